Background: an optimization exercise with open tools, aiming at small area, a short achievable clock period and few clock cycles per item. Do not read the settings as production practice.
Only simulation tests tie the RTL to the original design; equivalence was not proved.
The runs stand in the order in which they began. Some may have run side by side, so a run need not build on the results above it, and the first need not be the original design.
Not every run is shown, and edits may drop behaviour that the tests do not exercise.
Power is estimated from default activity; no workload was simulated.

`flow/design.v`:
```
package ffpa_pkg;
   localparam int MAX_EXTENTS_DEF     = 64;
   localparam int PAGE_INDEX_BITS_DEF = 20;
   localparam logic [1:0] ST_OK   = 2'd0;
   localparam logic [1:0] ST_MISS = 2'd1;
   localparam logic [1:0] ST_ZERO = 2'd2;
   localparam logic [1:0] ST_FULL = 2'd3;
   localparam logic [1:0] OP_ALLOC = 2'd0;
   localparam logic [1:0] OP_FREE  = 2'd1;
   localparam logic [1:0] OP_ADD   = 2'd2;
   localparam logic [1:0] OP_BAD   = 2'd3;
   localparam logic [3:0] A_NONE     = 4'd0;
   localparam logic [3:0] A_LOAD     = 4'd1;
   localparam logic [3:0] A_READ     = 4'd2;
   localparam logic [3:0] A_STEP     = 4'd3;
   localparam logic [3:0] A_ALLOC_WR = 4'd4;
   localparam logic [3:0] A_MRG_BOTH = 4'd5;
   localparam logic [3:0] A_MRG_PREV = 4'd6;
   localparam logic [3:0] A_MRG_NEXT = 4'd7;
   localparam logic [3:0] A_UP_INIT  = 4'd8;
   localparam logic [3:0] A_UP_RD    = 4'd9;
   localparam logic [3:0] A_UP_WR    = 4'd10;
   localparam logic [3:0] A_INS_WR   = 4'd11;
   localparam logic [3:0] A_RM_INIT  = 4'd12;
   localparam logic [3:0] A_DN_RD    = 4'd13;
   localparam logic [3:0] A_DN_WR    = 4'd14;
   localparam logic [3:0] A_RM_DONE  = 4'd15;
   typedef struct packed {
      logic [3:0] act;
      logic       set_status;
      logic [1:0] status;
      logic       page_set;
      logic       tot_add;
      logic       tot_sub;
   } ffpa_cmd_type;
   typedef struct packed {
      logic op_bad;
      logic is_alloc;
      logic zero_count;
      logic scan_end;
      logic fit;
      logic exact;
      logic past;
      logic with_prev;
      logic with_next;
      logic full;
      logic up_done;
      logic dn_done;
   } ffpa_stat_type;
endpackage
import ffpa_pkg::*;
module ffpa_controller (
   input  logic                    clock,
   input  logic                    reset,
   input  logic                    start,
   output logic                    busy,
   output logic                    rsp_strobe,
   output ffpa_pkg::ffpa_cmd_type  cmd,
   input  ffpa_pkg::ffpa_stat_type stat
);
   localparam logic [3:0] S_IDLE   = 4'd0;
   localparam logic [3:0] S_CHECK  = 4'd1;
   localparam logic [3:0] S_SCAN   = 4'd2;
   localparam logic [3:0] S_EXAM   = 4'd3;
   localparam logic [3:0] S_PLACE  = 4'd4;
   localparam logic [3:0] S_UP     = 4'd5;
   localparam logic [3:0] S_UPW    = 4'd6;
   localparam logic [3:0] S_REMOVE = 4'd7;
   localparam logic [3:0] S_DNW    = 4'd8;
   localparam logic [3:0] S_RESP   = 4'd9;
   logic [3:0] state_ff, state_in;
   always_comb begin
      state_in       = state_ff;
      cmd            = '0;
      cmd.act        = A_NONE;
      case (state_ff)
         S_IDLE: begin
            if (start) begin
               cmd.act  = A_LOAD;
               state_in = S_CHECK;
            end
         end
         S_CHECK: begin
            if (stat.op_bad) begin
               cmd.set_status = 1'b1;
               cmd.status     = ST_MISS;
               state_in       = S_RESP;
            end else if (stat.zero_count) begin
               cmd.set_status = 1'b1;
               cmd.status     = ST_ZERO;
               state_in       = S_RESP;
            end else begin
               state_in = S_SCAN;
            end
         end
         S_SCAN: begin
            if (stat.scan_end) begin
               if (stat.is_alloc) begin
                  cmd.set_status = 1'b1;
                  cmd.status     = ST_MISS;
                  state_in       = S_RESP;
               end else begin
                  state_in = S_PLACE;
               end
            end else begin
               cmd.act  = A_READ;
               state_in = S_EXAM;
            end
         end
         S_EXAM: begin
            if (stat.is_alloc) begin
               if (stat.fit) begin
                  cmd.set_status = 1'b1;
                  cmd.status     = ST_OK;
                  cmd.page_set   = 1'b1;
                  cmd.tot_sub    = 1'b1;
                  if (stat.exact) begin
                     cmd.act  = A_RM_INIT;
                     state_in = S_REMOVE;
                  end else begin
                     cmd.act  = A_ALLOC_WR;
                     state_in = S_RESP;
                  end
               end else begin
                  cmd.act  = A_STEP;
                  state_in = S_SCAN;
               end
            end else if (stat.past) begin
               state_in = S_PLACE;
            end else begin
               cmd.act  = A_STEP;
               state_in = S_SCAN;
            end
         end
         S_PLACE: begin
            cmd.status = ST_OK;
            if (stat.with_prev && stat.with_next) begin
               cmd.act        = A_MRG_BOTH;
               cmd.set_status = 1'b1;
               cmd.tot_add    = 1'b1;
               state_in       = S_REMOVE;
            end else if (stat.with_prev) begin
               cmd.act        = A_MRG_PREV;
               cmd.set_status = 1'b1;
               cmd.tot_add    = 1'b1;
               state_in       = S_RESP;
            end else if (stat.with_next) begin
               cmd.act        = A_MRG_NEXT;
               cmd.set_status = 1'b1;
               cmd.tot_add    = 1'b1;
               state_in       = S_RESP;
            end else if (stat.full) begin
               cmd.set_status = 1'b1;
               cmd.status     = ST_FULL;
               state_in       = S_RESP;
            end else begin
               cmd.act  = A_UP_INIT;
               state_in = S_UP;
            end
         end
         S_UP: begin
            if (stat.up_done) begin
               cmd.act        = A_INS_WR;
               cmd.set_status = 1'b1;
               cmd.status     = ST_OK;
               cmd.tot_add    = 1'b1;
               state_in       = S_RESP;
            end else begin
               cmd.act  = A_UP_RD;
               state_in = S_UPW;
            end
         end
         S_UPW: begin
            cmd.act  = A_UP_WR;
            state_in = S_UP;
         end
         S_REMOVE: begin
            if (stat.dn_done) begin
               cmd.act  = A_RM_DONE;
               state_in = S_RESP;
            end else begin
               cmd.act  = A_DN_RD;
               state_in = S_DNW;
            end
         end
         S_DNW: begin
            cmd.act  = A_DN_WR;
            state_in = S_REMOVE;
         end
         S_RESP: begin
            state_in = S_IDLE;
         end
         default: begin
            state_in = S_IDLE;
         end
      endcase
   end
   always_ff @(posedge clock) begin
      if (reset) begin
         state_ff <= S_IDLE;
      end else begin
         state_ff <= state_in;
      end
   end
   assign busy       = (state_ff != S_IDLE);
   assign rsp_strobe = (state_ff == S_RESP);
endmodule
import ffpa_pkg::*;
module ffpa_datapath #(
   parameter int MAX_EXTENTS     = ffpa_pkg::MAX_EXTENTS_DEF,
   parameter int PAGE_INDEX_BITS = ffpa_pkg::PAGE_INDEX_BITS_DEF
) (
   input  logic                         clock,
   input  logic                         reset,
   input  ffpa_pkg::ffpa_cmd_type       cmd,
   output ffpa_pkg::ffpa_stat_type      stat,
   input  logic [1:0]                   req_opcode,
   input  logic [PAGE_INDEX_BITS-1:0]   req_base_page,
   input  logic [PAGE_INDEX_BITS:0]     req_page_count,
   output logic [1:0]                   rsp_status,
   output logic [PAGE_INDEX_BITS-1:0]   rsp_result_page,
   output logic [PAGE_INDEX_BITS:0]     rsp_free_total
);
   localparam int PW = PAGE_INDEX_BITS;
   localparam int AW = $clog2(MAX_EXTENTS);
   localparam int IW = $clog2(MAX_EXTENTS + 1);
   localparam logic [IW-1:0] MAX_CNT = IW'(MAX_EXTENTS);
   logic [PW+PW:0] mem [MAX_EXTENTS];
   logic [1:0]    op_ff;
   logic [PW-1:0] base_ff;
   logic [PW:0]   count_ff;
   logic [IW-1:0] idx_ff, j_ff, used_ff;
   logic [PW:0]   total_ff;
   logic [PW-1:0] prev_start_ff;
   logic [PW:0]   prev_len_ff;
   logic [PW-1:0] rd_start_ff;
   logic [PW:0]   rd_len_ff;
   logic [1:0]    status_ff;
   logic [PW-1:0] page_ff;
   logic          rd_en, wr_en;
   logic [AW-1:0] rd_addr, wr_addr;
   logic [PW-1:0] wr_start;
   logic [PW:0]   wr_len;
   logic [PW:0]   room, count_in;
   logic [PW+1:0] prev_end, tot_sum;
   logic [IW-1:0] idx_m1, j_m1, j_p1;
   assign idx_m1 = idx_ff - IW'(1);
   assign j_m1   = j_ff - IW'(1);
   assign j_p1   = j_ff + IW'(1);
   assign room     = {1'b1, {PW{1'b0}}} - {1'b0, req_base_page};
   assign count_in = (req_opcode != OP_ALLOC && req_page_count > room) ? room : req_page_count;
   assign prev_end = {1'b0, prev_len_ff} + {2'b00, prev_start_ff};
   assign tot_sum  = {1'b0, total_ff} + {1'b0, count_ff};
   always_comb begin
      stat.op_bad     = (op_ff == OP_BAD);
      stat.is_alloc   = (op_ff == OP_ALLOC);
      stat.zero_count = (count_ff == '0);
      stat.scan_end   = (idx_ff == used_ff);
      stat.fit        = (rd_len_ff >= count_ff);
      stat.exact      = (rd_len_ff == count_ff);
      stat.past       = (rd_start_ff > base_ff);
      stat.with_prev  = (op_ff == OP_FREE) && (idx_ff != '0) && (prev_end == {2'b00, base_ff});
      stat.with_next  = (op_ff == OP_FREE) && (idx_ff != used_ff) &&
                        (({1'b0, base_ff} + count_ff) == {1'b0, rd_start_ff});
      stat.full       = (used_ff == MAX_CNT);
      stat.up_done    = (j_ff == idx_ff);
      stat.dn_done    = (j_p1 >= used_ff);
   end
   always_comb begin
      rd_en    = 1'b0;
      rd_addr  = idx_ff[AW-1:0];
      wr_en    = 1'b0;
      wr_addr  = idx_ff[AW-1:0];
      wr_start = rd_start_ff;
      wr_len   = rd_len_ff;
      case (cmd.act)
         A_READ: begin
            rd_en = 1'b1;
         end
         A_UP_RD: begin
            rd_en   = 1'b1;
            rd_addr = j_m1[AW-1:0];
         end
         A_DN_RD: begin
            rd_en   = 1'b1;
            rd_addr = j_p1[AW-1:0];
         end
         A_ALLOC_WR: begin
            wr_en    = 1'b1;
            wr_start = rd_start_ff + count_ff[PW-1:0];
            wr_len   = rd_len_ff - count_ff;
         end
         A_MRG_BOTH: begin
            wr_en    = 1'b1;
            wr_addr  = idx_m1[AW-1:0];
            wr_start = prev_start_ff;
            wr_len   = prev_len_ff + count_ff + rd_len_ff;
         end
         A_MRG_PREV: begin
            wr_en    = 1'b1;
            wr_addr  = idx_m1[AW-1:0];
            wr_start = prev_start_ff;
            wr_len   = prev_len_ff + count_ff;
         end
         A_MRG_NEXT: begin
            wr_en    = 1'b1;
            wr_start = base_ff;
            wr_len   = rd_len_ff + count_ff;
         end
         A_UP_WR, A_DN_WR: begin
            wr_en   = 1'b1;
            wr_addr = j_ff[AW-1:0];
         end
         A_INS_WR: begin
            wr_en    = 1'b1;
            wr_start = base_ff;
            wr_len   = count_ff;
         end
         default: begin
         end
      endcase
   end
   always_ff @(posedge clock) begin
      if (wr_en) begin
         mem[wr_addr] <= {wr_start, wr_len};
      end
      if (rd_en) begin
         {rd_start_ff, rd_len_ff} <= mem[rd_addr];
      end
   end
   always_ff @(posedge clock) begin
      if (cmd.act == A_LOAD) begin
         op_ff    <= req_opcode;
         base_ff  <= req_base_page;
         count_ff <= count_in;
         page_ff  <= '0;
      end else if (cmd.page_set) begin
         page_ff <= rd_start_ff;
      end
      if (cmd.act == A_STEP) begin
         prev_start_ff <= rd_start_ff;
         prev_len_ff   <= rd_len_ff;
      end
      if (cmd.set_status) begin
         status_ff <= cmd.status;
      end
   end
   always_ff @(posedge clock) begin
      if (reset) begin
         idx_ff   <= '0;
         j_ff     <= '0;
         used_ff  <= '0;
         total_ff <= '0;
      end else begin
         case (cmd.act)
            A_LOAD:     idx_ff <= '0;
            A_STEP:     idx_ff <= idx_ff + IW'(1);
            A_UP_INIT:  j_ff <= used_ff;
            A_UP_WR:    j_ff <= j_m1;
            A_INS_WR:   used_ff <= used_ff + IW'(1);
            A_MRG_BOTH, A_RM_INIT: j_ff <= idx_ff;
            A_DN_WR:    j_ff <= j_p1;
            A_RM_DONE:  used_ff <= used_ff - IW'(1);
            default: begin
            end
         endcase
         if (cmd.tot_add) begin
            total_ff <= tot_sum[PW+1] ? {(PW+1){1'b1}} : tot_sum[PW:0];
         end else if (cmd.tot_sub) begin
            total_ff <= (total_ff > count_ff) ? total_ff - count_ff : '0;
         end
      end
   end
   assign rsp_status      = status_ff;
   assign rsp_result_page = page_ff;
   assign rsp_free_total  = total_ff;
endmodule
import ffpa_pkg::*;
module first_fit_page_allocator #(
   parameter int MAX_EXTENTS     = ffpa_pkg::MAX_EXTENTS_DEF,
   parameter int PAGE_INDEX_BITS = ffpa_pkg::PAGE_INDEX_BITS_DEF
) (
   input  logic                         clock,
   input  logic                         reset,
   input  logic                         start,
   output logic                         busy,
   input  logic [1:0]                   req_opcode,
   input  logic [PAGE_INDEX_BITS-1:0]   req_base_page,
   input  logic [PAGE_INDEX_BITS:0]     req_page_count,
   output logic                         rsp_strobe,
   output logic [1:0]                   rsp_status,
   output logic [PAGE_INDEX_BITS-1:0]   rsp_result_page,
   output logic [PAGE_INDEX_BITS:0]     rsp_free_total
);
   ffpa_pkg::ffpa_cmd_type  cmd;
   ffpa_pkg::ffpa_stat_type stat;
   ffpa_controller u_ctrl (
      .clock      (clock),
      .reset      (reset),
      .start      (start),
      .busy       (busy),
      .rsp_strobe (rsp_strobe),
      .cmd        (cmd),
      .stat       (stat)
   );
   ffpa_datapath #(
      .MAX_EXTENTS     (MAX_EXTENTS),
      .PAGE_INDEX_BITS (PAGE_INDEX_BITS)
   ) u_dp (
      .clock           (clock),
      .reset           (reset),
      .cmd             (cmd),
      .stat            (stat),
      .req_opcode      (req_opcode),
      .req_base_page   (req_base_page),
      .req_page_count  (req_page_count),
      .rsp_status      (rsp_status),
      .rsp_result_page (rsp_result_page),
      .rsp_free_total  (rsp_free_total)
   );
endmodule
```
`flow/run.sh`:
```
#!/bin/bash
# synth_recipe.tcl (not shown) runs the flow's synth.tcl, then flattens the netlist and writes it again
# the make line also repeats each setting of config.mk as NAME=value (left out here)
make -C /OpenROAD-flow-scripts/flow DESIGN_CONFIG=/design/flow/config.mk WORK_HOME=/design/flow/orfs CLKGATE_MAP_FILE= SYNTH_SCRIPT=/design/flow/synth_recipe.tcl finish
```
`flow/config.mk`:
```
export PLATFORM = sky130hd
export DESIGN_NAME = first_fit_page_allocator
export DESIGN_NICKNAME = first_fit_page_allocator
export VERILOG_FILES = /design/flow/design.v
export SDC_FILE = /design/flow/constraint.sdc
export NUM_CORES = 4
export LEC_CHECK = 0
export CAP_MARGIN = 20
export CORE_MARGIN = 2
export CORE_UTILIZATION = 40
export PLACE_DENSITY = 0.6
export SLEW_MARGIN = 20
```
`flow/constraint.sdc`:
```
create_clock -name core_clock -period 10.0 [get_ports {clock}]
set_input_delay 2.0000 -clock core_clock [delete_from_list [all_inputs] [get_ports {clock}]]
set_output_delay 2.0000 -clock core_clock [all_outputs]
set_load 0.01 [all_outputs]
```
==> results.py, run 1 <==
metrics = {
    "placement": {
        "place.port_buffers": 90,
        "gp_congestion": 0.9372,
        "place_hpwl_um": 225300,
        "post-place-ws_ns": -0.03142,
    },
    "synth": {
        "synth_ff_type": "edfxtp_1",
        "async_flop_share_pct": 0,
        "synth_top_area_share_pct": 68.94,
        "synth_edf_count": 2751,
        "netlist_area_um2": 119800,
        "syn_avg_cell_area_um2": 16.28,
        "ys_ff_latch": 2817,
        "synth_nets": 7640,
        "synthTopCellsByArea": "edfxtp_1, mux4_2, ha_1, nand2_1, a22o_1",
        "synth_area_leader_cell": "edfxtp_1",
        "ys.warnings.count": 2,
        "synth-seq-area-share_pct": 70.04,
        "synth_cell_types": 103,
        "syn_inst": 7360,
    },
    "setup_path": {
        "r2r_start": "u_dp.prev_len_ff[0]",
        "cp_slowest_stage_delay_ns": 0.56,
        "worst_ep_arrival_time_ns": 10.30,
        "cp_slowest_cell": "or4_1",
        "crit_fanout": 40,
        "crit_path_start_kind": "flip-flop",
        "crit_type": "reg -> reg",
        "end_kind": "flip-flop",
        "cp.required_ns": 10.68,
        "critPathLaunch": "u_dp.prev_len_ff[0]",
        "reg2reg_slack_ns": 0.38,
    },
    "final_layout": {
        "syn_to_final_growth_pct": 15.33,
        "nets": 8004,
        "final_cell_mix": "edfxtp_1, nand2_1, mux4_2",
        "drive_gt1_share_pct": 18.18,
        "layout_commonest_cell": "edfxtp_1",
        "final.fill_count": 25120,
    },
    "sta": {
        "clock.fmax_mhz": 103.9,
        "slew_violations": 0,
        "hold_viol": 0,
        "rsz0062_at_grt": "no",
        "worstMarginPinSlew_ns": 1.192,
        "fin_crit_sh_pct": 96.22,
        "slew-limit-headroom_pct": 20.23,
        "worst_clock_skew_ns": 0.04042,
        "setup_slack_ns": 0.3781,
        "post-route-min-period_ns": 9.622,
        "setup_viol": 0,
    },
    "power_and_ir_drop": {
        "p_leak_nw": 45.97,
        "switching_share_pct": 29.41,
        "power.total_mw": 31.75,
        "intPower_mw": 22.41,
        "ir_drop_mv": 0.1238,
        "p_comb_share_pct": 23.6,
        "seqPwrFrac_pct": 43.7,
        "clkPwrFrac_pct": 32.6,
        "power_density_nw_per_um2": 229.7,
        "p_sw_mw": 9.337,
    },
    "route": {
        "wl_met2_um": 176000,
        "drtIter0Drc": 8943,
        "drc_errors": 0,
        "first_pass_iters": 6,
        "dr_wl_met3_um": 31020,
        "wl_met1_um": 146700,
        "via_per_inst": 6.008,
        "wl_per_cell_um": 31.15,
        "dr.max_layer_used": "met5",
        "drt_wl_total_um": 370200,
        "vias": 71400,
        "postRouteAntennaNets": 0,
    },
    "global_route": {
        "grt.overflow.total": 0,
        "grt_pass1_vias": 70020,
        "grt_max_degree": 87,
        "grt_usage_pct": 23.95,
        "grt_pass1_wl_um": 519600,
        "antenna_found_initial": 14,
    },
    "cts": {
        "ctsHoldBuffers": 0,
        "numCtsBuffers": 297,
        "cts-root-buf": "clkbuf_16",
        "cts_sinks": 2817,
        "cts_buffer_depth": 4,
        "cts_tree": "built",
        "cts.htree.levels": 5,
        "insertion_delay_ns": 0.87,
        "clk_pin_slew_ns": 0.06,
    },
    "floorplanning": {
        "rows": 200,
        "core_um2": 297500,
        "start_util_pct": 40.28,
        "die_area_um2": 304000,
        "die_h_um": 551.3,
        "num_io_pins": 91,
        "die_w_um": 551.3,
    },
    "flow_run": {
        "drv_cap": 0,
    },
    "outcome": {
        "outcome": "timing/DRC/antenna clean",
    },
    "min_path": {
        "min_from": "u_dp.page_ff[6]",
        "worstHoldPathType": "reg -> reg",
    },
}
final cells by class:
type / instances / area (um^2) / share of cell area (%)
clock inverter: 136 / 949.7 / 0.6872
tap: 3939 / 4928 / 3.566
clock buffer: 372 / 7958 / 5.758
multi-input combinational: 4008 / 34800 / 25.18
inverter: 140 / 525.5 / 0.3802
sequential: 2817 / 83930 / 60.73
antenna: 13 / 32.53 / 0.02354
timing repair buffer: 460 / 5075 / 3.672
power by group through the flow:
| stage | sequential [mW] | combinational [mW] | clock (mW) |
|---|---|---|---|
| finish | 13.9 | 7.49 | 10.4 |
| global route | 13.9 | 8.01 | 11.0 |
| floorplan | 14.1 | 4.88 | 0 |
| global placement | 14.1 | 7.32 | 0 |
| CTS | 13.9 | 7.43 | 10.5 |
| detailed placement | 14.1 | 7.40 | 0 |
synth_stat cells (64+ instances only):
cell / n
a22o_1: 165
ha_1: 225
nand3_1: 156
clkbuf_1: 243
inv_1: 139
o31ai_1: 95
nand2_1: 677
nor2_1: 364
a22oi_1: 92
mux4_2: 490
edfxtp_1: 2751
xnor2_1: 147
nor3_1: 82
o21ai_0: 261
buf_2: 128
mux2i_1: 130
a21o_1: 95
xor2_1: 64
a21oi_1: 255
dfxtp_1: 66
a31oi_1: 112
nand4_1: 75
worst max-delay path: cells and delay by family (launching register included):
family          cells  cell delay, ns
simple gates        9            2.33
compound gates     17            3.92
flops               1            0.41
fa+ha+maj           4            1.25
mux                 1            0.37
buf+inv             4            0.81
xor+xnor            2            0.33
layer usage:
metal  vias up  global-route usage (%)
li1      30040                       -
met2      3398                   39.13
met1     37350                   31.90
met4         6                   9.717
met5         -                       0
met3       606                   4.056
cell families after synthesis:
group / after synthesis / synth area share [%]
flops: 2817 / 70.04
compound gates: 1371 / 7.833
simple gates: 1551 / 5.751
mux: 640 / 10.48
fa+ha+maj: 234 / 2.500
buf+inv: 536 / 1.851
xor+xnor: 211 / 1.542
state kept, by name, summed over array words and instances (netlist names):
| name | count |
|---|---|
| u_dp.idx_ff | 7 |
| u_dp.j_ff | 7 |
| u_dp.prev_len_ff | 21 |
| u_dp.prev_start_ff | 20 |
| u_dp.rd_len_ff | 21 |
| u_dp.used_ff | 7 |
| u_dp.page_ff | 20 |
| u_dp.mem | 2624 |
| u_dp.total_ff | 21 |
| u_dp.count_ff | 21 |
| u_dp.op_ff | 2 |
| u_dp.status_ff | 2 |
| u_ctrl.state_ff | 4 |
| u_dp.base_ff | 20 |
| u_dp.rd_start_ff | 20 |
worst paths after layout:
path	end	depth (start not counted)
setup / recovery	u_dp.mem[33][19]	37
setup reg to reg	u_dp.mem[33][19]	37
hold / removal	u_dp.page_ff[6]	2
hold reg to reg	u_dp.page_ff[6]	2
per-stage QoR:
step                      TNS [ns]  cells  hold slack, ns  cell area (um^2)  utilization (%)
after floorplan             -31.72   7360          0.4808            119900                -
final                            0  11890          0.4961            138200            46.45
after detailed placement    -1.028  11360          0.4899            129200            43.41
after CTS                        0  11870          0.5049            138100            46.41
after global routing             0  11870          0.5386            138200            46.44
after global placement      -2.271  11360          0.4770            129100            43.40
repair_timing:
| item | 4_1_cts | 5_1_grt |
|---|---|---|
| pin swaps | 2 | 1 |
| resized for setup | 0 | 8 |
| endpoints found under the setup margin | 40 | 365 |
| setup buffers | 2 | 2 |
| cloned | 1 | 0 |
Testbench counts, summed over its fixed seeds: cycles 601,746, requests 12,000.
==> run 2: changes to the inputs <==
==> flow/design.v (replaced) <==
package ffpa_pkg;
   localparam int MAX_EXTENTS_DEF     = 64;
   localparam int PAGE_INDEX_BITS_DEF = 20;
   localparam logic [1:0] ST_OK   = 2'd0;
   localparam logic [1:0] ST_MISS = 2'd1;
   localparam logic [1:0] ST_ZERO = 2'd2;
   localparam logic [1:0] ST_FULL = 2'd3;
   localparam logic [1:0] OP_ALLOC = 2'd0;
   localparam logic [1:0] OP_FREE  = 2'd1;
   localparam logic [1:0] OP_ADD   = 2'd2;
   localparam logic [1:0] OP_BAD   = 2'd3;
endpackage
module ffpa_cmp #(
   parameter int W = 8
) (
   input  logic [W-1:0] a,
   input  logic [W-1:0] b,
   input  logic         ci,
   output logic         co
);
   localparam int LG = (W > 1) ? $clog2(W) : 1;
   logic [W-1:0] g [LG+1];
   logic [W-1:0] p [LG+1];
   assign g[0] = a & ~b;
   assign p[0] = a | ~b;
   for (genvar l = 0; l < LG; l++) begin : g_lvl
      for (genvar i = 0; i < W; i++) begin : g_bit
         if (i >= (1 << l)) begin : g_op
            assign g[l+1][i] = g[l][i] | (p[l][i] & g[l][i - (1 << l)]);
            assign p[l+1][i] = p[l][i] & p[l][i - (1 << l)];
         end else begin : g_pass
            assign g[l+1][i] = g[l][i];
            assign p[l+1][i] = p[l][i];
         end
      end
   end
   assign co = g[LG][W-1] | (p[LG][W-1] & ci);
endmodule
module ffpa_add #(
   parameter int W = 8
) (
   input  logic [W-1:0] a,
   input  logic [W-1:0] b,
   input  logic         ci,
   output logic [W-1:0] s
);
   localparam int LG = (W > 1) ? $clog2(W) : 1;
   logic [W-1:0] g [LG+1];
   logic [W-1:0] p [LG+1];
   logic [W-1:0] c;
   assign g[0] = a & b;
   assign p[0] = a | b;
   for (genvar l = 0; l < LG; l++) begin : g_lvl
      for (genvar i = 0; i < W; i++) begin : g_bit
         if (i >= (1 << l)) begin : g_op
            assign g[l+1][i] = g[l][i] | (p[l][i] & g[l][i - (1 << l)]);
            assign p[l+1][i] = p[l][i] & p[l][i - (1 << l)];
         end else begin : g_pass
            assign g[l+1][i] = g[l][i];
            assign p[l+1][i] = p[l][i];
         end
      end
   end
   assign c[0] = ci;
   for (genvar i = 1; i < W; i++) begin : g_c
      assign c[i] = g[LG][i-1] | (p[LG][i-1] & ci);
   end
   assign s = a ^ b ^ c;
endmodule
import ffpa_pkg::*;
module ffpa_datapath #(
   parameter int MAX_EXTENTS     = ffpa_pkg::MAX_EXTENTS_DEF,
   parameter int PAGE_INDEX_BITS = ffpa_pkg::PAGE_INDEX_BITS_DEF
) (
   input  logic                         clock,
   input  logic                         reset,
   input  logic                         start,
   output logic                         busy,
   input  logic [1:0]                   req_opcode,
   input  logic [PAGE_INDEX_BITS-1:0]   req_base_page,
   input  logic [PAGE_INDEX_BITS:0]     req_page_count,
   output logic                         rsp_strobe,
   output logic [1:0]                   rsp_status,
   output logic [PAGE_INDEX_BITS-1:0]   rsp_result_page,
   output logic [PAGE_INDEX_BITS:0]     rsp_free_total
);
   localparam int N  = MAX_EXTENTS;
   localparam int PW = PAGE_INDEX_BITS;
   localparam int LW = PAGE_INDEX_BITS + 1;
   localparam int LG = $clog2(MAX_EXTENTS);
   logic [PW-1:0] st_q [N];
   logic [LW-1:0] ln_q [N];
   logic [N-1:0]  vld_q;
   logic [LW-1:0] total_q;
   logic          strobe_q;
   logic [1:0]    status_q;
   logic [PW-1:0] page_q;
   logic          s2_q;                   
   logic [1:0]    op_q;
   logic [PW-1:0] base_q;
   logic [LW-1:0] req_q, cnt_q;
   logic [N-1:0]  ge_q;
   logic          in_alloc;
   logic [LW-1:0] room, in_cnt;
   logic          over;
   assign in_alloc = (req_opcode == OP_ALLOC);
   ffpa_add #(.W(LW)) u_room (
      .a ({1'b1, {PW{1'b0}}}), .b ({1'b1, ~req_base_page}), .ci (1'b1), .s (room)
   );
   ffpa_cmp #(.W(LW)) u_over (.a (req_page_count), .b (room), .ci (1'b0), .co (over));
   assign in_cnt = (!in_alloc && over) ? room : req_page_count;
   logic [LW-1:0] cmp_q;
   logic [N-1:0]  f, key, in_ge;
   assign cmp_q = in_alloc ? req_page_count : {1'b0, req_base_page};
   for (genvar i = 0; i < N; i++) begin : g_cmp
      ffpa_cmp #(.W(LW)) u_cmp (
         .a  (in_alloc ? ln_q[i] : {1'b0, st_q[i]}),
         .b  (cmp_q),
         .ci (in_alloc),
         .co (f[i])
      );
      assign key[i] = in_alloc ? (vld_q[i] & f[i]) : (~vld_q[i] | f[i]);
   end
   logic [N-1:0] pre [LG+1];
   assign pre[0] = key;
   for (genvar l = 0; l < LG; l++) begin : g_lvl
      for (genvar i = 0; i < N; i++) begin : g_bit
         if (i >= (1 << l)) begin : g_or
            assign pre[l+1][i] = pre[l][i] | pre[l][i - (1 << l)];
         end else begin : g_pass
            assign pre[l+1][i] = pre[l][i];
         end
      end
   end
   assign in_ge = pre[LG];
   always_ff @(posedge clock) begin
      op_q   <= req_opcode;
      base_q <= req_base_page;
      req_q  <= req_page_count;
      cnt_q  <= in_cnt;
      ge_q   <= in_ge;
   end
   always_ff @(posedge clock) begin
      if (reset) begin
         s2_q <= 1'b0;
      end else begin
         s2_q <= start & ~s2_q;
      end
   end
   assign busy = s2_q;
   logic          go, is_alloc, is_free, is_bad, zero;
   logic [N-1:0]  ge, oh, pm;
   assign go       = s2_q & ~reset;
   assign is_alloc = (op_q == OP_ALLOC);
   assign is_free  = (op_q == OP_FREE);
   assign is_bad   = (op_q == OP_BAD);
   assign zero     = (cnt_q == '0);
   assign ge = ge_q;                             
   assign oh = ge & ~{ge[N-2:0], 1'b0};          
   assign pm = {1'b1, ge[N-1:1]} & ~ge;          
   logic [PW-1:0] cur_st, prv_st;
   logic [LW-1:0] cur_ln, prv_ln;
   logic          cur_vld;
   always_comb begin
      cur_st  = '0;
      cur_ln  = '0;
      prv_st  = '0;
      prv_ln  = '0;
      for (int i = 0; i < N; i++) begin
         cur_st = cur_st | (st_q[i] & {PW{oh[i]}});
         cur_ln = cur_ln | (ln_q[i] & {LW{oh[i]}});
         prv_st = prv_st | (st_q[i] & {PW{pm[i]}});
         prv_ln = prv_ln | (ln_q[i] & {LW{pm[i]}});
      end
   end
   assign cur_vld = |(oh & vld_q);
   logic [PW+1:0] pa, pb, pk, pr;
   logic [LW-1:0] na, nb, nk, nr;
   logic          prev_eq, next_eq;
   always_comb begin
      pa = {2'b00, prv_st};
      pb = {1'b0, prv_ln};
      pk = {2'b00, base_q};
      pr[0] = 1'b0;
      for (int i = 1; i < PW + 2; i++) begin
         pr[i] = (pa[i-1] ^ pb[i-1]) ? ~pk[i-1] : pa[i-1];
      end
      prev_eq = ((pa ^ pb ^ pk) == pr);
      na = {1'b0, base_q};
      nb = cnt_q;
      nk = {1'b0, cur_st};
      nr[0] = 1'b0;
      for (int i = 1; i < LW; i++) begin
         nr[i] = (na[i-1] ^ nb[i-1]) ? ~nk[i-1] : na[i-1];
      end
      next_eq = ((na ^ nb ^ nk) == nr);
   end
   logic hit, exact, prev_m, next_m, full;
   assign hit    = ge[N-1];
   assign exact  = (cur_ln == req_q);
   assign prev_m = is_free & ~ge[0] & prev_eq;
   assign next_m = is_free & cur_vld & next_eq;
   assign full   = vld_q[N-1];
   logic ok, a_upd, a_rm, fa, both, ponly, nonly, ins;
   assign ok    = go & ~is_bad & ~zero;
   assign a_upd = ok & is_alloc & hit & ~exact;
   assign a_rm  = ok & is_alloc & hit & exact;
   assign fa    = ok & ~is_alloc;
   assign both  = fa & prev_m & next_m;
   assign ponly = fa & prev_m & ~next_m;
   assign nonly = fa & ~prev_m & next_m;
   assign ins   = fa & ~prev_m & ~next_m & ~full;
   logic [PW-1:0] w_st;
   logic [LW-1:0] w_ln, a_ln, p_ln, pn_ln, n_ln;
   logic [PW-1:0] a_st;
   logic [LW-1:0] cs_s, cs_c;
   ffpa_add #(.W(PW)) u_ast (.a (cur_st), .b (req_q[PW-1:0]), .ci (1'b0), .s (a_st));
   ffpa_add #(.W(LW)) u_aln (.a (cur_ln), .b (~req_q), .ci (1'b1), .s (a_ln));
   ffpa_add #(.W(LW)) u_pln (.a (prv_ln), .b (cnt_q), .ci (1'b0), .s (p_ln));
   ffpa_add #(.W(LW)) u_nln (.a (cur_ln), .b (cnt_q), .ci (1'b0), .s (n_ln));
   assign cs_s = prv_ln ^ cnt_q ^ cur_ln;
   assign cs_c = {(prv_ln[LW-2:0] & cnt_q[LW-2:0]) | (prv_ln[LW-2:0] & cur_ln[LW-2:0]) |
                  (cnt_q[LW-2:0] & cur_ln[LW-2:0]), 1'b0};
   ffpa_add #(.W(LW)) u_pnln (.a (cs_s), .b (cs_c), .ci (1'b0), .s (pn_ln));
   always_comb begin
      if (is_alloc) begin
         w_st = a_st;
         w_ln = a_ln;
      end else if (prev_m) begin
         w_st = prv_st;
         w_ln = next_m ? pn_ln : p_ln;
      end else begin
         w_st = base_q;
         w_ln = next_m ? n_ln : cnt_q;
      end
   end
   logic [N-1:0] sel_w, sel_dn, sel_up, sel_h;
   assign sel_w  = ({N{a_upd | nonly | ins}} & oh) | ({N{both | ponly}} & pm);
   assign sel_dn = {N{a_rm | both}} & ge;
   assign sel_up = {N{ins}} & {ge[N-2:0], 1'b0};
   assign sel_h  = ~(sel_w | sel_dn | sel_up);
   for (genvar i = 0; i < N; i++) begin : g_ent
      localparam int UP = (i + 1 < N) ? i + 1 : i;
      localparam int DN = (i > 0) ? i - 1 : i;
      always_ff @(posedge clock) begin
         st_q[i] <= (w_st & {PW{sel_w[i]}}) | (st_q[UP] & {PW{sel_dn[i]}}) |
                    (st_q[DN] & {PW{sel_up[i]}}) | (st_q[i] & {PW{sel_h[i]}});
         ln_q[i] <= (w_ln & {LW{sel_w[i]}}) | (ln_q[UP] & {LW{sel_dn[i]}}) |
                    (ln_q[DN] & {LW{sel_up[i]}}) | (ln_q[i] & {LW{sel_h[i]}});
      end
   end
   always_ff @(posedge clock) begin
      if (reset) begin
         vld_q    <= '0;
         total_q  <= '0;
         strobe_q <= 1'b0;
      end else begin
         strobe_q <= s2_q;
         if (ins) begin
            vld_q <= {vld_q[N-2:0], 1'b1};
         end else if (a_rm | both) begin
            vld_q <= {1'b0, vld_q[N-1:1]};
         end
         if (a_upd | a_rm) begin
            total_q <= (total_q > req_q) ? total_q - req_q : '0;
         end else if (fa & (prev_m | next_m | ~full)) begin
            total_q <= ({1'b0, total_q} + {1'b0, cnt_q} > {1'b0, {LW{1'b1}}}) ? {LW{1'b1}}
                                                                           : total_q + cnt_q;
         end
      end
   end
   always_ff @(posedge clock) begin
      if (go) begin
         if (is_bad) begin
            status_q <= ST_MISS;
         end else if (zero) begin
            status_q <= ST_ZERO;
         end else if (is_alloc) begin
            status_q <= hit ? ST_OK : ST_MISS;
         end else begin
            status_q <= (prev_m | next_m | ~full) ? ST_OK : ST_FULL;
         end
         page_q <= (is_alloc & ~is_bad & ~zero & hit) ? cur_st : '0;
      end
   end
   assign rsp_strobe      = strobe_q;
   assign rsp_status      = status_q;
   assign rsp_result_page = page_q;
   assign rsp_free_total  = total_q;
endmodule
import ffpa_pkg::*;
module first_fit_page_allocator #(
   parameter int MAX_EXTENTS     = ffpa_pkg::MAX_EXTENTS_DEF,
   parameter int PAGE_INDEX_BITS = ffpa_pkg::PAGE_INDEX_BITS_DEF
) (
   input  logic                         clock,
   input  logic                         reset,
   input  logic                         start,
   output logic                         busy,
   input  logic [1:0]                   req_opcode,
   input  logic [PAGE_INDEX_BITS-1:0]   req_base_page,
   input  logic [PAGE_INDEX_BITS:0]     req_page_count,
   output logic                         rsp_strobe,
   output logic [1:0]                   rsp_status,
   output logic [PAGE_INDEX_BITS-1:0]   rsp_result_page,
   output logic [PAGE_INDEX_BITS:0]     rsp_free_total
);
   ffpa_datapath #(
      .MAX_EXTENTS     (MAX_EXTENTS),
      .PAGE_INDEX_BITS (PAGE_INDEX_BITS)
   ) u_dp (
      .clock           (clock),
      .reset           (reset),
      .start           (start),
      .busy            (busy),
      .req_opcode      (req_opcode),
      .req_base_page   (req_base_page),
      .req_page_count  (req_page_count),
      .rsp_strobe      (rsp_strobe),
      .rsp_status      (rsp_status),
      .rsp_result_page (rsp_result_page),
      .rsp_free_total  (rsp_free_total)
   );
endmodule
==> results.py, run 2 <==
metrics = {
    "cts": {
        "ctsHoldBuffers": 0,
        "cts_setup_buffers": 0,
        "cts.htree.levels": 5,
        "numCtsBuffers": 361,
        "cts-root-buf": "clkbuf_16",
        "cts_buffer_depth": 4,
        "cts_resized": 0,
        "cts_sinks": 2861,
    },
    "floorplanning": {
        "start_util_pct": 40.21,
        "rows": 266,
        "num_io_pins": 91,
        "die_h_um": 730.6,
        "die_w_um": 730.6,
    },
    "synth": {
        "syn_avg_cell_area_um2": 7.610,
        "ys_ff_latch": 2861,
        "synth_nets": 28060,
        "synth_cell_types": 114,
        "async_flop_share_pct": 0,
        "synth_edf_count": 22,
        "ys_top_cells_by_count": "a21oi_1, dfxtp_1, nand2_1",
        "synth.most_common_cell": "a21oi_1",
        "ys.warnings.count": 13,
        "syn_inst": 27750,
        "synthTopCellsByArea": "dfxtp_1, a22o_1, a21oi_1, nand2_1, a22oi_1",
        "synth_area_leader_cell": "dfxtp_1",
        "netlist_area_um2": 211200,
        "synth_top_area_share_pct": 26.91,
        "synth_ff_type": "dfxtp_1",
        "synth-seq-area-share_pct": 27.22,
    },
    "placement": {
        "dp_cells": 34400,
        "place_hpwl_um": 1961000,
        "gp_congestion": 1.485,
        "place.port_buffers": 90,
    },
    "outcome": {
        "error_line": "[ERROR GRT-0116] Global routing finished with congestion. Check the congestion regions in the DRC Viewer.",
        "stop_stage": "global routing",
        "outcome": "aborted with a tool error",
    },
    "global_route": {
        "grt_usage_pct": 101.9,
        "grt_pass1_wl_um": 3765000,
        "grt_pass1_vias": 340600,
        "grt_max_degree": 125,
        "grt.overflow.total": 26710,
    },
}
-- run 2: changes by cell type after synthesis, sizes merged, moves of 1488 or more --
cell | previous run | this run
a21oi | 258 | 2864
a22o | 165 | 2036
clkbuf | 244 | 1732
dfxtp | 66 | 2839
edfxtp | 2751 | 22
nand2 | 678 | 2596
o21ai | 277 | 1984
-- run 2: cells by family after synthesis --
group                      synth area share, %
adders and majority gates                3.644
xor gates and xnor gates                0.9770
buffers and inverters                    7.214
DFF                                      27.22
muxes                                    3.117
AOI/OAI and AO/OA                        36.90
and+or+nand+nor                          20.92
-- run 2: worst max path at each step --
stage,from,endpoint,slack [ns],cells after the start
2_1_floorplan,req_opcode[1],u_dp.ge_q[63],3.22,20
3_3_place_gp,req_base_page[1],u_dp.ge_q[61],-2.32,20
3_5_place_dp,req_opcode[1],u_dp.ge_q[63],-0.19,21
4_1_cts,u_dp.ge_q[43],u_dp.ln_q[5][18],0.83,18
-- run 2: power by group through the flow --
stage	logic, mW	registers (mW)	clock network (mW)
global placement	9.24	13.2	0
CTS	9.41	13.0	14.7
detailed placement	9.37	13.2	0
floorplan	4.06	12.5	0
-- run 2: metal layers --
| metal | track usage [%] | GRT overflow |
|---|---|---|
| met1 | 99.63 | 4693 |
| met2 | 107.9 | 11240 |
| met3 | 98.90 | 4860 |
| met4 | 102.4 | 5388 |
| met5 | 90.74 | 530 |
-- run 2: stage by stage --
stage,cell area (um^2),setup WS [ns]
after floorplan,211200,3.217
after global placement,237700,-2.318
after detailed placement,238500,-0.1913
after CTS,251400,0.8291
Testbench counts for the RTL of run 2, summed over its fixed seeds: cycles 24,008, requests 12,000.
==> run 3: changes to the inputs <==
--- a/flow/config.mk
+++ b/flow/config.mk
@@ -8,5 +8,5 @@
 export CAP_MARGIN = 20
 export CORE_MARGIN = 2
-export CORE_UTILIZATION = 40
-export PLACE_DENSITY = 0.6
+export CORE_UTILIZATION = 27
+export PLACE_DENSITY = 0.35
 export SLEW_MARGIN = 20
==> results.py, run 3 <==
metrics = {
    "outcome": {
        "outcome": "aborted with a tool error",
        "stop_stage": "global routing",
        "error_line": "[ERROR GRT-0116] Global routing finished with congestion. Check the congestion regions in the DRC Viewer.",
    },
    "synth": {
        "syn_inst": 27750,
        "synth_cell_types": 114,
        "synth_nets": 28060,
        "synth_area_leader_cell": "dfxtp_1",
        "async_flop_share_pct": 0,
        "synth.most_common_cell": "a21oi_1",
        "synthTopCellsByArea": "dfxtp_1, a22o_1, a21oi_1, nand2_1, a22oi_1",
        "netlist_area_um2": 211200,
        "synth_top_area_share_pct": 26.91,
        "ys.warnings.count": 13,
        "synth_ff_type": "dfxtp_1",
        "synth-seq-area-share_pct": 27.22,
        "synth_edf_count": 22,
        "ys_ff_latch": 2861,
        "syn_avg_cell_area_um2": 7.610,
        "ys_top_cells_by_count": "a21oi_1, dfxtp_1, nand2_1",
    },
    "placement": {
        "dp_cells": 38900,
        "gp_congestion": 1.317,
        "place.port_buffers": 90,
        "place_hpwl_um": 2500000,
    },
    "cts": {
        "ctsHoldBuffers": 0,
        "cts_buffer_depth": 4,
        "numCtsBuffers": 398,
        "cts_sinks": 2861,
        "cts.htree.levels": 5,
        "cts-root-buf": "clkbuf_16",
    },
    "global_route": {
        "grt.overflow.total": 184,
        "grt_pass1_vias": 329600,
        "grt_pass1_wl_um": 4362000,
        "grt_usage_pct": 84.92,
        "grt_max_degree": 97,
    },
    "floorplanning": {
        "die_w_um": 888.4,
        "num_io_pins": 91,
        "rows": 324,
        "die_h_um": 888.4,
        "start_util_pct": 27.12,
    },
}
-- run 3: cell counts after synthesis --
Identical to the previous run, type by type.
-- run 3: worst min-delay path by stage --
stage	end	startpoint	cells past startpoint	slack, ns
CTS	u_dp.st_q[49][6]	u_dp.st_q[49][6]	2	0.48
global placement	u_dp.st_q[49][6]	u_dp.st_q[49][6]	2	0.47
floorplan	u_dp.st_q[13][12]	u_dp.st_q[13][12]	2	0.45
detailed placement	u_dp.st_q[49][6]	u_dp.st_q[49][6]	2	0.47
-- run 3: kinds of logic after synthesis --
logic type	synth area share [%]
multiplexers	3.117
flip-flops	27.22
buffers and inverters	7.214
adder cells (fa/ha/maj)	3.644
AO/OA/AOI/OAI	36.90
XOR/XNOR	0.9770
AND/OR/NAND/NOR	20.92
-- run 3: power groups by stage --
stage / clock network, mW / logic [mW] / registers, mW
global placement: 0 / 11.5 / 13.2
CTS: 16.3 / 11.5 / 12.9
detailed placement: 0 / 11.5 / 13.2
floorplan: 0 / 4.06 / 12.5
-- run 3: timing repair --
action | in CTS
pin swaps | 0
setup buffers | 1
resized for setup | 3
setup endpoints to repair | 1
-- run 3: metal layers --
layer,GRT overflow,global-route usage (%)
met2,45,90.96
met5,2,69.78
met4,68,79.41
met3,58,79.47
met1,11,86.74
-- run 3: stage by stage --
step	hold WS, ns	TNS (ns)	utilization (%)	setup slack, ns	instance area, um^2
2_1_floorplan	0.4491	0	-	3.217	211200
3_3_place_gp	0.4684	-19.97	32.61	-1.365	253900
3_5_place_dp	0.4718	-0.7247	32.77	-0.2151	255200
4_1_cts	0.4816	0	34.60	0.1356	269400
==> run 4: changes to the inputs <==
==> flow/design.v (replaced) <==
package ffpa_pkg;
   localparam int MAX_EXTENTS_DEF     = 64;
   localparam int PAGE_INDEX_BITS_DEF = 20;
   localparam logic [1:0] ST_OK   = 2'd0;
   localparam logic [1:0] ST_MISS = 2'd1;
   localparam logic [1:0] ST_ZERO = 2'd2;
   localparam logic [1:0] ST_FULL = 2'd3;
   localparam logic [1:0] OP_ALLOC = 2'd0;
   localparam logic [1:0] OP_FREE  = 2'd1;
   localparam logic [1:0] OP_ADD   = 2'd2;
   localparam logic [1:0] OP_BAD   = 2'd3;
   localparam logic [3:0] A_NONE     = 4'd0;
   localparam logic [3:0] A_LOAD     = 4'd1;
   localparam logic [3:0] A_READ     = 4'd2;
   localparam logic [3:0] A_STEP     = 4'd3;
   localparam logic [3:0] A_ALLOC_WR = 4'd4;
   localparam logic [3:0] A_MRG_BOTH = 4'd5;
   localparam logic [3:0] A_MRG_PREV = 4'd6;
   localparam logic [3:0] A_MRG_NEXT = 4'd7;
   localparam logic [3:0] A_UP_INIT  = 4'd8;
   localparam logic [3:0] A_UP_RD    = 4'd9;
   localparam logic [3:0] A_UP_WR    = 4'd10;
   localparam logic [3:0] A_INS_WR   = 4'd11;
   localparam logic [3:0] A_RM_INIT  = 4'd12;
   localparam logic [3:0] A_DN_RD    = 4'd13;
   localparam logic [3:0] A_DN_WR    = 4'd14;
   localparam logic [3:0] A_RM_DONE  = 4'd15;
   typedef struct packed {
      logic [3:0] act;
      logic       set_status;
      logic [1:0] status;
      logic       page_set;
      logic       tot_add;
      logic       tot_sub;
      logic       rd2;
   } ffpa_cmd_type;
   typedef struct packed {
      logic op_bad;
      logic is_alloc;
      logic zero_count;
      logic scan_end;
      logic fit;
      logic exact;
      logic past;
      logic with_prev;
      logic with_next;
      logic full;
      logic up_done;
      logic dn_done;
      logic scan_last;
      logic up_last;
      logic dn_last;
   } ffpa_stat_type;
endpackage
import ffpa_pkg::*;
module ffpa_controller (
   input  logic                    clock,
   input  logic                    reset,
   input  logic                    start,
   output logic                    busy,
   output logic                    rsp_strobe,
   output ffpa_pkg::ffpa_cmd_type  cmd,
   input  ffpa_pkg::ffpa_stat_type stat
);
   localparam logic [3:0] S_IDLE   = 4'd0;
   localparam logic [3:0] S_CHECK  = 4'd1;
   localparam logic [3:0] S_SCAN   = 4'd2;
   localparam logic [3:0] S_EXAM   = 4'd3;
   localparam logic [3:0] S_PLACE  = 4'd4;
   localparam logic [3:0] S_UP     = 4'd5;
   localparam logic [3:0] S_UPW    = 4'd6;
   localparam logic [3:0] S_REMOVE = 4'd7;
   localparam logic [3:0] S_DNW    = 4'd8;
   localparam logic [3:0] S_RESP   = 4'd9;
   logic [3:0] state_ff, state_in;
   always_comb begin
      state_in       = state_ff;
      cmd            = '0;
      cmd.act        = A_NONE;
      case (state_ff)
         S_IDLE: begin
            if (start) begin
               cmd.act  = A_LOAD;
               state_in = S_CHECK;
            end
         end
         S_CHECK: begin
            if (stat.op_bad) begin
               cmd.set_status = 1'b1;
               cmd.status     = ST_MISS;
               state_in       = S_RESP;
            end else if (stat.zero_count) begin
               cmd.set_status = 1'b1;
               cmd.status     = ST_ZERO;
               state_in       = S_RESP;
            end else if (stat.scan_end) begin
               if (stat.is_alloc) begin
                  cmd.set_status = 1'b1;
                  cmd.status     = ST_MISS;
                  state_in       = S_RESP;
               end else begin
                  state_in = S_PLACE;
               end
            end else begin
               cmd.act  = A_READ;
               state_in = S_EXAM;
            end
         end
         S_EXAM: begin
            if (stat.is_alloc && stat.fit) begin
               cmd.set_status = 1'b1;
               cmd.status     = ST_OK;
               cmd.page_set   = 1'b1;
               cmd.tot_sub    = 1'b1;
               if (stat.exact) begin
                  cmd.act  = A_RM_INIT;
                  state_in = S_REMOVE;
               end else begin
                  cmd.act  = A_ALLOC_WR;
                  state_in = S_RESP;
               end
            end else if (!stat.is_alloc && stat.past) begin
               state_in = S_PLACE;
            end else begin
               cmd.act = A_STEP;
               if (stat.scan_last) begin
                  if (stat.is_alloc) begin
                     cmd.set_status = 1'b1;
                     cmd.status     = ST_MISS;
                     state_in       = S_RESP;
                  end else begin
                     state_in = S_PLACE;
                  end
               end else begin
                  cmd.rd2  = 1'b1;
                  state_in = S_EXAM;
               end
            end
         end
         S_PLACE: begin
            cmd.status = ST_OK;
            if (stat.with_prev && stat.with_next) begin
               cmd.act        = A_MRG_BOTH;
               cmd.set_status = 1'b1;
               cmd.tot_add    = 1'b1;
               state_in       = S_REMOVE;
            end else if (stat.with_prev) begin
               cmd.act        = A_MRG_PREV;
               cmd.set_status = 1'b1;
               cmd.tot_add    = 1'b1;
               state_in       = S_RESP;
            end else if (stat.with_next) begin
               cmd.act        = A_MRG_NEXT;
               cmd.set_status = 1'b1;
               cmd.tot_add    = 1'b1;
               state_in       = S_RESP;
            end else if (stat.full) begin
               cmd.set_status = 1'b1;
               cmd.status     = ST_FULL;
               state_in       = S_RESP;
            end else begin
               cmd.act  = A_UP_INIT;
               state_in = S_UP;
            end
         end
         S_UP: begin
            if (stat.up_done) begin
               cmd.act        = A_INS_WR;
               cmd.set_status = 1'b1;
               cmd.status     = ST_OK;
               cmd.tot_add    = 1'b1;
               state_in       = S_RESP;
            end else begin
               cmd.act  = A_UP_RD;
               state_in = S_UPW;
            end
         end
         S_UPW: begin
            cmd.act = A_UP_WR;
            if (stat.up_last) begin
               state_in = S_UP;
            end else begin
               cmd.rd2  = 1'b1;
               state_in = S_UPW;
            end
         end
         S_REMOVE: begin
            if (stat.dn_done) begin
               cmd.act  = A_RM_DONE;
               state_in = S_RESP;
            end else begin
               cmd.act  = A_DN_RD;
               state_in = S_DNW;
            end
         end
         S_DNW: begin
            cmd.act = A_DN_WR;
            if (stat.dn_last) begin
               state_in = S_REMOVE;
            end else begin
               cmd.rd2  = 1'b1;
               state_in = S_DNW;
            end
         end
         S_RESP: begin
            if (start) begin
               cmd.act  = A_LOAD;
               state_in = S_CHECK;
            end else begin
               state_in = S_IDLE;
            end
         end
         default: begin
            state_in = S_IDLE;
         end
      endcase
   end
   always_ff @(posedge clock) begin
      if (reset) begin
         state_ff <= S_IDLE;
      end else begin
         state_ff <= state_in;
      end
   end
   assign busy       = (state_ff != S_IDLE) && (state_ff != S_RESP);
   assign rsp_strobe = (state_ff == S_RESP);
endmodule
import ffpa_pkg::*;
module ffpa_datapath #(
   parameter int MAX_EXTENTS     = ffpa_pkg::MAX_EXTENTS_DEF,
   parameter int PAGE_INDEX_BITS = ffpa_pkg::PAGE_INDEX_BITS_DEF
) (
   input  logic                         clock,
   input  logic                         reset,
   input  ffpa_pkg::ffpa_cmd_type       cmd,
   output ffpa_pkg::ffpa_stat_type      stat,
   input  logic [1:0]                   req_opcode,
   input  logic [PAGE_INDEX_BITS-1:0]   req_base_page,
   input  logic [PAGE_INDEX_BITS:0]     req_page_count,
   output logic [1:0]                   rsp_status,
   output logic [PAGE_INDEX_BITS-1:0]   rsp_result_page,
   output logic [PAGE_INDEX_BITS:0]     rsp_free_total
);
   localparam int PW = PAGE_INDEX_BITS;
   localparam int AW = $clog2(MAX_EXTENTS);
   localparam int IW = $clog2(MAX_EXTENTS + 1);
   localparam logic [IW-1:0] MAX_CNT = IW'(MAX_EXTENTS);
   logic [PW+PW:0] mem [MAX_EXTENTS];
   logic [1:0]    op_ff;
   logic [PW-1:0] base_ff;
   logic [PW:0]   count_ff;
   logic [IW-1:0] idx_ff, j_ff, used_ff;
   logic [PW:0]   total_ff;
   logic [PW-1:0] prev_start_ff;
   logic [PW:0]   prev_len_ff;
   logic [PW-1:0] rd_start_ff;
   logic [PW:0]   rd_len_ff;
   logic [1:0]    status_ff;
   logic [PW-1:0] page_ff;
   logic          rd_en, wr_en;
   logic [AW-1:0] rd_addr, wr_addr;
   logic [PW-1:0] wr_start;
   logic [PW:0]   wr_len;
   logic [PW:0]   room, count_in;
   logic [PW+1:0] prev_end, tot_sum;
   logic [IW-1:0] idx_m1, j_m1, j_p1, idx_p1, j_m2;
   logic [IW:0]   j_p2;
   assign idx_m1 = idx_ff - IW'(1);
   assign j_m1   = j_ff - IW'(1);
   assign j_p1   = j_ff + IW'(1);
   assign idx_p1 = idx_ff + IW'(1);
   assign j_m2   = j_ff - IW'(2);
   assign j_p2   = {1'b0, j_ff} + (IW+1)'(2);
   assign room     = {1'b1, {PW{1'b0}}} - {1'b0, req_base_page};
   assign count_in = (req_opcode != OP_ALLOC && req_page_count > room) ? room : req_page_count;
   assign prev_end = {1'b0, prev_len_ff} + {2'b00, prev_start_ff};
   assign tot_sum  = {1'b0, total_ff} + {1'b0, count_ff};
   always_comb begin
      stat.op_bad     = (op_ff == OP_BAD);
      stat.is_alloc   = (op_ff == OP_ALLOC);
      stat.zero_count = (count_ff == '0);
      stat.scan_end   = (idx_ff == used_ff);
      stat.fit        = (rd_len_ff >= count_ff);
      stat.exact      = (rd_len_ff == count_ff);
      stat.past       = (rd_start_ff > base_ff);
      stat.with_prev  = (op_ff == OP_FREE) && (idx_ff != '0) && (prev_end == {2'b00, base_ff});
      stat.with_next  = (op_ff == OP_FREE) && (idx_ff != used_ff) &&
                        (({1'b0, base_ff} + count_ff) == {1'b0, rd_start_ff});
      stat.full       = (used_ff == MAX_CNT);
      stat.up_done    = (j_ff == idx_ff);
      stat.dn_done    = (j_p1 >= used_ff);
      stat.scan_last  = (idx_p1 == used_ff);
      stat.up_last    = (j_m1 == idx_ff);
      stat.dn_last    = (j_p2 >= {1'b0, used_ff});
   end
   always_comb begin
      rd_en    = 1'b0;
      rd_addr  = idx_ff[AW-1:0];
      wr_en    = 1'b0;
      wr_addr  = idx_ff[AW-1:0];
      wr_start = rd_start_ff;
      wr_len   = rd_len_ff;
      case (cmd.act)
         A_READ: begin
            rd_en = 1'b1;
         end
         A_UP_RD: begin
            rd_en   = 1'b1;
            rd_addr = j_m1[AW-1:0];
         end
         A_DN_RD: begin
            rd_en   = 1'b1;
            rd_addr = j_p1[AW-1:0];
         end
         A_ALLOC_WR: begin
            wr_en    = 1'b1;
            wr_start = rd_start_ff + count_ff[PW-1:0];
            wr_len   = rd_len_ff - count_ff;
         end
         A_MRG_BOTH: begin
            wr_en    = 1'b1;
            wr_addr  = idx_m1[AW-1:0];
            wr_start = prev_start_ff;
            wr_len   = prev_len_ff + count_ff + rd_len_ff;
         end
         A_MRG_PREV: begin
            wr_en    = 1'b1;
            wr_addr  = idx_m1[AW-1:0];
            wr_start = prev_start_ff;
            wr_len   = prev_len_ff + count_ff;
         end
         A_MRG_NEXT: begin
            wr_en    = 1'b1;
            wr_start = base_ff;
            wr_len   = rd_len_ff + count_ff;
         end
         A_STEP: begin
            rd_en   = cmd.rd2;
            rd_addr = idx_p1[AW-1:0];
         end
         A_UP_WR: begin
            wr_en   = 1'b1;
            wr_addr = j_ff[AW-1:0];
            rd_en   = cmd.rd2;
            rd_addr = j_m2[AW-1:0];
         end
         A_DN_WR: begin
            wr_en   = 1'b1;
            wr_addr = j_ff[AW-1:0];
            rd_en   = cmd.rd2;
            rd_addr = j_p2[AW-1:0];
         end
         A_INS_WR: begin
            wr_en    = 1'b1;
            wr_start = base_ff;
            wr_len   = count_ff;
         end
         default: begin
         end
      endcase
   end
   always_ff @(posedge clock) begin
      if (wr_en) begin
         mem[wr_addr] <= {wr_start, wr_len};
      end
      if (rd_en) begin
         {rd_start_ff, rd_len_ff} <= mem[rd_addr];
      end
   end
   always_ff @(posedge clock) begin
      if (cmd.act == A_LOAD) begin
         op_ff    <= req_opcode;
         base_ff  <= req_base_page;
         count_ff <= count_in;
         page_ff  <= '0;
      end else if (cmd.page_set) begin
         page_ff <= rd_start_ff;
      end
      if (cmd.act == A_STEP) begin
         prev_start_ff <= rd_start_ff;
         prev_len_ff   <= rd_len_ff;
      end
      if (cmd.set_status) begin
         status_ff <= cmd.status;
      end
   end
   always_ff @(posedge clock) begin
      if (reset) begin
         idx_ff   <= '0;
         j_ff     <= '0;
         used_ff  <= '0;
         total_ff <= '0;
      end else begin
         case (cmd.act)
            A_LOAD:     idx_ff <= '0;
            A_STEP:     idx_ff <= idx_ff + IW'(1);
            A_UP_INIT:  j_ff <= used_ff;
            A_UP_WR:    j_ff <= j_m1;
            A_INS_WR:   used_ff <= used_ff + IW'(1);
            A_MRG_BOTH, A_RM_INIT: j_ff <= idx_ff;
            A_DN_WR:    j_ff <= j_p1;
            A_RM_DONE:  used_ff <= used_ff - IW'(1);
            default: begin
            end
         endcase
         if (cmd.tot_add) begin
            total_ff <= tot_sum[PW+1] ? {(PW+1){1'b1}} : tot_sum[PW:0];
         end else if (cmd.tot_sub) begin
            total_ff <= (total_ff > count_ff) ? total_ff - count_ff : '0;
         end
      end
   end
   assign rsp_status      = status_ff;
   assign rsp_result_page = page_ff;
   assign rsp_free_total  = total_ff;
endmodule
import ffpa_pkg::*;
module first_fit_page_allocator #(
   parameter int MAX_EXTENTS     = ffpa_pkg::MAX_EXTENTS_DEF,
   parameter int PAGE_INDEX_BITS = ffpa_pkg::PAGE_INDEX_BITS_DEF
) (
   input  logic                         clock,
   input  logic                         reset,
   input  logic                         start,
   output logic                         busy,
   input  logic [1:0]                   req_opcode,
   input  logic [PAGE_INDEX_BITS-1:0]   req_base_page,
   input  logic [PAGE_INDEX_BITS:0]     req_page_count,
   output logic                         rsp_strobe,
   output logic [1:0]                   rsp_status,
   output logic [PAGE_INDEX_BITS-1:0]   rsp_result_page,
   output logic [PAGE_INDEX_BITS:0]     rsp_free_total
);
   ffpa_pkg::ffpa_cmd_type  cmd;
   ffpa_pkg::ffpa_stat_type stat;
   ffpa_controller u_ctrl (
      .clock      (clock),
      .reset      (reset),
      .start      (start),
      .busy       (busy),
      .rsp_strobe (rsp_strobe),
      .cmd        (cmd),
      .stat       (stat)
   );
   ffpa_datapath #(
      .MAX_EXTENTS     (MAX_EXTENTS),
      .PAGE_INDEX_BITS (PAGE_INDEX_BITS)
   ) u_dp (
      .clock           (clock),
      .reset           (reset),
      .cmd             (cmd),
      .stat            (stat),
      .req_opcode      (req_opcode),
      .req_base_page   (req_base_page),
      .req_page_count  (req_page_count),
      .rsp_status      (rsp_status),
      .rsp_result_page (rsp_result_page),
      .rsp_free_total  (rsp_free_total)
   );
endmodule
--- a/flow/config.mk
+++ b/flow/config.mk
@@ -8,5 +8,5 @@
 export CAP_MARGIN = 20
 export CORE_MARGIN = 2
-export CORE_UTILIZATION = 27
-export PLACE_DENSITY = 0.35
+export CORE_UTILIZATION = 40
+export PLACE_DENSITY = 0.6
 export SLEW_MARGIN = 20
==> results.py, run 4 <==
metrics = {
    "route": {
        "dr.max_layer_used": "met4",
        "drt_wl_total_um": 420000,
        "first_pass_iters": 9,
        "postRouteAntennaNets": 0,
        "drc_errors": 0,
        "wl_met1_um": 168900,
        "drtIter0Drc": 10200,
        "via_per_inst": 5.955,
        "wl_met2_um": 195800,
        "dr_wl_met3_um": 36570,
        "wl_per_cell_um": 29.85,
        "vias": 83800,
    },
    "synth": {
        "ys_ff_latch": 2817,
        "async_flop_share_pct": 0,
        "ys.warnings.count": 2,
        "synth_edf_count": 2751,
        "synth.most_common_cell": "edfxtp_1",
        "synth-compound-area-share_pct": 7.694,
        "synth_top_area_share_pct": 66.84,
        "muxShareOfSynthArea_pct": 7.027,
        "synth_cell_types": 94,
        "synth_nets": 9621,
        "synthAdderAreaFrac_pct": 2.525,
        "synthTopCellsByArea": "edfxtp_1, mux2i_1, nand2_1, ha_1, nand3_1",
        "synthXorXnorAreaFrac_pct": 1.353,
        "synthSimpleGateAreaFrac_pct": 11.12,
        "syn_inst": 9331,
        "netlist_area_um2": 123600,
        "ys_top_cells_by_count": "edfxtp_1, nand2_1, mux2i_1",
        "synth_comb_area_leader": "simple AND/OR/NAND/NOR gates",
        "syn_avg_cell_area_um2": 13.25,
        "synth-seq-area-share_pct": 67.91,
        "synth_area_leader_cell": "edfxtp_1",
        "synth_ff_type": "edfxtp_1",
    },
    "final_layout": {
        "largest_reg_flops": 2624,
        "fin_util_pct": 46.43,
        "nets": 9998,
        "final_cell_mix": "edfxtp_1, nand2_1, mux2i_1",
        "drive_gt1_share_pct": 11.25,
        "syn_to_final_growth_pct": 15.73,
        "layout_commonest_cell": "edfxtp_1",
        "regMostFlops": "u_dp.mem",
        "final.fill_count": 26930,
    },
    "sta": {
        "worstMarginPinSlew_ns": 1.178,
        "worst_clock_skew_ns": 0.06031,
        "post-route-min-period_ns": 9.773,
        "slew_violations": 0,
        "finalHoldWorstSlack_ns": 0.4562,
        "setup_slack_ns": 0.2272,
        "clock.fmax_mhz": 102.3,
        "hold_viol": 0,
        "setup_viol": 0,
        "tns_ns": 0,
        "slew-limit-headroom_pct": 20.37,
        "fin_crit_sh_pct": 97.73,
    },
    "cts": {
        "cts-root-buf": "clkbuf_16",
        "clk_pin_slew_ns": 0.06,
        "cts_tree": "built",
        "insertion_delay_ns": 0.93,
        "cts_sinks": 2817,
        "cts.htree.levels": 5,
        "numCtsBuffers": 306,
        "ctsHoldBuffers": 0,
        "cts_buffer_depth": 4,
    },
    "min_path": {
        "hold_depth": 2,
        "worstHoldPathType": "reg -> reg",
        "min_to": "u_dp.page_ff[18]",
        "min_from": "u_dp.page_ff[18]",
    },
    "global_route": {
        "antenna_found_initial": 14,
        "grt_max_degree": 120,
        "grt_usage_pct": 26.01,
        "grt_pass1_wl_um": 590900,
        "grt.overflow.total": 0,
        "grt_pass1_vias": 79610,
    },
    "setup_path": {
        "crit_type": "reg -> reg",
        "r2r_start": "u_dp.base_ff[0]",
        "cp_common_cell": "buf_4",
        "r2r-end": "u_dp.rd_len_ff[10]",
        "crit_path_start_kind": "flip-flop",
        "crit_fanout": 48,
        "cp_slowest_stage_delay_ns": 1.00,
        "end_kind": "flip-flop",
        "cp.required_ns": 10.55,
        "worst_ep_arrival_time_ns": 10.32,
        "reg2reg_slack_ns": 0.23,
        "worstRegToRegCells": 30,
        "cp_slowest_cell": "a2111oi_2",
    },
    "floorplanning": {
        "start_util_pct": 40.12,
        "die_w_um": 559.9,
        "core_um2": 308100,
        "num_io_pins": 91,
        "rows": 204,
        "die_area_um2": 313500,
        "die_h_um": 559.9,
    },
    "power_and_ir_drop": {
        "power_density_nw_per_um2": 345.2,
        "power.total_mw": 49.38,
        "p_leak_nw": 49.71,
        "ir_drop_mv": 0.2227,
    },
    "placement": {
        "post-place-ws_ns": -0.1036,
        "place.port_buffers": 90,
        "gp_congestion": 0.9498,
        "place_hpwl_um": 260600,
    },
    "outcome": {
        "outcome": "timing/DRC/antenna clean",
    },
    "flow_run": {
        "drv_cap": 0,
    },
}
-- run 4: cell count changes after synthesis, moves of 1493 or more --
cell	delta
a21oi_1	-2299
edfxtp_1	+2729
o21ai_0	-1522
dfxtp_1	-2773
a22o_1	-2029
clkbuf_1	-1493
-- run 4: area by class of cell --
class                   count  area, um^2  area share [%]
well taps                4120        5155           3.604
diodes                      8       20.02         0.01399
clock inverters           176        1506           1.053
multi-input cells        5842       37740           26.38
clock buffers             367        8044           5.623
flip-flops and latches   2817       83930           58.67
repair buffers            586        6067           4.241
inverters                 155       581.8          0.4067
-- run 4: how the worst max path moves through the flow --
stage,to,from,slack [ns]
after floorplan,u_dp.mem[0][20],u_dp.count_ff[0],-0.24
after global placement,u_dp.rd_start_ff[13],u_dp.base_ff[0],-2.35
after detailed placement,u_dp.mem[18][17],u_dp.base_ff[10],-0.10
after CTS,u_dp.mem[16][17],u_dp.base_ff[0],0.08
after global routing,u_dp.mem[28][17],u_dp.base_ff[0],-0.04
final,u_dp.rd_len_ff[10],u_dp.base_ff[0],0.23
-- run 4: metrics by stage --
step	cells	instance area, um^2
after floorplan	9331	123600
after global placement	13500	133100
after detailed placement	13510	133300
after CTS	14060	142900
after global routing	14060	143000
final	14070	143000
-- run 4: power breakdown --
part           internal [mW]  switching (mW)  total, mW  leakage [nW]
Sequential              16.2           0.511       16.7          25.3
Clock                   6.18            4.74       10.9          4.65
Combinational           6.96            14.8       21.8          19.8
-- run 4: kinds of logic (layout without fill, tap and decap cells) --
kind of cell	Yosys count	in the layout
AOI/OAI and AO/OA	1479	1479
xor gates and xnor gates	191	191
adders and majority gates	244	244
buffers and inverters	672	1284
DFF	2817	2817
muxes	865	865
other	0	8
and+or+nand+nor	3063	3063
-- run 4: what timing repair did --
action	in CTS	in global routing
setup endpoints to repair	64	236
pin swaps	1	1
gates resized for setup	3	7
setup buffers	4	2
-- run 4: worst max-delay path: cells and delay by family, from the launching register on --
family                   cells  cell delay [ns]
flip-flops                   1             0.48
AO/OA/AOI/OAI                7             2.10
buffers and inverters        5             1.48
XOR/XNOR                     1             0.17
adder cells (fa/ha/maj)      3             0.85
AND/OR/NAND/NOR             14             4.22
-- run 4: per-layer routing --
layer	GRT usage, %	vias up
met5	0	-
met1	34.92	42560
li1	-	36110
met3	4.495	918
met2	41.89	4217
met4	10.46	0
Testbench counts for the RTL of run 4, summed over its fixed seeds: cycles 315,166, requests 12,000.
==> run 5: changes to the inputs <==
--- a/flow/config.mk
+++ b/flow/config.mk
@@ -10,3 +10,4 @@
 export CORE_UTILIZATION = 40
 export PLACE_DENSITY = 0.6
+export SETUP_SLACK_MARGIN = 0.3
 export SLEW_MARGIN = 20
==> results.py, run 5 <==
metrics = {
    "setup_path": {
        "end_kind": "flip-flop",
        "path_buf_inv": 6,
        "critPathTopFamily": "simple AND/OR/NAND/NOR gates",
        "cp.required_ns": 10.62,
        "crit_type": "reg -> reg",
        "crit_fanout": 17,
        "cp_common_cell": "buf_4",
        "worst_ep_arrival_time_ns": 10.18,
        "crit_path_start_kind": "flip-flop",
        "cp_slowest_cell": "nor4_1",
        "cp_slowest_stage_delay_ns": 0.84,
    },
    "route": {
        "vias": 83490,
        "drc_errors": 0,
        "first_pass_iters": 6,
        "via_per_inst": 5.936,
        "drt_wl_total_um": 419800,
        "postRouteAntennaNets": 0,
        "wl_per_cell_um": 29.85,
        "drtIter0Drc": 10640,
    },
    "cts": {
        "insertion_delay_ns": 0.94,
        "numCtsBuffers": 304,
        "cts.htree.levels": 5,
        "cts_buffer_depth": 4,
        "clk_pin_slew_ns": 0.06,
        "cts_tree": "built",
        "cts_sinks": 2817,
        "cts-root-buf": "clkbuf_16",
    },
    "floorplanning": {
        "num_io_pins": 91,
        "start_util_pct": 40.12,
        "rows": 204,
        "die_area_um2": 313500,
        "die_h_um": 559.9,
        "die_w_um": 559.9,
        "core_um2": 308100,
    },
    "power_and_ir_drop": {
        "intPower_mw": 29.55,
        "power_density_nw_per_um2": 347.6,
        "ir_drop_mv": 0.2408,
        "seqPwrFrac_pct": 33.5,
        "clkPwrFrac_pct": 22.3,
        "p_comb_share_pct": 44.1,
        "switching_share_pct": 40.56,
        "p_sw_mw": 20.16,
        "p_leak_nw": 49.76,
        "power.total_mw": 49.70,
    },
    "placement": {
        "place_hpwl_um": 261800,
        "place.port_buffers": 90,
        "gp_congestion": 0.9408,
    },
    "synth": {
        "syn_avg_cell_area_um2": 13.25,
        "synth_nets": 9621,
        "synth_area_leader_cell": "edfxtp_1",
        "ys_top_cells_by_count": "edfxtp_1, nand2_1, mux2i_1",
        "synth-seq-area-share_pct": 67.91,
        "synth_cell_types": 94,
        "synthTopCellsByArea": "edfxtp_1, mux2i_1, nand2_1, ha_1, nand3_1",
        "synth_top_area_share_pct": 66.84,
        "ys.warnings.count": 2,
        "async_flop_share_pct": 0,
        "synth_edf_count": 2751,
        "synth.most_common_cell": "edfxtp_1",
        "syn_inst": 9331,
        "ys_ff_latch": 2817,
        "netlist_area_um2": 123600,
        "synth_ff_type": "edfxtp_1",
    },
    "sta": {
        "slew_violations": 0,
        "finalHoldWorstSlack_ns": 0.4525,
        "clock.fmax_mhz": 104.6,
        "fin_crit_sh_pct": 95.57,
        "setup_viol": 0,
        "post-route-min-period_ns": 9.557,
        "worstMarginPinSlew_ns": 1.272,
        "slew-limit-headroom_pct": 15.20,
        "hold_viol": 0,
        "rsz0062_at_grt": "no",
        "worst_clock_skew_ns": 0.08510,
    },
    "flow_run": {
        "drv_cap": 0,
    },
    "min_path": {
        "worstHoldPathType": "reg -> reg",
    },
    "global_route": {
        "grt.overflow.total": 0,
        "grt_pass1_wl_um": 587700,
        "grt_max_degree": 107,
        "grt_usage_pct": 25.90,
        "grt_pass1_vias": 78920,
        "antenna_found_initial": 11,
    },
    "final_layout": {
        "drive_gt1_share_pct": 11.30,
        "nets": 9991,
        "layout_commonest_cell": "edfxtp_1",
        "final_cell_mix": "edfxtp_1, nand2_1, mux2i_1",
        "regMostFlops": "u_dp.mem",
        "syn_to_final_growth_pct": 15.70,
        "largest_reg_flops": 2624,
    },
    "outcome": {
        "outcome": "timing/DRC/antenna clean",
    },
}
[run 5: cell families after synthesis]
group                      synth area share (%)
buffers and inverters                     2.379
adders and majority gates                 2.525
muxes                                     7.027
xor gates and xnor gates                  1.353
and+or+nand+nor                           11.12
DFF                                       67.91
AOI/OAI and AO/OA                         7.694
[run 5: through the flow]
step / cell area [um^2] / utilization (%) / instances / setup WS (ns) / setup TNS, ns
floorplan: 123600 / - / 9331 / 0.3776 / 0
global placement: 132800 / 43.11 / 13500 / -1.944 / -8.811
detailed placement: 133100 / 43.21 / 13510 / 0.3487 / 0
CTS: 142800 / 46.35 / 14060 / 0.3853 / 0
global route: 143000 / 46.42 / 14060 / 0.2884 / 0
finish: 143000 / 46.42 / 14070 / 0.4430 / 0
[run 5: metal layers]
metal,GRT usage [%],up-vias,routed length [um]
li1,-,36090,-
met1,34.59,42440,167200
met2,42.24,4103,197900
met3,4.157,856,36210
met4,10.23,2,18460
met5,0,-,17
[run 5: tightest hold or removal path, delay by kind of cell (launching register included)]
kind             cells  cell delay, ns
flip-flops           1            0.31
AND/OR/NAND/NOR      1            0.05
AO/OA/AOI/OAI        1            0.05
[run 5: power groups by stage]
stage / clock network [mW] / registers (mW) / logic (mW)
after detailed placement: 0 / 16.9 / 21.4
final: 11.1 / 16.7 / 21.9
after global routing: 11.7 / 16.7 / 23.3
after CTS: 11.2 / 16.6 / 21.5
after floorplan: 0 / 16.9 / 12.7
after global placement: 0 / 16.9 / 20.9
[run 5: final cells by class]
cell class                      count  area [um^2]
Fill cell                       26910       165100
Inverter                          155        581.8
Clock buffer                      361         7980
Multi-Input combinational cell   5843        37850
Antenna cell                        5        12.51
Tap cell                         4120         5155
Timing Repair Buffer              580         5784
Clock inverter                    184         1704
Sequential cell                  2817        83930
[run 5: worst paths after layout]
kind	start	end	slack (ns)	depth (start not counted)
max	u_dp.count_ff[0]	u_dp.rd_start_ff[0]	0.44	31
min	u_dp.page_ff[0]	u_dp.page_ff[0]	0.45	2
max reg2reg	u_dp.count_ff[0]	u_dp.rd_start_ff[0]	0.44	31
min reg2reg	u_dp.page_ff[0]	u_dp.page_ff[0]	0.45	2
[run 5: repair_timing]
item / CTS / global route
hold buffers: 0 / 0
resized for setup: 1 / 16
pin swaps: 0 / 2
setup endpoints to repair: 1 / 484
setup buffers: 0 / 2
gates cloned: 0 / 1
==> run 6: changes to the inputs <==
--- a/flow/config.mk
+++ b/flow/config.mk
@@ -8,6 +8,6 @@
 export CAP_MARGIN = 20
 export CORE_MARGIN = 2
-export CORE_UTILIZATION = 40
-export PLACE_DENSITY = 0.6
-export SETUP_SLACK_MARGIN = 0.3
+export CORE_UTILIZATION = 35
+export PLACE_DENSITY = 0.55
+export SETUP_SLACK_MARGIN = 0.5
 export SLEW_MARGIN = 20
==> results.py, run 6 <==
metrics = {
    "setup_path": {
        "cp_slowest_stage_delay_ns": 0.60,
        "critPathTopFamily": "simple AND/OR/NAND/NOR gates",
        "cp.required_ns": 10.63,
        "crit_fanout": 13,
        "end_kind": "flip-flop",
        "reg2reg_slack_ns": 0.86,
        "worst_ep_arrival_time_ns": 9.77,
        "crit_path_start_kind": "flip-flop",
        "cp_common_cell": "buf_4",
        "crit_type": "reg -> reg",
        "path_buf_inv": 4,
        "cp_slowest_cell": "nor4_1",
    },
    "sta": {
        "setup_slack_ns": 0.8572,
        "worst_clock_skew_ns": 0.05220,
        "hold_viol": 0,
        "finalHoldWorstSlack_ns": 0.4508,
        "slew_violations": 0,
        "post-route-min-period_ns": 9.143,
        "clock.fmax_mhz": 109.4,
        "setup_viol": 0,
        "rsz0062_at_grt": "no",
        "fin_crit_sh_pct": 91.43,
        "worstMarginPinSlew_ns": 1.213,
        "slew-limit-headroom_pct": 18.91,
    },
    "route": {
        "drt_wl_total_um": 431300,
        "wl_per_cell_um": 29.42,
        "vias": 83240,
        "first_pass_iters": 8,
        "postRouteAntennaNets": 0,
        "drc_errors": 0,
        "via_per_inst": 5.677,
        "drtIter0Drc": 9986,
    },
    "cts": {
        "cts_tree": "built",
        "ctsHoldBuffers": 0,
        "cts_sinks": 2817,
        "insertion_delay_ns": 0.93,
        "cts.htree.levels": 5,
        "clk_pin_slew_ns": 0.06,
        "cts-root-buf": "clkbuf_16",
        "cts_buffer_depth": 4,
        "numCtsBuffers": 309,
    },
    "global_route": {
        "grt_pass1_vias": 79650,
        "antenna_found_initial": 21,
        "grt_max_degree": 97,
        "grt-busiest-layer": "met2",
        "use_met3_pct": 3.553,
        "grtUsageMet2_pct": 38.97,
        "grt_pass1_wl_um": 603000,
        "grt_usage_pct": 23.43,
        "grt.met1_usage_pct": 31.36,
        "grt.overflow.total": 0,
    },
    "synth": {
        "synth_top_area_share_pct": 66.84,
        "synth_cell_types": 94,
        "netlist_area_um2": 123600,
        "syn_inst": 9331,
        "ys_top_cells_by_count": "edfxtp_1, nand2_1, mux2i_1",
        "synthTopCellsByArea": "edfxtp_1, mux2i_1, nand2_1, ha_1, nand3_1",
        "synth_nets": 9621,
        "synth_edf_count": 2751,
        "ys_ff_latch": 2817,
        "ys.warnings.count": 2,
        "async_flop_share_pct": 0,
        "synth_area_leader_cell": "edfxtp_1",
        "synth_ff_type": "edfxtp_1",
        "synth.most_common_cell": "edfxtp_1",
        "syn_avg_cell_area_um2": 13.25,
        "synth-seq-area-share_pct": 67.91,
    },
    "final_layout": {
        "fin_area_um2": 144000,
        "syn_to_final_growth_pct": 16.51,
        "layout_commonest_cell": "edfxtp_1",
        "drive_gt1_share_pct": 11.08,
        "final_cell_mix": "edfxtp_1, nand2_1, mux2i_1",
        "largest_reg_flops": 2624,
        "regMostFlops": "u_dp.mem",
        "nets": 9979,
    },
    "flow_run": {
        "drv_cap": 0,
    },
    "placement": {
        "place_hpwl_um": 269400,
        "gp_congestion": 0.9163,
        "place.port_buffers": 90,
        "post-place-ws_ns": 0.09115,
        "place_area_um2": 133900,
    },
    "power_and_ir_drop": {
        "power.total_mw": 49.11,
        "p_leak_nw": 49.78,
        "power_density_nw_per_um2": 341.0,
        "ir_drop_mv": 0.2092,
    },
    "min_path": {
        "worstHoldPathType": "reg -> reg",
    },
    "floorplanning": {
        "die_w_um": 598.3,
        "die_h_um": 598.3,
        "start_util_pct": 35.10,
        "die_area_um2": 357900,
        "num_io_pins": 91,
        "core_um2": 352100,
        "rows": 218,
    },
    "outcome": {
        "outcome": "timing/DRC/antenna clean",
    },
}
-- run 6: through the flow --
stage               TNS [ns]  cells  utilization (%)
finish                     0  14660            40.89
global placement      -3.498  14100            37.99
CTS                        0  14650            40.83
global route               0  14660            40.89
detailed placement         0  14100            38.02
floorplan                  0   9331                -
-- run 6: worst paths after layout --
check	depth (start not counted)	from	endpoint
max reg2reg	29	u_dp.base_ff[0]	u_dp.rd_start_ff[1]
min reg2reg	2	u_dp.page_ff[18]	u_dp.page_ff[18]
min	2	u_dp.page_ff[18]	u_dp.page_ff[18]
max	29	u_dp.base_ff[0]	u_dp.rd_start_ff[1]
-- run 6: where the power goes --
group / switching [mW] / internal (mW) / total [mW]
Combinational: 14.3 / 6.75 / 21.0
Clock: 4.70 / 6.57 / 11.3
Sequential: 0.658 / 16.2 / 16.8
-- run 6: cell type report --
| cell class | instances | area (um^2) |
|---|---|---|
| Tap cell | 4730 | 5918 |
| Inverter | 155 | 581.8 |
| Clock buffer | 386 | 8168 |
| Timing Repair Buffer | 564 | 5911 |
| Fill cell | 32350 | 208100 |
| Clock inverter | 163 | 1678 |
| Sequential cell | 2817 | 83930 |
| Multi-Input combinational cell | 5842 | 37800 |
| Antenna cell | 5 | 12.51 |
-- run 6: logic make-up (layout without fill, tap and decap cells) --
family                     Yosys count  after routing  synth area share, %
other                                0              5                    0
buffers and inverters              672           1268                2.379
adders and majority gates          244            244                2.525
DFF                               2817           2817                67.91
and+or+nand+nor                   3063           3063                11.12
muxes                              865            865                7.027
xor gates and xnor gates           191            191                1.353
AOI/OAI and AO/OA                 1479           1479                7.694
-- run 6: metal layers --
metal | routed length, um | share of wire, %
met3 | 33970 | 7.9
met4 | 15000 | 3.5
met1 | 176700 | 41
met5 | 57 | 0.013
met2 | 205600 | 48
-- run 6: worst register-to-register path, delay by kind of cell, from the launching register on --
kind,cells,cell delay (ns)
AOI/OAI and AO/OA,7,1.71
xor gates and xnor gates,1,0.17
adders and majority gates,3,0.97
buffers and inverters,4,1.17
DFF,1,0.42
and+or+nand+nor,14,4.41
-- run 6: what timing repair did --
action / CTS / global route
setup endpoints to repair: 204 / 560
resized for setup: 11 / 16
pin swaps: 1 / 8
setup buffers: 0 / 5
gates cloned: 0 / 1

-- port drivers added, routing unchanged --
How much do the figures lean on ideal ports? The routed layouts below were timed once more, with nothing changed but the port constraints. Step 1: set_driving_cell puts a clkbuf_16 on clock and a buf_2 on each other input, an assumption about the parent block. Step 2 adds t to the input delays and takes it off the output delays; t is the mean of the earliest and latest rising clock arrival at the registers after step 1. Input paths then give back, and output paths get back, about the clock's delay inside the block. a / b / c = ideal ports / drivers / drivers and shift; a / b = the first two.
| run | t (ns) | setup slack, ns | latest minus earliest clock arrival (ns) | cell pins on the clock port's net |
|---|---|---|---|---|
| run 1 | 0.961 | 0.378 / 0.378 / 0.378 | 0.043 / 0.044 | 1 |
| run 4 | 0.990 | 0.227 / 0.227 / 0.227 | 0.061 / 0.061 | 1 |
| run 5 | 1.000 | 0.443 / 0.443 / 0.443 | 0.085 / 0.085 | 1 |
| run 6 | 1.000 | 0.857 / 0.857 / 0.857 | 0.053 / 0.053 | 1 |
After both steps every run listed still meets setup and hold.
